From an optimization exercise on the open Yosys and OpenROAD flow, aimed at small area, a short achievable clock period and few clock cycles per item; shortcuts taken in it are not production practice.
RTL that was checked went through simulation tests only; none was proved equivalent to the original.
Order is by start time. A run may have started before the one above it ended, and the first run may already hold edits.
The series may have gaps, and a smaller design here may also do less where the tests do not look.
For runs 2, 4, 5, 7 and 8, only the layout was checked, not whether the RTL still works.

## constraint.sdc

```tcl
create_clock -name core_clock -period 11.0 [get_ports {clk}]
set_input_delay 2.2000 -clock core_clock [delete_from_list [all_inputs] [get_ports {clk}]]
set_output_delay 2.2000 -clock core_clock [all_outputs]
set_load 0.01 [all_outputs]
```

## run.sh

```bash
#!/bin/bash
# synth_recipe.tcl (not shown) runs the flow's synth.tcl, then flattens the netlist and writes it again
# the make line also repeats each setting of config.mk as NAME=value (left out here)
make -C /OpenROAD-flow-scripts/flow DESIGN_CONFIG=/design/flow/config.mk WORK_HOME=/design/flow/orfs CLKGATE_MAP_FILE= SYNTH_SCRIPT=/design/flow/synth_recipe.tcl finish
```

## design.v

```verilog
package lemc_pkg;
	localparam int MOT_W  = 16;
	localparam int QFRAC  = 12;
	localparam int PROD_W = 18;
	localparam int AREA_W = 18;
	localparam int REG_W  = 16;
	localparam int TICK_W = 7;
	localparam int DIST_W = 8;
	localparam logic [TICK_W-1:0] TICK_ARM_LIM   = 7'd8;
	localparam logic [TICK_W-1:0] TICK_DAMP_LIM  = 7'd85;
	localparam logic [TICK_W-1:0] TICK_CLEAR_LIM = 7'd120;
	localparam logic [TICK_W-1:0] TICK_MAX       = 7'd127;
	localparam logic [DIST_W-1:0] NEAR_DIST      = 8'd11;
	localparam logic signed [MOT_W-1:0] FIX_M0P65 = -16'sd2662;
	localparam logic signed [MOT_W-1:0] FIX_P0P65 = 16'sd2662;
	localparam logic signed [MOT_W-1:0] FIX_M0P70 = -16'sd2867;
	localparam logic signed [MOT_W-1:0] FIX_P0P70 = 16'sd2867;
	localparam logic signed [PROD_W-1:0] SAT_MAX = 18'sd32767;
	localparam logic signed [PROD_W-1:0] SAT_MIN = -18'sd32768;
	localparam logic CFG_ARMED    = 1'b0;
	localparam logic CFG_KEEP_OUT = 1'b1;
	typedef enum logic [4:0] {
		S_IDLE,
		S_ON_X,
		S_ON_Y,
		S_ON_FIX,
		S_F_DRAIN,
		S_F_X,
		S_F_Y,
		S_B_DRAIN,
		S_B_X,
		S_B_Y,
		S_R_DRAIN,
		S_R_Y,
		S_R_X,
		S_L_DRAIN,
		S_L_Y,
		S_L_X,
		S_OFF_FIN,
		S_DONE
	} state_t;
	typedef enum logic [3:0] {
		COEF_M1P20,
		COEF_M0P80,
		COEF_M0P65,
		COEF_P1P20,
		COEF_M0P70,
		COEF_P0P70,
		COEF_P0P40,
		COEF_P1P25,
		COEF_P0P50,
		COEF_P0P65
	} coef_t;
	typedef struct packed {
		logic  use_y;
		coef_t coef;
	} mul_ctrl_t;
	function automatic logic signed [MOT_W-1:0] coef_value(coef_t c);
		logic signed [MOT_W-1:0] v;
		case (c)
			lemc_pkg::COEF_M1P20: v = -16'sd4915;
			lemc_pkg::COEF_M0P80: v = -16'sd3277;
			lemc_pkg::COEF_M0P65: v = -16'sd2662;
			lemc_pkg::COEF_P1P20: v = 16'sd4915;
			lemc_pkg::COEF_M0P70: v = -16'sd2867;
			lemc_pkg::COEF_P0P70: v = 16'sd2867;
			lemc_pkg::COEF_P0P40: v = 16'sd1638;
			lemc_pkg::COEF_P1P25: v = 16'sd5120;
			lemc_pkg::COEF_P0P50: v = 16'sd2048;
			lemc_pkg::COEF_P0P65: v = 16'sd2662;
			default:    v = '0;
		endcase
		coef_value = v;
	endfunction
endpackage
module lemc_qmul (
	input  logic signed [lemc_pkg::MOT_W-1:0]  x_op,
	input  logic signed [lemc_pkg::MOT_W-1:0]  y_op,
	input  lemc_pkg::mul_ctrl_t                ctrl,
	output logic signed [lemc_pkg::PROD_W-1:0] prod,
	output logic signed [lemc_pkg::MOT_W-1:0]  prod_sat
);
	logic signed [lemc_pkg::MOT_W-1:0]   op;
	logic signed [2*lemc_pkg::MOT_W-1:0] full;
	assign op   = ctrl.use_y ? y_op : x_op;
	assign full = op * lemc_pkg::coef_value(ctrl.coef);
	assign prod = full[lemc_pkg::QFRAC+lemc_pkg::PROD_W-1:lemc_pkg::QFRAC];
	always_comb begin
		if (prod > lemc_pkg::SAT_MAX) begin
			prod_sat = lemc_pkg::SAT_MAX[lemc_pkg::MOT_W-1:0];
		end else if (prod < lemc_pkg::SAT_MIN) begin
			prod_sat = lemc_pkg::SAT_MIN[lemc_pkg::MOT_W-1:0];
		end else begin
			prod_sat = prod[lemc_pkg::MOT_W-1:0];
		end
	end
endmodule
module line_escape_motion_controller (
	input  logic                                clk,
	input  logic                                arst_n,
	input  logic                                cfg_we,
	input  logic [0:0]                          cfg_index,
	input  logic [lemc_pkg::REG_W-1:0]          cfg_data,
	input  logic                                in_valid,
	output logic                                in_ready,
	input  logic                                on_line,
	input  logic                                front_level,
	input  logic                                back_level,
	input  logic                                right_level,
	input  logic                                left_level,
	input  logic signed [lemc_pkg::MOT_W-1:0]   move_x,
	input  logic signed [lemc_pkg::MOT_W-1:0]   move_y,
	input  logic [lemc_pkg::DIST_W-1:0]         ir_distance,
	output logic                                out_valid,
	input  logic                                out_ready,
	output logic signed [lemc_pkg::MOT_W-1:0]   drive_x,
	output logic signed [lemc_pkg::MOT_W-1:0]   drive_y
);
	lemc_pkg::state_t state_q, state_nxt;
	lemc_pkg::mul_ctrl_t mul_ctrl;
	logic [lemc_pkg::REG_W-1:0]          armed_q, keep_q;
	logic [lemc_pkg::TICK_W-1:0]         ticks_q;
	logic signed [lemc_pkg::AREA_W-1:0]  front_q, back_q, right_q, left_q;
	logic signed [lemc_pkg::MOT_W-1:0]   x_q, y_q, drive_x_q, drive_y_q;
	logic                                see_f_q, see_b_q, see_r_q, see_l_q, near_q;
	logic                                out_valid_q;
	logic signed [lemc_pkg::PROD_W-1:0]  prod;
	logic signed [lemc_pkg::MOT_W-1:0]   prod_sat;
	logic signed [lemc_pkg::AREA_W-1:0]  arm_s, ko_s;
	logic signed [lemc_pkg::MOT_W-1:0]   fx1, fx2, fy1, fy2;
	logic                                accept, load_out, early, damp;
	logic                                f_cond, b_cond, r_cond, l_cond;
	lemc_qmul u_qmul (
		.x_op     (x_q),
		.y_op     (y_q),
		.ctrl     (mul_ctrl),
		.prod     (prod),
		.prod_sat (prod_sat)
	);
	assign accept   = in_valid && in_ready;
	assign load_out = (state_q == lemc_pkg::S_DONE) && (!out_valid_q || out_ready);
	assign early    = ticks_q < lemc_pkg::TICK_ARM_LIM;
	assign damp     = ticks_q < lemc_pkg::TICK_DAMP_LIM;
	assign arm_s    = {{(lemc_pkg::AREA_W-lemc_pkg::REG_W){1'b0}}, armed_q};
	assign ko_s     = {{(lemc_pkg::AREA_W-lemc_pkg::REG_W){1'b0}}, keep_q};
	assign f_cond = (front_q > 0) && (y_q < 0);
	assign b_cond = (back_q > 0) && (y_q > 0);
	assign r_cond = (right_q > 0) && (x_q < 0);
	assign l_cond = (left_q > 0) && (x_q > 0);
	always_comb begin
		fy1 = ((front_q > 0) && (y_q > 0)) ? lemc_pkg::FIX_M0P65 : y_q;
		fy2 = ((back_q > 0) && (fy1 < 0)) ? lemc_pkg::FIX_P0P65 : fy1;
		fx1 = ((right_q > 0) && (x_q > 0)) ? lemc_pkg::FIX_M0P70 : x_q;
		fx2 = ((left_q > 0) && (fx1 < 0)) ? lemc_pkg::FIX_P0P70 : fx1;
	end
	always_comb begin
		state_nxt = state_q;
		case (state_q)
			lemc_pkg::S_IDLE:    if (accept) state_nxt = on_line ? lemc_pkg::S_ON_X
									: lemc_pkg::S_F_DRAIN;
			lemc_pkg::S_ON_X:    state_nxt = lemc_pkg::S_ON_Y;
			lemc_pkg::S_ON_Y:    state_nxt = lemc_pkg::S_ON_FIX;
			lemc_pkg::S_ON_FIX:  state_nxt = lemc_pkg::S_DONE;
			lemc_pkg::S_F_DRAIN: state_nxt = f_cond ? lemc_pkg::S_F_X : lemc_pkg::S_B_DRAIN;
			lemc_pkg::S_F_X:     state_nxt = lemc_pkg::S_F_Y;
			lemc_pkg::S_F_Y:     state_nxt = lemc_pkg::S_B_DRAIN;
			lemc_pkg::S_B_DRAIN: state_nxt = b_cond ? lemc_pkg::S_B_X : lemc_pkg::S_R_DRAIN;
			lemc_pkg::S_B_X:     state_nxt = lemc_pkg::S_B_Y;
			lemc_pkg::S_B_Y:     state_nxt = lemc_pkg::S_R_DRAIN;
			lemc_pkg::S_R_DRAIN: state_nxt = r_cond ? lemc_pkg::S_R_Y : lemc_pkg::S_L_DRAIN;
			lemc_pkg::S_R_Y:     state_nxt = lemc_pkg::S_R_X;
			lemc_pkg::S_R_X:     state_nxt = lemc_pkg::S_L_DRAIN;
			lemc_pkg::S_L_DRAIN: state_nxt = l_cond ? lemc_pkg::S_L_Y : lemc_pkg::S_OFF_FIN;
			lemc_pkg::S_L_Y:     state_nxt = lemc_pkg::S_L_X;
			lemc_pkg::S_L_X:     state_nxt = lemc_pkg::S_OFF_FIN;
			lemc_pkg::S_OFF_FIN: state_nxt = lemc_pkg::S_DONE;
			lemc_pkg::S_DONE:    if (load_out) state_nxt = lemc_pkg::S_IDLE;
			default:             state_nxt = lemc_pkg::S_IDLE;
		endcase
	end
	always_comb begin
		in_ready       = (state_q == lemc_pkg::S_IDLE);
		mul_ctrl.use_y = 1'b0;
		mul_ctrl.coef  = lemc_pkg::COEF_P0P50;
		case (state_q)
			lemc_pkg::S_ON_X: begin
				mul_ctrl.coef = early ? lemc_pkg::COEF_M1P20 : lemc_pkg::COEF_M0P80;
			end
			lemc_pkg::S_ON_Y: begin
				mul_ctrl.use_y = 1'b1;
				mul_ctrl.coef  = early ? lemc_pkg::COEF_M0P80 : lemc_pkg::COEF_M0P65;
			end
			lemc_pkg::S_F_DRAIN: begin
				mul_ctrl.use_y = 1'b1;
				mul_ctrl.coef  = lemc_pkg::COEF_M1P20;
			end
			lemc_pkg::S_F_X, lemc_pkg::S_B_X: begin
				mul_ctrl.coef = lemc_pkg::COEF_P0P40;
			end
			lemc_pkg::S_F_Y, lemc_pkg::S_B_Y: begin
				mul_ctrl.use_y = 1'b1;
				mul_ctrl.coef  = lemc_pkg::COEF_P1P25;
			end
			lemc_pkg::S_B_DRAIN: begin
				mul_ctrl.use_y = 1'b1;
				mul_ctrl.coef  = lemc_pkg::COEF_P1P20;
			end
			lemc_pkg::S_R_DRAIN: begin
				mul_ctrl.coef = lemc_pkg::COEF_M0P70;
			end
			lemc_pkg::S_L_DRAIN: begin
				mul_ctrl.coef = lemc_pkg::COEF_P0P70;
			end
			lemc_pkg::S_R_Y, lemc_pkg::S_L_Y: begin
				mul_ctrl.use_y = 1'b1;
				mul_ctrl.coef  = lemc_pkg::COEF_P0P50;
			end
			lemc_pkg::S_R_X, lemc_pkg::S_L_X: begin
				mul_ctrl.coef = lemc_pkg::COEF_P0P65;
			end
			default: begin
				mul_ctrl.use_y = 1'b0;
			end
		endcase
	end
	always_ff @(posedge clk or negedge arst_n) begin
		if (!arst_n) begin
			state_q     <= lemc_pkg::S_IDLE;
			armed_q     <= 16'd4096;
			keep_q      <= 16'd2048;
			ticks_q     <= '0;
			front_q     <= '0;
			back_q      <= '0;
			right_q     <= '0;
			left_q      <= '0;
			out_valid_q <= 1'b0;
		end else begin
			state_q <= state_nxt;
			if (cfg_we) begin
				case (cfg_index)
					lemc_pkg::CFG_ARMED:    armed_q <= cfg_data;
					lemc_pkg::CFG_KEEP_OUT: keep_q  <= cfg_data;
					default:                armed_q <= armed_q;
				endcase
			end
			if (load_out) begin
				out_valid_q <= 1'b1;
			end else if (out_ready) begin
				out_valid_q <= 1'b0;
			end
			if (accept) begin
				if (!on_line) begin
					ticks_q <= '0;
				end else if (ticks_q != lemc_pkg::TICK_MAX) begin
					ticks_q <= ticks_q + 1'b1;
				end
			end
			case (state_q)
				lemc_pkg::S_ON_X: begin
					if (early) begin
						if (see_f_q && front_q < arm_s) front_q <= arm_s;
						if (see_b_q && back_q < arm_s)  back_q  <= arm_s;
						if (see_r_q && right_q < arm_s) right_q <= arm_s;
						if (see_l_q && left_q < arm_s)  left_q  <= arm_s;
					end
				end
				lemc_pkg::S_ON_FIX: begin
					if (ticks_q > lemc_pkg::TICK_CLEAR_LIM) begin
						front_q <= '0;
						back_q  <= '0;
						right_q <= '0;
						left_q  <= '0;
					end
				end
				lemc_pkg::S_F_DRAIN: if (f_cond) front_q <= front_q - prod;
				lemc_pkg::S_B_DRAIN: if (b_cond) back_q  <= back_q - prod;
				lemc_pkg::S_R_DRAIN: if (r_cond) right_q <= right_q - prod;
				lemc_pkg::S_L_DRAIN: if (l_cond) left_q  <= left_q - prod;
				lemc_pkg::S_OFF_FIN: begin
					if (near_q || front_q < 0) front_q <= '0;
					if (near_q || back_q < 0)  back_q  <= '0;
					if (near_q || right_q < 0) right_q <= '0;
					if (near_q || left_q < 0)  left_q  <= '0;
				end
				default: begin
					front_q <= front_q;
				end
			endcase
		end
	end
	always_ff @(posedge clk) begin
		if (accept) begin
			x_q     <= move_x;
			y_q     <= move_y;
			see_f_q <= !front_level;
			see_b_q <= !back_level;
			see_r_q <= !right_level;
			see_l_q <= !left_level;
			near_q  <= ir_distance < lemc_pkg::NEAR_DIST;
		end
		if (load_out) begin
			drive_x_q <= x_q;
			drive_y_q <= y_q;
		end
		case (state_q)
			lemc_pkg::S_ON_X: if (damp) x_q <= prod_sat;
			lemc_pkg::S_ON_Y: if (damp) y_q <= prod_sat;
			lemc_pkg::S_ON_FIX: begin
				if (!early) begin
					x_q <= fx2;
					y_q <= fy2;
				end
			end
			lemc_pkg::S_F_X, lemc_pkg::S_B_X, lemc_pkg::S_R_X, lemc_pkg::S_L_X: begin
				x_q <= prod_sat;
			end
			lemc_pkg::S_F_Y, lemc_pkg::S_B_Y, lemc_pkg::S_R_Y, lemc_pkg::S_L_Y: begin
				y_q <= prod_sat;
			end
			lemc_pkg::S_OFF_FIN: begin
				if (front_q > ko_s || back_q > ko_s) y_q <= '0;
				if (right_q > ko_s || left_q > ko_s) x_q <= '0;
			end
			default: begin
			end
		endcase
	end
	assign out_valid = out_valid_q;
	assign drive_x   = drive_x_q;
	assign drive_y   = drive_y_q;
endmodule
```

## config.mk

```make
export PLATFORM = sky130hd
export DESIGN_NAME = line_escape_motion_controller
export DESIGN_NICKNAME = line_escape_motion_controller
export VERILOG_FILES = /design/flow/design.v
export SDC_FILE = /design/flow/constraint.sdc
export NUM_CORES = 4
export LEC_CHECK = 0
export CAP_MARGIN = 20
export CORE_MARGIN = 2
export CORE_UTILIZATION = 40
export SLEW_MARGIN = 20
```

==> flow_summary.json, run 1 <==
{
  "avgSynthCellArea_um2": 8.74,
  "synth_top_area_share_pct": 20.2,
  "start_util_pct": 40.3,
  "start_kind": "flop",
  "fp.dieArea_um2": 63900,
  "placed_area_um2": 27100,
  "worstPathMaxFanout": 9,
  "drc": 0,
  "final_nets": 3536,
  "cts_buffer_depth": 2,
  "ys_ff_latch": 186,
  "first_pass_iters": 6,
  "routed-via-count": 21785,
  "required_ns": 11.41,
  "finalCriticalPeriod_ns": 10.53,
  "drive_gt1_share_pct": 7.07,
  "status": "finished clean",
  "hold_violations": 0,
  "yosysWarnings": 2,
  "grt_pass1_vias": 21440,
  "fmax_mhz": 95.0,
  "ys_types": 79,
  "dp_cells": 3710,
  "grt_pass1_wl_um": 137000,
  "crit_type": "flop to flop",
  "synth_area_um2": 24800,
  "grt_max_degree": 68,
  "coreArea_um2": 61500,
  "syn_nets": 3427,
  "ant_nets": 0,
  "post-synth-top-area-cell": "fa_1",
  "finalCritPeriodShare_pct": 95.7,
  "synth_edf_count": 67,
  "areaGrowthSynthToFinish_pct": 12.2,
  "setup_violations": 0,
  "worst_ep_arrival_time_ns": 10.94,
  "diodes": 0,
  "final_cell_count_no_fill": 3745,
  "wirelength_um": 90700,
  "busiest_layer": "met2",
  "wl_per_cell_um": 24.2,
  "synthTopCellsByCount": "inv_1, ha_1, nand2_1, fa_1, nor2_1",
  "met1_usage_pct": 41.1,
  "grt_overflow": 0,
  "end_kind": "flop",
  "grt_antenna_before_repair": 1,
  "drt_iter0_drc": 1887,
  "cp_slowest_cell": "or4_4",
  "cts-buffers-inserted": 17,
  "dieWidth_um": 253,
  "drv_cap": 0,
  "syn_inst": 2833,
  "fin_util_pct": 45.2,
  "holdCritPathClass": "flop to flop",
  "ys_async_sr_fraction_pct": 62.9,
  "hpwl_um": 74300,
  "post-synth-top-count-cell": "inv_1",
  "tightest_slew_ns": 1.05,
  "clk_pin_slew_worst_paths_ns": 0.09,
  "design_area_um2": 27800,
  "grt_use_met2_pct": 44.6,
  "cts_tree": "built",
  "placement_rows": 91,
  "synth.area.top_cells": "fa_1, ha_1, dfrtp_1, edfxtp_1, inv_1",
  "gp_congestion": 0.990,
  "io_buffers": 100,
  "slowest_delay_ns": 0.61,
  "die_y_um": 253,
  "use_met3_pct": 4.93,
  "io-pin-count": 101,
  "finClkSkew_ns": 0.0224,
  "grt_use_total_pct": 28.9,
  "clock_sinks": 186,
  "critPathMostFrequentCell": "fa_1",
  "crit_buf_inv": 7,
  "path_delay_family": "adder cells",
  "clk-insertion-delay-late_ns": 0.52,
  "avgViaCountPerCell": 5.82,
  "drv_slew": 0,
  "slew_headroom_pct": 29.9,
  "ys_seq_area_share_pct": 20.1,
  "synth_ff_type": "dfrtp_1",
  "hold_ws_ns": 0.510,
  "root_buffer": "clkbuf_16",
  "htreeDepth": 4
}
==> metrics by stage <==
| step | TNS (ns) | setup WS, ns |
|---|---|---|
| CTS | 0 | 0.0189 |
| global placement | 0 | 0.0981 |
| global route | -0.0203 | -0.00747 |
| detailed placement | -0.162 | -0.0873 |
| floorplan | 0 | 0.774 |
| finish | 0 | 0.473 |
==> metal layers <==
layer / share of wire [%] / vias to the layer above
met2: 44 / 896
li1: - / 9918
met5: 0.072 / -
met1: 45 / 10828
met4: 3.4 / 4
met3: 7.6 / 139
==> layout make-up <==
cell class              instances  area [um^2]
multi-input cells            2132        18000
flip-flops and latches        186         4980
fillers                      6045        33700
inverters                     429         1610
repair buffers                176         1610
well taps                     790          988
clock inverters                14          156
clock buffers                  18          429
==> sequential cells by signal, indices dropped and copies added, names as in the netlist, 5 cells and up <==
register and cells:
state_q 5, drive_x_q 16, right_q 18, x_q 16, y_q 16, ticks_q 7
drive_y_q 16, front_q 18, back_q 18, armed_q 16, keep_q 16, left_q 18
==> cell usage in the layout (no fill, tap or decap), types with 17 or more instances in the layout <==
master,instances
mux2i_1,39
edfxtp_1,67
nor3_1,25
or3_1,17
a21oi_1,183
nor2b_1,23
ha_1,277
and2_1,17
clkbuf_16,17
o21ai_0,150
a211oi_1,22
nand2b_1,25
nand2_1,267
dfrtp_1,114
nand4_1,28
mux2_2,47
a21o_1,75
a31oi_1,55
fa_1,250
nand3_1,76
buf_4,74
nor4_1,29
xnor2_1,58
xor2_1,25
nor2_1,225
o21a_1,17
clkdlybuf4s50_1,99
inv_1,426
==> final timing paths <==
path	startpoint	end	slack, ns	depth (start not counted)
max	ticks_q[4]$_DFFE_PN0P_	front_q[17]$_DFFE_PN0P_	0.47	39
min	keep_q[10]$_DFFE_PN0P_	keep_q[10]$_DFFE_PN0P_	0.51	1
max reg2reg	ticks_q[4]$_DFFE_PN0P_	front_q[17]$_DFFE_PN0P_	0.47	39
min reg2reg	keep_q[10]$_DFFE_PN0P_	keep_q[10]$_DFFE_PN0P_	0.51	1
max in group asynchronous	arst_n	state_q[0]$_DFFE_PN0P_	7.69	2
min in group asynchronous	arst_n	keep_q[6]$_DFFE_PN0P_	1.73	1
==> cells by family after synthesis <==
family | count (synthesis) | share of synthesized area [%]
simple gates | 784 | 14.5
flops | 186 | 20.1
xor+xnor | 86 | 3.07
fa+ha+maj | 527 | 34.2
mux | 86 | 3.71
compound gates | 649 | 16.6
buf+inv | 515 | 7.86
==> repair_timing <==
item / CTS / global route
gates resized for setup: 1 / 16
pin swaps: 0 / 1
endpoints found under the setup margin: 3 / 29
endpoints found under the hold margin: 0 / 0
setup buffers: 0 / 2
hold buffers: 0 / 0
Testbench counts, summed over its fixed seeds: cycles 61,810, items 12,000.
Power of run 1 is left out: the tool's default activity adds up to more than one toggle a clock period on the data nets, which glitch-free logic cannot reach.
==> inputs of run 2 (changes only) <==
==> design.v (replaced) <==
package lemc_pkg;
	localparam int MOT_W  = 16;
	localparam int AREA_W = 16;
	localparam int REG_W  = 16;
	localparam int TICK_W = 7;
	localparam int DIST_W = 8;
	localparam logic [DIST_W-1:0] NEAR_DIST = 8'd11;
endpackage
module lemc_qmul (
	input  logic signed [15:0] op,
	input  logic signed [17:0] o3,
	input  logic               m1_1,
	input  logic               m1_1024,
	input  logic               m1_2048,
	input  logic               m1_4096,
	input  logic               k0,
	input  logic               k1,
	input  logic               k2,
	input  logic               neg,
	output logic signed [17:0] r
);
	logic signed [28:0] o, t3, m1, a0, a4, a8, p;
	assign o  = 29'(op);
	assign t3 = 29'(o3);
	assign m1 = (m1_1 ? o : 29'sd0) | (m1_1024 ? (o <<< 10) : 29'sd0)
		| (m1_2048 ? (o <<< 11) : 29'sd0) | (m1_4096 ? (o <<< 12) : 29'sd0);
	assign a0 = (k0 ? t3 : 29'sd0) | (k1 ? (t3 <<< 1) : 29'sd0) | (k2 ? (t3 <<< 2) : 29'sd0);
	assign a4 = (k0 ? (t3 <<< 4) : 29'sd0) | (k1 ? (t3 <<< 5) : 29'sd0) | (k2 ? (t3 <<< 6) : 29'sd0);
	assign a8 = (k0 ? (t3 <<< 8) : 29'sd0) | (k1 ? (t3 <<< 9) : 29'sd0) | (k2 ? (t3 <<< 10) : 29'sd0);
	assign p  = m1 + a0 + a4 + a8 - 29'(neg);
	assign r  = {p[28], p[28:12]} ^ {18{neg}};
endmodule
module line_escape_motion_controller (
	input  logic                                clk,
	input  logic                                arst_n,
	input  logic                                cfg_we,
	input  logic [0:0]                          cfg_index,
	input  logic [lemc_pkg::REG_W-1:0]          cfg_data,
	input  logic                                in_valid,
	output logic                                in_ready,
	input  logic                                on_line,
	input  logic                                front_level,
	input  logic                                back_level,
	input  logic                                right_level,
	input  logic                                left_level,
	input  logic signed [lemc_pkg::MOT_W-1:0]   move_x,
	input  logic signed [lemc_pkg::MOT_W-1:0]   move_y,
	input  logic [lemc_pkg::DIST_W-1:0]         ir_distance,
	output logic                                out_valid,
	input  logic                                out_ready,
	output logic signed [lemc_pkg::MOT_W-1:0]   drive_x,
	output logic signed [lemc_pkg::MOT_W-1:0]   drive_y
);
	logic [15:0] armed_q, keep_q;
	logic [6:0]  ticks_q;
	logic [15:0] front_q, back_q, right_q, left_q;
	logic        vi_q, step_q, a2_q, on_q, early_q, damp_q, clr_q, near_q, koy_q;
	logic        see_f_q, see_b_q, see_r_q, see_l_q;
	logic signed [15:0] x_q, y_q;
	logic signed [17:0] x3_q, y3_q;
	logic        ov_q;
	logic signed [15:0] dx_q, dy_q;
	logic out_free, fire, accept, stepa;
	assign out_free = !ov_q || out_ready;
	assign in_ready = !vi_q || ((on_q || step_q) && out_free);
	assign accept   = in_valid && in_ready;
	assign fire     = vi_q && (on_q || step_q) && out_free;
	assign stepa    = vi_q && !on_q && !step_q && !a2_q;
	logic xm_1, xm_2048, xm_4096, xk0, xk1, xk2, xneg;
	logic ym_1, ym_1024, ym_4096, yk0, yk1, yk2, yneg, y_use_x;
	logic signed [17:0] xr, yr;
	logic signed [15:0] y_op;
	logic signed [17:0] y_o3, x3_d, y3_d;
	logic signed [15:0] x3_src;
	always_comb begin
		xm_1 = 1'b0; xm_2048 = 1'b0; xm_4096 = 1'b0; xk0 = 1'b0; xk1 = 1'b0; xk2 = 1'b0;
		xneg = 1'b0;
		ym_1 = 1'b0; ym_1024 = 1'b0; ym_4096 = 1'b0; yk0 = 1'b0; yk1 = 1'b0; yk2 = 1'b0;
		yneg = 1'b0; y_use_x = 1'b0;
		if (on_q) begin
			xneg = 1'b1;
			yneg = 1'b1;
			if (early_q) begin
				xm_4096 = 1'b1; xk0 = 1'b1;
				ym_1 = 1'b1; yk2 = 1'b1;
			end else begin
				xm_1 = 1'b1; xk2 = 1'b1;
				ym_1024 = 1'b1; yk1 = 1'b1;
			end
		end else if (!step_q) begin   
			xk1 = 1'b1;
			ym_4096 = 1'b1; yk0 = 1'b1; yneg = y_q[15];
		end else begin
			xm_2048 = 1'b1; xk0 = 1'b1; xneg = x_q[15];
			ym_1024 = 1'b1; yk1 = 1'b1; y_use_x = 1'b1;
		end
	end
	assign y_op = y_use_x ? x_q : y_q;
	assign y_o3 = y_use_x ? x3_q : y3_q;
	assign x3_src = a2_q ? x_q : move_x;
	assign x3_d = 18'(x3_src) + (18'(x3_src) <<< 1);
	assign y3_d = 18'(move_y) + (18'(move_y) <<< 1);
	lemc_qmul u_xmul (
		.op (x_q), .o3 (x3_q), .m1_1 (xm_1), .m1_1024 (1'b0), .m1_2048 (xm_2048), .m1_4096 (xm_4096),
		.k0 (xk0), .k1 (xk1), .k2 (xk2), .neg (xneg), .r (xr)
	);
	lemc_qmul u_ymul (
		.op (y_op), .o3 (y_o3), .m1_1 (ym_1), .m1_1024 (ym_1024), .m1_2048 (1'b0), .m1_4096 (ym_4096),
		.k0 (yk0), .k1 (yk1), .k2 (yk2), .neg (yneg), .r (yr)
	);
	function automatic logic signed [15:0] sat16(input logic signed [17:0] v);
		if (v[16] != v[15]) sat16 = {v[16], {15{!v[16]}}};
		else sat16 = v[15:0];
	endfunction
	logic signed [15:0] xd, yd, xm, ym, on_x, on_y;
	logic x_gt0, x_lt0, x_ltm1, y_gt0, y_lt0, y_ltm1;
	logic xpos, xneg_v, ypos, yneg_v, cx1, cx2, cy1, cy2;
	logic [15:0] front_a, back_a, right_a, left_a;
	assign x_lt0  = x_q[15];
	assign x_gt0  = !x_q[15] && (|x_q[14:0]);
	assign x_ltm1 = x_q[15] && !(&x_q[14:0]);
	assign y_lt0  = y_q[15];
	assign y_gt0  = !y_q[15] && (|y_q[14:0]);
	assign y_ltm1 = y_q[15] && !(&y_q[14:0]);
	assign xd = sat16(xr);
	assign yd = sat16(yr);
	assign xm = damp_q ? xd : x_q;
	assign ym = damp_q ? yd : y_q;
	assign xpos   = damp_q ? x_ltm1 : x_gt0;
	assign xneg_v = damp_q ? x_gt0 : x_lt0;
	assign ypos   = damp_q ? y_ltm1 : y_gt0;
	assign yneg_v = damp_q ? y_gt0 : y_lt0;
	assign cy1 = (|front_q) && ypos;
	assign cy2 = (|back_q) && (cy1 || yneg_v);
	assign cx1 = (|right_q) && xpos;
	assign cx2 = (|left_q) && (cx1 || xneg_v);
	always_comb begin
		if (early_q) begin
			on_x = xm;
			on_y = ym;
		end else begin
			on_x = cx2 ? 16'sd2867 : (cx1 ? -16'sd2867 : xm);
			on_y = cy2 ? 16'sd2662 : (cy1 ? -16'sd2662 : ym);
		end
	end
	assign front_a = (early_q && see_f_q && front_q < armed_q) ? armed_q : front_q;
	assign back_a  = (early_q && see_b_q && back_q  < armed_q) ? armed_q : back_q;
	assign right_a = (early_q && see_r_q && right_q < armed_q) ? armed_q : right_q;
	assign left_a  = (early_q && see_l_q && left_q  < armed_q) ? armed_q : left_q;
	logic signed [15:0] v_op;
	logic [15:0] a_p, a_n, a_d, a_o, new_p, new_n;
	logic [16:0] d;
	logic signed [17:0] sub, e;
	logic cond_p, cond_n, drain, ko, c1, c2;
	logic signed [16:0] y5;
	logic signed [15:0] y1, off_x, off_y;
	assign v_op   = step_q ? x_q : y_q;
	assign a_p    = step_q ? right_q : front_q;
	assign a_n    = step_q ? left_q : back_q;
	assign cond_p = (|a_p) && v_op[15];
	assign cond_n = (|a_n) && !v_op[15] && (|v_op[14:0]);
	assign drain  = cond_p || cond_n;
	assign a_d    = cond_n ? a_n : a_p;
	assign a_o    = cond_n ? a_p : a_n;
	assign d      = step_q ? xr[16:0] : yr[16:0];
	assign sub    = $signed({2'b00, a_d}) - $signed({1'b0, d});
	assign e      = $signed({2'b00, a_d}) - $signed({2'b00, keep_q});
	assign c1     = drain ? (e > $signed({1'b0, d})) : (e > 18'sd0);
	assign c2     = a_o > keep_q;
	assign ko     = c1 || c2;
	assign new_p  = (near_q || (cond_p && sub[17])) ? 16'd0 : (cond_p ? sub[15:0] : a_p);
	assign new_n  = (near_q || (cond_n && sub[17])) ? 16'd0 : (cond_n ? sub[15:0] : a_n);
	assign y5    = 17'(y_q) + 17'(y_q >>> 2);
	assign y1    = (y5[16] != y5[15]) ? {y5[16], {15{!y5[16]}}} : y5[15:0];
	assign off_x = ko ? 16'sd0 : (drain ? yr[15:0] : x_q);
	assign off_y = koy_q ? 16'sd0 : (drain ? (y_q >>> 1) : y_q);
	always_ff @(posedge clk or negedge arst_n) begin
		if (!arst_n) begin
			armed_q <= 16'd4096;
			keep_q  <= 16'd2048;
			ticks_q <= '0;
			front_q <= '0;
			back_q  <= '0;
			right_q <= '0;
			left_q  <= '0;
			vi_q    <= 1'b0;
			step_q  <= 1'b0;
			a2_q    <= 1'b0;
			ov_q    <= 1'b0;
		end else begin
			if (cfg_we) begin
				if (cfg_index == 1'b0) armed_q <= cfg_data;
				else keep_q <= cfg_data;
			end
			if (accept) begin
				if (!on_line) ticks_q <= '0;
				else if (ticks_q != 7'd127) ticks_q <= ticks_q + 7'd1;
			end
			if (in_ready) begin
				vi_q   <= in_valid;
				step_q <= 1'b0;
				a2_q   <= 1'b0;
			end else if (stepa) begin
				a2_q   <= drain;
				step_q <= !drain;
			end else if (a2_q) begin
				a2_q   <= 1'b0;
				step_q <= 1'b1;
			end
			if (fire) ov_q <= 1'b1;
			else if (out_ready) ov_q <= 1'b0;
			if (fire && on_q) begin
				front_q <= clr_q ? 16'd0 : front_a;
				back_q  <= clr_q ? 16'd0 : back_a;
				right_q <= clr_q ? 16'd0 : right_a;
				left_q  <= clr_q ? 16'd0 : left_a;
			end
			if (stepa) begin
				front_q <= new_p;
				back_q  <= new_n;
			end
			if (fire && !on_q) begin
				right_q <= new_p;
				left_q  <= new_n;
			end
		end
	end
	always_ff @(posedge clk) begin
		if (in_ready) begin
			on_q    <= on_line;
			x_q     <= move_x;
			y_q     <= move_y;
			x3_q    <= x3_d;
			y3_q    <= y3_d;
			see_f_q <= !front_level;
			see_b_q <= !back_level;
			see_r_q <= !right_level;
			see_l_q <= !left_level;
			near_q  <= ir_distance < lemc_pkg::NEAR_DIST;
			early_q <= (ticks_q[6:3] == 4'd0) && (ticks_q[2:0] != 3'd7);
			damp_q  <= !ticks_q[6] || (!ticks_q[5] && (!ticks_q[4] || !(ticks_q[3] || ticks_q[2])));
			clr_q   <= &ticks_q[6:3];
		end else if (stepa) begin
			if (drain) begin
				x_q <= xr[15:0];
				y_q <= y1;
			end
			koy_q <= ko;
		end else if (a2_q) begin
			x3_q <= x3_d;
		end
		if (fire) begin
			dx_q <= on_q ? on_x : off_x;
			dy_q <= on_q ? on_y : off_y;
		end
	end
	assign out_valid = ov_q;
	assign drive_x   = dx_q;
	assign drive_y   = dy_q;
endmodule
==> run 2 against run 1 <==
Against the previous run: maximum frequency is 15% higher; final cell count is 0.29% lower; via count is 4.0% higher; clock skew is 0.0037 ns higher; non-clock buffer count is 37 lower; sequential cell count is 31 higher; highest routed layer is now met4.
==> flow_summary.json, run 2 <==
{
  "drt_iter0_drc": 2272,
  "required_ns": 11.53,
  "synth_ff_type": "edfxtp_1",
  "die_y_um": 253,
  "ys_seq_area_share_pct": 24.1,
  "io_buffers": 100,
  "final_cell_mix": "ha_1, inv_1, a21oi_1, nand2_1, nor2_1",
  "fmax_mhz": 110,
  "cp_slowest_cell": "xnor2_1",
  "syn_nets": 3256,
  "grt_overflow": 0,
  "cts_tree": "built",
  "ys_types": 103,
  "grt_max_degree": 74,
  "rsz0062_at_grt": "no",
  "post_cts_buffers": 0,
  "dieWidth_um": 253,
  "areaGrowthSynthToFinish_pct": 11.6,
  "drc": 0,
  "grt_pass1_wl_um": 133000,
  "end_kind": "flop",
  "worst_ep_arrival_time_ns": 9.65,
  "drv_cap": 0,
  "fp.dieArea_um2": 64100,
  "start_util_pct": 40.3,
  "final_nets": 3284,
  "finalCriticalPeriod_ns": 9.12,
  "gp_congestion": 0.976,
  "cts-buffers-inserted": 29,
  "layout_commonest_cell": "ha_1",
  "holdCritPathClass": "flop to flop",
  "grt_pass1_vias": 21748,
  "yosysWarnings": 1,
  "synth_top_area_share_pct": 13.7,
  "syn_inst": 2846,
  "fill_cells": 6021,
  "post-synth-top-count-cell": "ha_1",
  "crit_buf_inv": 5,
  "slowest_delay_ns": 0.80,
  "busiest_layer": "met2",
  "synthTopCellsByCount": "ha_1, inv_1, a21oi_1, nand2_1, nor2_1",
  "clk-insertion-delay-late_ns": 0.60,
  "clk_pin_slew_worst_paths_ns": 0.06,
  "ys_ff_latch": 217,
  "cts_buffer_depth": 3,
  "drive_gt1_share_pct": 8.53,
  "finalCritPeriodShare_pct": 82.9,
  "routed-via-count": 22663,
  "post-synth-top-area-cell": "ha_1",
  "synth_edf_count": 110,
  "met1_usage_pct": 38.0,
  "grt_antenna_before_repair": 0,
  "root_buffer": "clkbuf_16",
  "io-pin-count": 101,
  "grt_use_total_pct": 27.0,
  "tightest_slew_ns": 1.24,
  "slew_headroom_pct": 17.2,
  "clock_sinks": 217,
  "coreArea_um2": 61600,
  "path_delay_family": "compound AO/OA/AOI/OAI gates",
  "finClkSkew_ns": 0.0261,
  "ant_nets": 0,
  "grt_use_met2_pct": 41.2,
  "avgViaCountPerCell": 6.07,
  "setup_tns_ns": 0,
  "reg_top3": "x3_q x18, y3_q x18",
  "drv_slew": 0,
  "hpwl_um": 67600,
  "wirelength_um": 87500,
  "postCtsResizedCells": 0,
  "first_pass_iters": 9,
  "crit_type": "flop to flop",
  "use_met3_pct": 5.01,
  "wl_per_cell_um": 23.4,
  "worstPathMaxFanout": 32,
  "setup_violations": 0,
  "htreeDepth": 1,
  "synth.area.top_cells": "ha_1, edfxtp_1, dfrtp_1, fa_1, a21oi_1",
  "synth_area_um2": 24800,
  "hold_violations": 0,
  "ys_async_sr_fraction_pct": 49.3,
  "status": "finished clean",
  "cts-hold-fix-buffers": 0,
  "avgSynthCellArea_um2": 8.73,
  "placement_rows": 91,
  "start_kind": "flop"
}
run 2: routing by layer:
layer / part of all wire, % / up-vias
met2: 43 / 1053
met5: 0 / -
met1: 44 / 11058
met4: 4.0 / 0
met3: 8.8 / 203
li1: - / 10349
run 2: cells by family (layout without fill, tap and decap cells):
kind of cell	Yosys count	count (layout)	share of synthesized area (%)
and+or+nand+nor	699	699	13.4
other	0	1	0
adders and majority gates	372	372	20.6
buffers and inverters	398	448	6.18
muxes	162	162	8.15
AOI/OAI and AO/OA	851	851	22.4
DFF	217	217	24.1
xor gates and xnor gates	147	147	5.24
run 2: area by class of cell:
type	instances	area (um^2)	area share, %
Antenna cell	1	2.50	0.00903
Clock buffer	33	741	2.67
Clock inverter	20	270	0.975
Inverter	256	961	3.47
Multi-Input combinational cell	2231	17400	62.8
Sequential cell	217	5990	21.6
Tap cell	837	1050	3.78
Timing Repair Buffer	139	1310	4.73
run 2: worst reg2reg max path, delay by kind of cell (launching register included):
kind	cells	cell delay [ns]
adders and majority gates	5	1.68
buffers and inverters	5	0.82
AOI/OAI and AO/OA	14	3.77
DFF	1	0.64
and+or+nand+nor	6	1.07
xor gates and xnor gates	2	0.96
muxes	1	0.15
run 2: per-stage QoR:
stage	cell area, um^2	hold WS [ns]	utilization (%)	setup slack (ns)	instances
final	27700	0.508	45.0	1.88	3734
after global placement	26700	0.478	43.3	2.05	3679
after CTS	27700	0.510	44.9	1.80	3732
after detailed placement	26700	0.498	43.3	1.86	3679
after floorplan	24800	0.461	-	2.45	2846
after global routing	27700	0.526	45.0	1.58	3733
run 2: path summary, 6_finish.rpt:
path	start	endpoint	slack, ns	cells past startpoint
hold / removal	keep_q[15]$_DFFE_PN0P_	keep_q[15]$_DFFE_PN0P_	0.51	1
max in group asynchronous	arst_n	front_q[2]$_DFFE_PN0P_	8.09	2
setup reg to reg	step_q$_DFFE_PN0P_	front_q[5]$_DFFE_PN0P_	1.88	33
hold reg to reg	keep_q[15]$_DFFE_PN0P_	keep_q[15]$_DFFE_PN0P_	0.51	1
min in group asynchronous	arst_n	left_q[10]$_DFFE_PN0P_	1.68	1
setup / recovery	step_q$_DFFE_PN0P_	front_q[5]$_DFFE_PN0P_	1.88	33
Power of run 2 is left out for the same reason.
==> inputs of run 3 (changes only) <==
--- a/design.v
+++ b/design.v
@@ -150,7 +150,7 @@
 	logic signed [15:0] v_op;
 	logic [15:0] a_p, a_n, a_d, a_o, new_p, new_n;
 	logic [16:0] d;
-	logic signed [17:0] sub, e;
+	logic signed [17:0] sub, e, ad_s, d_s, k_s;
 	logic cond_p, cond_n, drain, ko, c1, c2;
 	logic signed [16:0] y5;
 	logic signed [15:0] y1, off_x, off_y;
@@ -163,9 +163,12 @@
 	assign a_d    = cond_n ? a_n : a_p;
 	assign a_o    = cond_n ? a_p : a_n;
 	assign d      = step_q ? xr[16:0] : yr[16:0];
-	assign sub    = $signed({2'b00, a_d}) - $signed({1'b0, d});
-	assign e      = $signed({2'b00, a_d}) - $signed({2'b00, keep_q});
-	assign c1     = drain ? (e > $signed({1'b0, d})) : (e > 18'sd0);
+	assign ad_s   = {2'b00, a_d};
+	assign d_s    = {1'b0, d};
+	assign k_s    = {2'b00, keep_q};
+	assign sub    = ad_s - d_s;
+	assign e      = ad_s - k_s;
+	assign c1     = drain ? (e > d_s) : (e > 18'sd0);
 	assign c2     = a_o > keep_q;
 	assign ko     = c1 || c2;
 	assign new_p  = (near_q || (cond_p && sub[17])) ? 16'd0 : (cond_p ? sub[15:0] : a_p);
==> run 3 against run 2 <==
Against the previous run: still clean; count of clock-buffer cells in the layout is the same; global-route usage stayed put; via count unchanged; hold slack stayed put; first-iteration DRC count is the same.
==> flow_summary.json, run 3 <==
{
  "met3WireLength_um": 7680,
  "placement_rows": 91,
  "areaGrowthSynthToFinish_pct": 11.6,
  "drive_gt1_share_pct": 8.53,
  "io_buffers": 100,
  "cts-hold-fix-buffers": 0,
  "grt_pass1_vias": 21748,
  "final_cell_mix": "ha_1, inv_1, a21oi_1, nand2_1, nor2_1",
  "cts_tree": "built",
  "hpwl_um": 67600,
  "grt_antenna_before_repair": 0,
  "start_util_pct": 40.3,
  "post-synth-top-count-cell": "ha_1",
  "highest_layer": "met4",
  "wl_per_cell_um": 23.4,
  "status": "finished clean",
  "ys_async_sr_fraction_pct": 49.3,
  "avgSynthCellArea_um2": 8.73,
  "cp_slowest_cell": "xnor2_1",
  "grt_pass1_wl_um": 133000,
  "dp_cells": 3679,
  "setup_tns_ns": 0,
  "drv_cap": 0,
  "finalCritPeriodShare_pct": 82.9,
  "post_cts_buffers": 0,
  "reg_top3": "x3_q x18, y3_q x18",
  "clock_sinks": 217,
  "routed-via-count": 22663,
  "hold_violations": 0,
  "fmax_mhz": 110,
  "cts-buffers-inserted": 29,
  "rsz0062_at_grt": "no",
  "synth_ff_type": "edfxtp_1",
  "hold_ws_ns": 0.508,
  "slowest_delay_ns": 0.80,
  "end_kind": "flop",
  "wirelength_um": 87500,
  "worstPathMaxFanout": 32,
  "yosysWarnings": 1,
  "die_y_um": 253,
  "htreeDepth": 1,
  "postCtsResizedCells": 0,
  "reg2reg_slack_ns": 1.88,
  "coreArea_um2": 61600,
  "grt_max_degree": 74,
  "syn_nets": 3256,
  "finalCriticalPeriod_ns": 9.12,
  "synth_edf_count": 110,
  "final_nets": 3284,
  "syn_inst": 2846,
  "grt_overflow": 0,
  "met1_length_um": 38500,
  "ys_seq_area_share_pct": 24.1,
  "gp_congestion": 0.976,
  "fp.dieArea_um2": 64100,
  "post-synth-top-area-cell": "ha_1",
  "root_buffer": "clkbuf_16",
  "layout_commonest_cell": "ha_1",
  "avgViaCountPerCell": 6.07,
  "required_ns": 11.53,
  "synth_area_um2": 24800,
  "ant_nets": 0,
  "grt_use_total_pct": 27.0,
  "ys_types": 103,
  "synthTopCellsByCount": "ha_1, inv_1, a21oi_1, nand2_1, nor2_1",
  "finClkSkew_ns": 0.0261,
  "synth_top_area_share_pct": 13.7,
  "ys_ff_latch": 217,
  "design_area_um2": 27700,
  "holdCritPathClass": "flop to flop",
  "placed_area_um2": 26700,
  "io-pin-count": 101,
  "clk_pin_slew_worst_paths_ns": 0.06,
  "crit_type": "flop to flop",
  "drv_slew": 0,
  "clk-insertion-delay-late_ns": 0.60,
  "wl_met2_um": 37800,
  "drc": 0,
  "setup_violations": 0,
  "worst_ep_arrival_time_ns": 9.65,
  "start_kind": "flop",
  "first_pass_iters": 9,
  "slew_headroom_pct": 17.2,
  "final_cell_count_no_fill": 3734,
  "synth.area.top_cells": "ha_1, edfxtp_1, dfrtp_1, fa_1, a21oi_1",
  "tightest_slew_ns": 1.24,
  "dieWidth_um": 253,
  "cts_buffer_depth": 3,
  "drt_iter0_drc": 2272
}
run 3: cell counts after synthesis:
Identical to the previous run, type by type.
run 3: path summary, 6_finish.rpt:
path | from | end | depth (start not counted)
max | step_q$_DFFE_PN0P_ | front_q[5]$_DFFE_PN0P_ | 33
min | keep_q[15]$_DFFE_PN0P_ | keep_q[15]$_DFFE_PN0P_ | 1
max reg2reg | step_q$_DFFE_PN0P_ | front_q[5]$_DFFE_PN0P_ | 33
min reg2reg | keep_q[15]$_DFFE_PN0P_ | keep_q[15]$_DFFE_PN0P_ | 1
max in group asynchronous | arst_n | front_q[2]$_DFFE_PN0P_ | 2
min in group asynchronous | arst_n | left_q[10]$_DFFE_PN0P_ | 1
run 3: per-layer routing:
layer | GRT usage, % | up-vias
met5 | 0 | -
met2 | 41.2 | 1053
met3 | 5.01 | 203
met1 | 38.0 | 11058
met4 | 10.3 | 0
li1 | - | 10349
run 3: critical path: cells and delay by family, from the launching register on:
family,cells,cell delay (ns)
adders and majority gates,5,1.68
AOI/OAI and AO/OA,14,3.73
DFF,1,0.64
xor gates and xnor gates,2,0.96
buffers and inverters,5,0.82
and+or+nand+nor,6,1.04
muxes,1,0.15
run 3: logic make-up after synthesis:
family / Yosys count / synth area share [%]
AO/OA/AOI/OAI: 851 / 22.4
flip-flops: 217 / 24.1
multiplexers: 162 / 8.15
adder cells (fa/ha/maj): 372 / 20.6
XOR/XNOR: 147 / 5.24
AND/OR/NAND/NOR: 699 / 13.4
buffers and inverters: 398 / 6.18
run 3: cell type report:
type	count	area, um^2
Multi-Input combinational cell	2231	17400
Antenna cell	1	2.50
Inverter	256	961
Clock inverter	20	270
Fill cell	6021	33900
Sequential cell	217	5990
Timing Repair Buffer	139	1310
Tap cell	837	1050
Clock buffer	33	741
run 3: stage by stage:
stage | utilization, % | worst slack (ns)
finish | 45.0 | 1.88
global route | 45.0 | 1.58
CTS | 44.9 | 1.80
detailed placement | 43.3 | 1.86
global placement | 43.3 | 2.05
floorplan | - | 2.45
Testbench counts for the RTL of run 3, summed over its fixed seeds: cycles 12,726, items 12,000.
Power of run 3 is left out for the same reason.
==> inputs of run 4 (changes only) <==
==> design.v (replaced) <==
package lemc_pkg;
	localparam int MOT_W  = 16;
	localparam int AREA_W = 16;
	localparam int REG_W  = 16;
	localparam int TICK_W = 7;
	localparam int DIST_W = 8;
	localparam logic [DIST_W-1:0] NEAR_DIST = 8'd11;
endpackage
module lemc_qmul (
	input  logic signed [15:0] op,
	input  logic signed [17:0] o3,
	input  logic               m1_1,
	input  logic               m1_1024,
	input  logic               m1_2048,
	input  logic               m1_4096,
	input  logic               k0,
	input  logic               k1,
	input  logic               k2,
	input  logic               neg,
	output logic signed [17:0] r
);
	logic signed [28:0] o, t3, m1, a0, a4, a8, p;
	assign o  = 29'(op);
	assign t3 = 29'(o3);
	assign m1 = (m1_1 ? o : 29'sd0) | (m1_1024 ? (o <<< 10) : 29'sd0)
		| (m1_2048 ? (o <<< 11) : 29'sd0) | (m1_4096 ? (o <<< 12) : 29'sd0);
	assign a0 = (k0 ? t3 : 29'sd0) | (k1 ? (t3 <<< 1) : 29'sd0) | (k2 ? (t3 <<< 2) : 29'sd0);
	assign a4 = (k0 ? (t3 <<< 4) : 29'sd0) | (k1 ? (t3 <<< 5) : 29'sd0) | (k2 ? (t3 <<< 6) : 29'sd0);
	assign a8 = (k0 ? (t3 <<< 8) : 29'sd0) | (k1 ? (t3 <<< 9) : 29'sd0) | (k2 ? (t3 <<< 10) : 29'sd0);
	assign p  = m1 + a0 + a4 + a8 - 29'(neg);
	assign r  = {p[28], p[28:12]} ^ {18{neg}};
endmodule
module line_escape_motion_controller (
	input  logic                                clk,
	input  logic                                arst_n,
	input  logic                                cfg_we,
	input  logic [0:0]                          cfg_index,
	input  logic [lemc_pkg::REG_W-1:0]          cfg_data,
	input  logic                                in_valid,
	output logic                                in_ready,
	input  logic                                on_line,
	input  logic                                front_level,
	input  logic                                back_level,
	input  logic                                right_level,
	input  logic                                left_level,
	input  logic signed [lemc_pkg::MOT_W-1:0]   move_x,
	input  logic signed [lemc_pkg::MOT_W-1:0]   move_y,
	input  logic [lemc_pkg::DIST_W-1:0]         ir_distance,
	output logic                                out_valid,
	input  logic                                out_ready,
	output logic signed [lemc_pkg::MOT_W-1:0]   drive_x,
	output logic signed [lemc_pkg::MOT_W-1:0]   drive_y
);
	logic [15:0] armed_q, keep_q;
	logic [6:0]  ticks_q;
	logic [15:0] front_q, back_q, right_q, left_q;
	logic        on_e_q, on_l_q, pa_q, da_q, pb_q, pb2_q;
	logic        damp_q, clr_q, near_q, koy_q, cp_q, cn_q;
	logic        see_f_q, see_b_q, see_r_q, see_l_q;
	logic signed [15:0] x_q, y_q;
	logic signed [17:0] x3_q, y3_q;
	logic [16:0] d_q;
	logic        ov_q, ov2_q, rdy_q;
	logic signed [15:0] dx_q, dy_q, dx2_q, dy2_q;
	logic signed [15:0] res_x, res_y;
	logic vi, on, pop, fire, accept;
	logic vi_n, on_n, pb2_n, ov2_n;
	assign on       = on_e_q || on_l_q;
	assign vi       = on || pa_q || da_q || pb_q || pb2_q;
	assign pop      = ov_q && out_ready;
	assign in_ready = rdy_q;
	assign accept   = in_valid && rdy_q;
	assign fire     = (on || pb2_q) && !ov2_q;
	logic signed [17:0] xr, yr;
	logic signed [15:0] y_op;
	logic signed [17:0] y_o3, x3_d, y3_d;
	logic signed [15:0] x3_src;
	assign y_op = pb_q ? x_q : y_q;
	assign y_o3 = pb_q ? x3_q : y3_q;
	assign x3_src = rdy_q ? move_x : x_q;
	assign x3_d = 18'(x3_src) + (18'(x3_src) <<< 1);
	assign y3_d = 18'(move_y) + (18'(move_y) <<< 1);
	lemc_qmul u_xmul (
		.op (x_q), .o3 (x3_q), .m1_1 (on_l_q), .m1_1024 (1'b0), .m1_2048 (pb_q),
		.m1_4096 (on_e_q), .k0 (on_e_q || pb_q), .k1 (pa_q), .k2 (on_l_q),
		.neg (on || (pb_q && x_q[15])), .r (xr)
	);
	lemc_qmul u_ymul (
		.op (y_op), .o3 (y_o3), .m1_1 (on_e_q), .m1_1024 (on_l_q || pb_q), .m1_2048 (1'b0),
		.m1_4096 (pa_q), .k0 (pa_q), .k1 (on_l_q || pb_q), .k2 (on_e_q),
		.neg (on || (pa_q && y_q[15])), .r (yr)
	);
	function automatic logic signed [15:0] sat16(input logic signed [17:0] v);
		if (v[16] != v[15]) sat16 = {v[16], {15{!v[16]}}};
		else sat16 = v[15:0];
	endfunction
	logic signed [15:0] xd, yd, xm, ym, on_x, on_y;
	logic x_gt0, x_lt0, x_ltm1, y_gt0, y_lt0, y_ltm1;
	logic xpos, xneg_v, ypos, yneg_v, cx1, cx2, cy1, cy2;
	logic [15:0] front_a, back_a, right_a, left_a;
	assign x_lt0  = x_q[15];
	assign x_gt0  = !x_q[15] && (|x_q[14:0]);
	assign x_ltm1 = x_q[15] && !(&x_q[14:0]);
	assign y_lt0  = y_q[15];
	assign y_gt0  = !y_q[15] && (|y_q[14:0]);
	assign y_ltm1 = y_q[15] && !(&y_q[14:0]);
	assign xd = sat16(xr);
	assign yd = sat16(yr);
	assign xm = damp_q ? xd : x_q;
	assign ym = damp_q ? yd : y_q;
	assign xpos   = damp_q ? x_ltm1 : x_gt0;
	assign xneg_v = damp_q ? x_gt0 : x_lt0;
	assign ypos   = damp_q ? y_ltm1 : y_gt0;
	assign yneg_v = damp_q ? y_gt0 : y_lt0;
	assign cy1 = (|front_q) && ypos;
	assign cy2 = (|back_q) && (cy1 || yneg_v);
	assign cx1 = (|right_q) && xpos;
	assign cx2 = (|left_q) && (cx1 || xneg_v);
	always_comb begin
		if (on_e_q) begin
			on_x = xm;
			on_y = ym;
		end else begin
			on_x = cx2 ? 16'sd2867 : (cx1 ? -16'sd2867 : xm);
			on_y = cy2 ? 16'sd2662 : (cy1 ? -16'sd2662 : ym);
		end
	end
	assign front_a = (on_e_q && see_f_q && front_q < armed_q) ? armed_q : front_q;
	assign back_a  = (on_e_q && see_b_q && back_q  < armed_q) ? armed_q : back_q;
	assign right_a = (on_e_q && see_r_q && right_q < armed_q) ? armed_q : right_q;
	assign left_a  = (on_e_q && see_l_q && left_q  < armed_q) ? armed_q : left_q;
	logic signed [15:0] v_op;
	logic [15:0] pa_p, pa_n;
	logic c_p, c_n, drain;
	logic signed [16:0] y5;
	logic signed [15:0] y1;
	assign v_op  = pb_q ? x_q : y_q;
	assign pa_p  = pb_q ? right_q : front_q;
	assign pa_n  = pb_q ? left_q : back_q;
	assign c_p   = (|pa_p) && v_op[15];
	assign c_n   = (|pa_n) && !v_op[15] && (|v_op[14:0]);
	assign drain = c_p || c_n;
	assign y5 = 17'(y_q) + 17'(y_q >>> 2);
	assign y1 = (y5[16] != y5[15]) ? {y5[16], {15{!y5[16]}}} : y5[15:0];
	logic [15:0] a_p, a_n, a_d, new_p, new_n;
	logic signed [17:0] sub, ad_s, d_s, k_s;
	logic ko;
	assign a_p   = pb2_q ? right_q : front_q;
	assign a_n   = pb2_q ? left_q : back_q;
	assign a_d   = cn_q ? a_n : a_p;
	assign ad_s  = {2'b00, a_d};
	assign d_s   = {1'b0, d_q};
	assign k_s   = {2'b00, keep_q};
	assign sub   = ad_s - d_s;
	assign ko    = (cp_q ? sub > k_s : a_p > keep_q) || (cn_q ? sub > k_s : a_n > keep_q);
	assign new_p = (near_q || (cp_q && sub[17])) ? 16'd0 : (cp_q ? sub[15:0] : a_p);
	assign new_n = (near_q || (cn_q && sub[17])) ? 16'd0 : (cn_q ? sub[15:0] : a_n);
	assign res_x = on ? on_x : (ko ? 16'sd0 : x_q);
	assign res_y = on ? on_y : (koy_q ? 16'sd0 : y_q);
	always_comb begin
		if (accept) begin
			vi_n = 1'b1; on_n = on_line; pb2_n = 1'b0;
		end else begin
			vi_n = vi && !fire; on_n = on; pb2_n = pb_q || (pb2_q && !fire);
		end
		if (pop || !ov_q) ov2_n = ov2_q && fire;
		else ov2_n = ov2_q || fire;
	end
	always_ff @(posedge clk or negedge arst_n) begin
		if (!arst_n) begin
			armed_q <= 16'd4096;
			keep_q  <= 16'd2048;
			ticks_q <= '0;
			front_q <= '0;
			back_q  <= '0;
			right_q <= '0;
			left_q  <= '0;
			on_e_q  <= 1'b0;
			on_l_q  <= 1'b0;
			pa_q    <= 1'b0;
			da_q    <= 1'b0;
			pb_q    <= 1'b0;
			pb2_q   <= 1'b0;
			ov_q    <= 1'b0;
			ov2_q   <= 1'b0;
			rdy_q   <= 1'b1;
		end else begin
			if (cfg_we) begin
				if (cfg_index == 1'b0) armed_q <= cfg_data;
				else keep_q <= cfg_data;
			end
			if (accept) begin
				if (!on_line) ticks_q <= '0;
				else if (ticks_q != 7'd127) ticks_q <= ticks_q + 7'd1;
			end
			rdy_q <= !vi_n || ((on_n || pb2_n) && !ov2_n);
			if (rdy_q) begin
				on_e_q <= in_valid && on_line && (ticks_q[6:3] == 4'd0) && (ticks_q[2:0] != 3'd7);
				on_l_q <= in_valid && on_line && !((ticks_q[6:3] == 4'd0) && (ticks_q[2:0] != 3'd7));
				pa_q   <= in_valid && !on_line;
				da_q   <= 1'b0;
				pb_q   <= 1'b0;
				pb2_q  <= 1'b0;
			end else begin
				if (fire) begin
					on_e_q <= 1'b0;
					on_l_q <= 1'b0;
					pb2_q  <= 1'b0;
				end
				pa_q <= 1'b0;
				if (pa_q) begin
					da_q <= 1'b1;
					pb_q <= !drain;
				end else if (da_q && !pb_q) begin
					da_q <= 1'b0;
					pb_q <= 1'b1;
				end else if (pb_q) begin
					da_q  <= 1'b0;
					pb_q  <= 1'b0;
					pb2_q <= 1'b1;
				end
			end
			if (fire && on) begin
				front_q <= clr_q ? 16'd0 : front_a;
				back_q  <= clr_q ? 16'd0 : back_a;
				right_q <= clr_q ? 16'd0 : right_a;
				left_q  <= clr_q ? 16'd0 : left_a;
			end
			if (da_q) begin
				front_q <= new_p;
				back_q  <= new_n;
			end
			if (fire && pb2_q) begin
				right_q <= new_p;
				left_q  <= new_n;
			end
			if (pop || !ov_q) ov_q <= ov2_q || fire;
			ov2_q <= ov2_n;
		end
	end
	always_ff @(posedge clk) begin
		d_q <= pb_q ? xr[16:0] : yr[16:0];
		if (rdy_q) begin
			x_q     <= move_x;
			y_q     <= move_y;
			x3_q    <= x3_d;
			y3_q    <= y3_d;
			see_f_q <= !front_level;
			see_b_q <= !back_level;
			see_r_q <= !right_level;
			see_l_q <= !left_level;
			near_q  <= ir_distance < lemc_pkg::NEAR_DIST;
			damp_q  <= !ticks_q[6] || (!ticks_q[5] && (!ticks_q[4] || !(ticks_q[3] || ticks_q[2])));
			clr_q   <= &ticks_q[6:3];
		end else begin
			if (pa_q || pb_q) begin
				cp_q <= c_p;
				cn_q <= c_n;
			end
			if (pa_q && drain) begin
				x_q <= xr[15:0];
				y_q <= y1;
			end
			if (pb_q && drain) begin
				x_q <= yr[15:0];
				y_q <= y_q >>> 1;
			end
			if (da_q) koy_q <= ko;
			if (da_q && !pb_q) x3_q <= x3_d;
		end
	end
	always_ff @(posedge clk) begin
		if (pop || !ov_q) begin
			dx_q <= ov2_q ? dx2_q : res_x;
			dy_q <= ov2_q ? dy2_q : res_y;
		end
		if (fire) begin
			dx2_q <= res_x;
			dy2_q <= res_y;
		end
	end
	assign out_valid = ov_q;
	assign drive_x   = dx_q;
	assign drive_y   = dy_q;
endmodule
--- a/config.mk
+++ b/config.mk
@@ -8,4 +8,5 @@
 export CAP_MARGIN = 20
 export CORE_MARGIN = 2
 export CORE_UTILIZATION = 40
+export SETUP_SLACK_MARGIN = 5
 export SLEW_MARGIN = 20
==> run 4 against run 3 <==
Against the previous run: setup slack improved by 3.3 ns; synthesized cell count fell by 1.3%; non-clock buffer count rose by 41; hold slack got worse by 0.0023 ns; register-to-register slack improved by 3.3 ns; area after synthesis rose by 1.6%; clock skew fell by 0.0086 ns; sequential cell count rose by 54; largest cell class unchanged.
==> flow_summary.json, run 4 <==
{
  "status": "finished clean",
  "syn_nets": 3231,
  "first_pass_iters": 6,
  "ys_async_sr_fraction_pct": 41.3,
  "final_cell_count_no_fill": 3789,
  "wirelength_um": 86100,
  "ys_seq_area_share_pct": 29.4,
  "hold_violations": 0,
  "grt_use_met2_pct": 46.3,
  "root_buffer": "clkbuf_16",
  "crit_path_start": "on_e_q$_DFFE_PN0P_",
  "final_nets": 3335,
  "finalCriticalPeriod_ns": 5.83,
  "start_kind": "flop",
  "synth.area.top_cells": "edfxtp_1, ha_1, dfrtp_1, mux2_2, fa_1",
  "post-synth-top-area-cell": "edfxtp_1",
  "use_met3_pct": 3.32,
  "ys_ff_latch": 271,
  "setup_tns_ns": 0,
  "io-pin-count": 101,
  "drive_gt1_share_pct": 12.7,
  "synth_top_area_share_pct": 16.9,
  "placement_rows": 92,
  "drv_slew": 0,
  "post-synth-top-count-cell": "nand2_1",
  "reg2reg_slack_ns": 5.17,
  "dieWidth_um": 255,
  "reg2reg_to": "dx_q[13]$_DFFE_PN_",
  "hold_ws_ns": 0.505,
  "tightest_slew_ns": 1.17,
  "whs_path_depth": 1,
  "final_cell_mix": "nand2_1, ha_1, inv_1, o21ai_0, a21oi_1",
  "required_ns": 11.33,
  "fp.dieArea_um2": 65100,
  "met1_usage_pct": 32.6,
  "start_util_pct": 40.2,
  "cts_buffer_depth": 3,
  "reg_top3": "x3_q x18, y3_q x18, d_q x17",
  "synth_edf_count": 142,
  "busiest_layer": "met2",
  "end_kind": "flop",
  "fill_cells": 6028,
  "cts-buffers-inserted": 36,
  "slew_headroom_pct": 19.8,
  "worstPathMaxFanout": 65,
  "grt_use_total_pct": 26.4,
  "routed-via-count": 22086,
  "holdCritPathClass": "flop to flop",
  "drv_cap": 0,
  "coreArea_um2": 62700,
  "io_buffers": 100,
  "grt_pass1_wl_um": 131000,
  "hpwl_um": 66000,
  "gp_congestion": 0.937,
  "crit_end": "dx_q[13]$_DFFE_PN_",
  "fmax_mhz": 171,
  "reg2reg_depth": 22,
  "clk-insertion-delay-late_ns": 0.58,
  "clk_pin_slew_worst_paths_ns": 0.06,
  "grt_antenna_before_repair": 1,
  "dp_cells": 3667,
  "wl_per_cell_um": 22.7,
  "synth_area_um2": 25200,
  "clock_sinks": 271,
  "htreeDepth": 2,
  "synth_ff_type": "edfxtp_1",
  "finalCritPeriodShare_pct": 53.0,
  "areaGrowthSynthToFinish_pct": 15.0,
  "worst_ep_arrival_time_ns": 6.16,
  "die_y_um": 255,
  "drt_iter0_drc": 2154,
  "grt_max_degree": 75,
  "layout_commonest_cell": "nand2_1",
  "avgViaCountPerCell": 5.83,
  "ant_nets": 0,
  "r2r-start": "on_e_q$_DFFE_PN0P_",
  "grt_overflow": 0,
  "syn_inst": 2810,
  "avgSynthCellArea_um2": 8.98,
  "synthTopCellsByCount": "nand2_1, ha_1, inv_1, o21ai_0, a21oi_1",
  "rsz0062_at_grt": "no",
  "grt_pass1_vias": 22304,
  "cts_tree": "built",
  "ys_types": 94,
  "finClkSkew_ns": 0.0175,
  "crit_type": "flop to flop",
  "yosysWarnings": 1,
  "setup_violations": 0,
  "drc": 0,
  "min_from": "keep_q[14]$_DFFE_PN0P_"
}
run 4: cell types whose count changed after synthesis, moves of 32 or more:
cell / previous run / this run
nand2_1: 221 / 305
mux2_2: 77 / 152
o21ai_0: 188 / 250
nor2_1: 202 / 144
a21oi_1: 233 / 178
a211oi_1: 57 / 14
mux2i_1: 60 / 25
edfxtp_1: 110 / 142
run 4: what timing repair did:
| action | in CTS | in global routing |
|---|---|---|
| hold buffers | 0 | 0 |
| gates resized for setup | 16 | 52 |
| gates cloned | 1 | 2 |
| setup buffers | 34 | 17 |
| pin swaps | 23 | 17 |
| setup endpoints to repair | 84 | 67 |
run 4: cell families after synthesis:
family / after synthesis / share of synthesized area (%)
fa+ha+maj: 363 / 19.8
xor+xnor: 148 / 5.27
simple gates: 692 / 12.6
mux: 178 / 7.82
flops: 271 / 29.4
compound gates: 760 / 19.1
buf+inv: 398 / 6.04
run 4: layout make-up:
cell class              instances  area [um^2]  area share [%]
clock inverters                19          236           0.814
well taps                     846         1060            3.65
inverters                     281         1050            3.63
flip-flops and latches        271         7420            25.6
clock buffers                  46          968            3.34
repair buffers                180         1680            5.80
diodes                          2         5.00          0.0172
multi-input cells            2144        16600            57.2
run 4: through the flow:
step	cell area (um^2)	utilization, %	setup slack, ns
floorplan	25300	-	5.00
global placement	27100	43.2	4.02
detailed placement	27100	43.2	3.87
CTS	28600	45.7	5.01
global route	29000	46.3	4.95
finish	29000	46.3	5.17
run 4: layer usage:
layer / wire length (um) / vias up
met5: 0 / -
met4: 3710 / 0
met3: 5270 / 200
met2: 42200 / 813
met1: 34900 / 10786
li1: - / 10287
run 4: worst max-delay path, stage by stage (launching register included):
cell and delay, ns:
dfrtp_2 0.41, buf_12 0.19, or2_2 0.42, buf_4 0.16, o21a_1 0.17, a21oi_2 0.26
ha_1 0.29, inv_1 0.07, fa_1 0.43, fa_1 0.44, ha_1 0.37, o21ai_0 0.19
nand2b_1 0.12, a21oi_1 0.23, o211ai_1 0.12, buf_4 0.16, a31oi_1 0.27, xnor2_2 0.19
buf_4 0.17, maj3_1 0.32, a21oi_1 0.17, o21ai_1 0.09, mux2_2 0.27
run 4: worst min path at each step:
stage	endpoint
after CTS	keep_q[14]$_DFFE_PN0P_
after detailed placement	keep_q[9]$_DFFE_PN0P_
after global routing	keep_q[9]$_DFFE_PN0P_
after floorplan	keep_q[15]$_DFFE_PN0P_
after global placement	keep_q[5]$_DFFE_PN0P_
final	keep_q[14]$_DFFE_PN0P_
Power of run 4 is left out for the same reason.
==> inputs of run 5 (changes only) <==
--- a/design.v
+++ b/design.v
@@ -8,7 +8,7 @@
 endpackage
 module lemc_qmul (
 	input  logic signed [15:0] op,
-	input  logic signed [17:0] o3,
+	input  logic signed [19:0] o13,
 	input  logic               m1_1,
 	input  logic               m1_1024,
 	input  logic               m1_2048,
@@ -19,15 +19,15 @@
 	input  logic               neg,
 	output logic signed [17:0] r
 );
-	logic signed [28:0] o, t3, m1, a0, a4, a8, p;
+	logic signed [28:0] o, w, m1, a6, an, p;
 	assign o  = 29'(op);
-	assign t3 = 29'(o3);
+	assign w  = 29'(o13);
 	assign m1 = (m1_1 ? o : 29'sd0) | (m1_1024 ? (o <<< 10) : 29'sd0)
 		| (m1_2048 ? (o <<< 11) : 29'sd0) | (m1_4096 ? (o <<< 12) : 29'sd0);
-	assign a0 = (k0 ? t3 : 29'sd0) | (k1 ? (t3 <<< 1) : 29'sd0) | (k2 ? (t3 <<< 2) : 29'sd0);
-	assign a4 = (k0 ? (t3 <<< 4) : 29'sd0) | (k1 ? (t3 <<< 5) : 29'sd0) | (k2 ? (t3 <<< 6) : 29'sd0);
-	assign a8 = (k0 ? (t3 <<< 8) : 29'sd0) | (k1 ? (t3 <<< 9) : 29'sd0) | (k2 ? (t3 <<< 10) : 29'sd0);
-	assign p  = m1 + a0 + a4 + a8 - 29'(neg);
+	assign a6 = (k0 ? (w <<< 6) : 29'sd0) | (k1 ? (w <<< 7) : 29'sd0) | (k2 ? (w <<< 8) : 29'sd0)
+		| 29'(!neg);
+	assign an = ~((k0 ? w : 29'sd0) | (k1 ? (w <<< 1) : 29'sd0) | (k2 ? (w <<< 2) : 29'sd0));
+	assign p  = m1 + a6 + an;
 	assign r  = {p[28], p[28:12]} ^ {18{neg}};
 endmodule
 module line_escape_motion_controller (
@@ -58,35 +58,35 @@
 	logic        damp_q, clr_q, near_q, koy_q, cp_q, cn_q;
 	logic        see_f_q, see_b_q, see_r_q, see_l_q;
 	logic signed [15:0] x_q, y_q;
-	logic signed [17:0] x3_q, y3_q;
+	logic signed [19:0] x13_q, y13_q;
 	logic [16:0] d_q;
-	logic        ov_q, ov2_q, rdy_q;
-	logic signed [15:0] dx_q, dy_q, dx2_q, dy2_q;
+	logic        ov_q;
+	logic signed [15:0] dx_q, dy_q;
 	logic signed [15:0] res_x, res_y;
-	logic vi, on, pop, fire, accept;
-	logic vi_n, on_n, pb2_n, ov2_n;
+	logic vi, on, out_free, fire, accept, rdy;
 	assign on       = on_e_q || on_l_q;
 	assign vi       = on || pa_q || da_q || pb_q || pb2_q;
-	assign pop      = ov_q && out_ready;
-	assign in_ready = rdy_q;
-	assign accept   = in_valid && rdy_q;
-	assign fire     = (on || pb2_q) && !ov2_q;
+	assign out_free = !ov_q || out_ready;
+	assign fire     = (on || pb2_q) && out_free;
+	assign rdy      = !vi || fire;
+	assign in_ready = rdy;
+	assign accept   = in_valid && rdy;
 	logic signed [17:0] xr, yr;
 	logic signed [15:0] y_op;
-	logic signed [17:0] y_o3, x3_d, y3_d;
-	logic signed [15:0] x3_src;
+	logic signed [19:0] y_o13, x13_d, y13_d;
+	logic signed [15:0] x13_src;
 	assign y_op = pb_q ? x_q : y_q;
-	assign y_o3 = pb_q ? x3_q : y3_q;
-	assign x3_src = rdy_q ? move_x : x_q;
-	assign x3_d = 18'(x3_src) + (18'(x3_src) <<< 1);
-	assign y3_d = 18'(move_y) + (18'(move_y) <<< 1);
+	assign y_o13 = pb_q ? x13_q : y13_q;
+	assign x13_src = (da_q && !pb_q) ? x_q : move_x;
+	assign x13_d = 20'(x13_src) + (20'(x13_src) <<< 2) + (20'(x13_src) <<< 3);
+	assign y13_d = 20'(move_y) + (20'(move_y) <<< 2) + (20'(move_y) <<< 3);
 	lemc_qmul u_xmul (
-		.op (x_q), .o3 (x3_q), .m1_1 (on_l_q), .m1_1024 (1'b0), .m1_2048 (pb_q),
+		.op (x_q), .o13 (x13_q), .m1_1 (on_l_q), .m1_1024 (1'b0), .m1_2048 (pb_q),
 		.m1_4096 (on_e_q), .k0 (on_e_q || pb_q), .k1 (pa_q), .k2 (on_l_q),
 		.neg (on || (pb_q && x_q[15])), .r (xr)
 	);
 	lemc_qmul u_ymul (
-		.op (y_op), .o3 (y_o3), .m1_1 (on_e_q), .m1_1024 (on_l_q || pb_q), .m1_2048 (1'b0),
+		.op (y_op), .o13 (y_o13), .m1_1 (on_e_q), .m1_1024 (on_l_q || pb_q), .m1_2048 (1'b0),
 		.m1_4096 (pa_q), .k0 (pa_q), .k1 (on_l_q || pb_q), .k2 (on_e_q),
 		.neg (on || (pa_q && y_q[15])), .r (yr)
 	);
@@ -157,15 +157,6 @@
 	assign new_n = (near_q || (cn_q && sub[17])) ? 16'd0 : (cn_q ? sub[15:0] : a_n);
 	assign res_x = on ? on_x : (ko ? 16'sd0 : x_q);
 	assign res_y = on ? on_y : (koy_q ? 16'sd0 : y_q);
-	always_comb begin
-		if (accept) begin
-			vi_n = 1'b1; on_n = on_line; pb2_n = 1'b0;
-		end else begin
-			vi_n = vi && !fire; on_n = on; pb2_n = pb_q || (pb2_q && !fire);
-		end
-		if (pop || !ov_q) ov2_n = ov2_q && fire;
-		else ov2_n = ov2_q || fire;
-	end
 	always_ff @(posedge clk or negedge arst_n) begin
 		if (!arst_n) begin
 			armed_q <= 16'd4096;
@@ -182,8 +173,6 @@
 			pb_q    <= 1'b0;
 			pb2_q   <= 1'b0;
 			ov_q    <= 1'b0;
-			ov2_q   <= 1'b0;
-			rdy_q   <= 1'b1;
 		end else begin
 			if (cfg_we) begin
 				if (cfg_index == 1'b0) armed_q <= cfg_data;
@@ -193,8 +182,7 @@
 				if (!on_line) ticks_q <= '0;
 				else if (ticks_q != 7'd127) ticks_q <= ticks_q + 7'd1;
 			end
-			rdy_q <= !vi_n || ((on_n || pb2_n) && !ov2_n);
-			if (rdy_q) begin
+			if (rdy) begin
 				on_e_q <= in_valid && on_line && (ticks_q[6:3] == 4'd0) && (ticks_q[2:0] != 3'd7);
 				on_l_q <= in_valid && on_line && !((ticks_q[6:3] == 4'd0) && (ticks_q[2:0] != 3'd7));
 				pa_q   <= in_valid && !on_line;
@@ -234,17 +222,17 @@
 				right_q <= new_p;
 				left_q  <= new_n;
 			end
-			if (pop || !ov_q) ov_q <= ov2_q || fire;
-			ov2_q <= ov2_n;
+			if (fire) ov_q <= 1'b1;
+			else if (out_ready) ov_q <= 1'b0;
 		end
 	end
 	always_ff @(posedge clk) begin
 		d_q <= pb_q ? xr[16:0] : yr[16:0];
-		if (rdy_q) begin
+		if (rdy) begin
 			x_q     <= move_x;
 			y_q     <= move_y;
-			x3_q    <= x3_d;
-			y3_q    <= y3_d;
+			x13_q   <= x13_d;
+			y13_q   <= y13_d;
 			see_f_q <= !front_level;
 			see_b_q <= !back_level;
 			see_r_q <= !right_level;
@@ -266,17 +254,13 @@
 				y_q <= y_q >>> 1;
 			end
 			if (da_q) koy_q <= ko;
-			if (da_q && !pb_q) x3_q <= x3_d;
+			if (da_q && !pb_q) x13_q <= x13_d;
 		end
 	end
 	always_ff @(posedge clk) begin
-		if (pop || !ov_q) begin
-			dx_q <= ov2_q ? dx2_q : res_x;
-			dy_q <= ov2_q ? dy2_q : res_y;
-		end
 		if (fire) begin
-			dx2_q <= res_x;
-			dy2_q <= res_y;
+			dx_q <= res_x;
+			dy_q <= res_y;
 		end
 	end
 	assign out_valid = ov_q;
==> run 5 against run 4 <==
Against the previous run: critical path type is now primary input to output port; count of clock-buffer cells in the layout fell by 10; core utilization is 0.11 points lower; register-to-register slack worse by 0.05 ns; still clean; design area down 10%; via count shrank 7.7%; wire length shrank 5.9%; clock skew about the same; die area shrank 9.3%.
==> flow_summary.json, run 5 <==
{
  "status": "finished clean",
  "crit_buf_inv": 4,
  "layout_commonest_cell": "nand2_1",
  "ys_seq_area_share_pct": 28.5,
  "reg2reg_slack_ns": 5.12,
  "cts-hold-fix-buffers": 0,
  "path_delay_family": "buffers and inverters",
  "cts_tree": "built",
  "synthTopCellsByCount": "nand2_1, ha_1, inv_1, o21ai_0, nor2_1",
  "synth_area_um2": 22900,
  "drv_slew": 0,
  "crit_chain": "clkdlybuf4s50_1 > nand2b_4 > o21ai_4 > clkinvlp_4 > nor2_4 > clkinv_8 > dlygate4sd2_1",
  "io_buffers": 100,
  "holdCritPathClass": "flop to flop",
  "root_buffer": "clkbuf_16",
  "post-synth-top-area-cell": "edfxtp_1",
  "grt_pass1_wl_um": 123000,
  "ys_ff_latch": 241,
  "ys_types": 90,
  "routed-via-count": 20395,
  "finalCritPeriodShare_pct": 53.6,
  "clk_pin_slew_worst_paths_ns": 0.06,
  "fp.dieArea_um2": 59100,
  "synth_edf_count": 114,
  "final_cell_mix": "nand2_1, ha_1, inv_1, o21ai_0, nor2_1",
  "areaGrowthSynthToFinish_pct": 13.9,
  "finalCriticalPeriod_ns": 5.89,
  "reg2reg_depth": 18,
  "worstPathMaxFanout": 7,
  "die_y_um": 243,
  "ys_async_sr_fraction_pct": 45.6,
  "cp_slowest_cell": "clkdlybuf4s50_1",
  "worstHoldEndpoint": "keep_q[9]$_DFFE_PN0P_",
  "dieWidth_um": 243,
  "grt_pass1_vias": 20213,
  "post-synth-top-count-cell": "nand2_1",
  "required_ns": 8.80,
  "hpwl_um": 60400,
  "grt_overflow": 0,
  "dp_slack_ns": 3.07,
  "syn_inst": 2516,
  "io-pin-count": 101,
  "worst_ep_arrival_time_ns": 3.69,
  "reg_top3": "x13_q x20, y13_q x20, d_q x17",
  "synth_top_area_share_pct": 15.0,
  "fin_util_pct": 46.2,
  "slew_headroom_pct": 28.7,
  "rsz0062_at_grt": "no",
  "clock_sinks": 241,
  "coreArea_um2": 56400,
  "drive_gt1_share_pct": 11.4,
  "wl_per_cell_um": 24.0,
  "start_util_pct": 40.5,
  "placement_rows": 87,
  "final_cell_count_no_fill": 3370,
  "htreeDepth": 1,
  "end_kind": "output port",
  "fmax_mhz": 170,
  "whs_path_depth": 1,
  "finClkSkew_ns": 0.0177,
  "drc": 0,
  "wirelength_um": 81000,
  "hold_violations": 0,
  "min_from": "keep_q[9]$_DFFE_PN0P_",
  "diodes": 0,
  "grt_max_degree": 64,
  "start_kind": "primary input",
  "reg2reg_to": "dy_q[11]$_DFFE_PP_",
  "setup_violations": 0,
  "clk-insertion-delay-late_ns": 0.62,
  "setup_tns_ns": 0,
  "yosysWarnings": 1,
  "drt_iter0_drc": 1839,
  "final_nets": 2972,
  "ant_nets": 0,
  "r2r-start": "pb_q$_DFF_PN0_",
  "synth.area.top_cells": "edfxtp_1, ha_1, dfrtp_1, mux2_2, fa_1",
  "grt_use_total_pct": 26.9,
  "gp_congestion": 0.964,
  "crit_type": "primary input to output port",
  "first_pass_iters": 8,
  "grt_antenna_before_repair": 0,
  "synth_ff_type": "edfxtp_1",
  "syn_nets": 2899,
  "slowest_delay_ns": 0.42,
  "avgViaCountPerCell": 6.05,
  "tightest_slew_ns": 1.06,
  "avgSynthCellArea_um2": 9.08,
  "dp_cells": 3283,
  "layout_setup_ws_ns": 5.11,
  "cts_buffer_depth": 3,
  "drv_cap": 0,
  "cts-buffers-inserted": 31
}
-- run 5: cell types whose count changed in the layout (fill, tap and decap cells not counted), sizes merged, moves of 30 or more --
| cell | before | now |
|---|---|---|
| a21oi | 179 | 138 |
| inv | 283 | 204 |
| xnor2 | 106 | 76 |
| o21ai | 260 | 166 |
| buf | 81 | 50 |
| ha | 290 | 250 |
-- run 5: kinds of logic (layout without fill, tap and decap cells) --
family / Yosys count / after routing / synth area share [%]
AO/OA/AOI/OAI: 668 / 668 / 20.2
XOR/XNOR: 120 / 120 / 4.67
flip-flops: 241 / 241 / 28.5
buffers and inverters: 315 / 412 / 5.30
adder cells (fa/ha/maj): 316 / 316 / 19.5
AND/OR/NAND/NOR: 700 / 701 / 14.2
multiplexers: 156 / 156 / 7.58
-- run 5: routing by layer --
layer  track usage (%)  routed length (um)
met3              3.49                5520
met5                 0                   0
met1              33.0               31900
met4              15.2                5680
met2              45.5               37900
-- run 5: how the worst max path moves through the flow --
stage | from | endpoint | slack (ns) | cells past startpoint
2_1_floorplan | pb_q$_DFF_PN0_ | dy_q[4]$_DFFE_PP_ | 5.05 | 22
3_3_place_gp | out_ready | in_ready | 3.16 | 7
3_5_place_dp | out_ready | in_ready | 3.07 | 7
4_1_cts | out_ready | in_ready | 4.96 | 7
5_1_grt | on_e_q$_DFFE_PN0P_ | dx_q[9]$_DFFE_PP_ | 4.96 | 20
6_report | out_ready | in_ready | 5.11 | 7
-- run 5: area by class of cell --
cell class / instances / area [um^2]
Fill cell: 5422 / 30400
Multi-Input combinational cell: 1961 / 15300
Sequential cell: 241 / 6530
Timing Repair Buffer: 149 / 1420
Tap cell: 756 / 946
Clock buffer: 36 / 805
Inverter: 203 / 778
Clock inverter: 22 / 248
Timing Repair inverter: 2 / 13.8
-- run 5: through the flow --
stage | hold WS, ns | area [um^2]
after floorplan | 0.462 | 22900
after global placement | 0.485 | 24600
after detailed placement | 0.494 | 24600
after CTS | 0.512 | 25900
after global routing | 0.539 | 26000
final | 0.510 | 26000
-- run 5: worst reg2reg max path, cell delays in order, from the launching register on --
cell and delay [ns]:
dfrtp_4 0.60, buf_8 0.22, or2_4 0.36, a222oi_1 0.42, inv_1 0.14, fa_1 0.55, inv_1 0.04, ha_1 0.29
and4_1 0.19, a41oi_1 0.38, o211ai_2 0.17, a41oi_2 0.28, o21ai_2 0.17, a41oi_4 0.36, xor2_4 0.27, inv_1 0.10
ha_2 0.41, o2111a_1 0.36, a221o_1 0.35
-- run 5: repair_timing --
item | 4_1_cts | 5_1_grt
endpoints found under the hold margin | 0 | 0
setup buffers | 15 | 11
resized for setup | 18 | 15
pin swaps | 9 | 7
setup endpoints to repair | 31 | 32
gates cloned | 2 | 1
Power of run 5 is left out for the same reason.
==> inputs of run 6 (changes only) <==
--- a/design.v
+++ b/design.v
@@ -54,8 +54,11 @@
 	logic [15:0] armed_q, keep_q;
 	logic [6:0]  ticks_q;
 	logic [15:0] front_q, back_q, right_q, left_q;
+	logic [15:0] front_d, back_d, right_d, left_d;
+	logic        fnz_q, bnz_q, rnz_q, lnz_q;      
 	logic        on_e_q, on_l_q, pa_q, da_q, pb_q, pb2_q;
 	logic        damp_q, clr_q, near_q, koy_q, cp_q, cn_q;
+	logic        xgt_q, ygt_q;                    
 	logic        see_f_q, see_b_q, see_r_q, see_l_q;
 	logic signed [15:0] x_q, y_q;
 	logic signed [19:0] x13_q, y13_q;
@@ -63,7 +66,7 @@
 	logic        ov_q;
 	logic signed [15:0] dx_q, dy_q;
 	logic signed [15:0] res_x, res_y;
-	logic vi, on, out_free, fire, accept, rdy;
+	logic vi, on, out_free, fire, accept, rdy, fb, amode, bmode, dstep;
 	assign on       = on_e_q || on_l_q;
 	assign vi       = on || pa_q || da_q || pb_q || pb2_q;
 	assign out_free = !ov_q || out_ready;
@@ -71,23 +74,24 @@
 	assign rdy      = !vi || fire;
 	assign in_ready = rdy;
 	assign accept   = in_valid && rdy;
+	assign fb    = (fnz_q && y_q[15]) || (bnz_q && ygt_q);
+	assign amode = pa_q && fb;
+	assign bmode = pb_q || (pa_q && !fb);
+	assign dstep = da_q || (pa_q && !fb);
 	logic signed [17:0] xr, yr;
-	logic signed [15:0] y_op;
-	logic signed [19:0] y_o13, x13_d, y13_d;
+	logic signed [19:0] x13_d, y13_d;
 	logic signed [15:0] x13_src;
-	assign y_op = pb_q ? x_q : y_q;
-	assign y_o13 = pb_q ? x13_q : y13_q;
-	assign x13_src = (da_q && !pb_q) ? x_q : move_x;
+	assign x13_src = da_q ? x_q : move_x;
 	assign x13_d = 20'(x13_src) + (20'(x13_src) <<< 2) + (20'(x13_src) <<< 3);
 	assign y13_d = 20'(move_y) + (20'(move_y) <<< 2) + (20'(move_y) <<< 3);
 	lemc_qmul u_xmul (
-		.op (x_q), .o13 (x13_q), .m1_1 (on_l_q), .m1_1024 (1'b0), .m1_2048 (pb_q),
-		.m1_4096 (on_e_q), .k0 (on_e_q || pb_q), .k1 (pa_q), .k2 (on_l_q),
-		.neg (on || (pb_q && x_q[15])), .r (xr)
+		.op (x_q), .o13 (x13_q), .m1_1 (on_l_q), .m1_1024 (pb2_q), .m1_2048 (bmode),
+		.m1_4096 (on_e_q), .k0 (on_e_q || bmode), .k1 (amode || pb2_q), .k2 (on_l_q),
+		.neg (on || (bmode && x_q[15])), .r (xr)
 	);
 	lemc_qmul u_ymul (
-		.op (y_op), .o13 (y_o13), .m1_1 (on_e_q), .m1_1024 (on_l_q || pb_q), .m1_2048 (1'b0),
-		.m1_4096 (pa_q), .k0 (pa_q), .k1 (on_l_q || pb_q), .k2 (on_e_q),
+		.op (y_q), .o13 (y13_q), .m1_1 (on_e_q), .m1_1024 (on_l_q), .m1_2048 (1'b0),
+		.m1_4096 (pa_q), .k0 (pa_q), .k1 (on_l_q), .k2 (on_e_q),
 		.neg (on || (pa_q && y_q[15])), .r (yr)
 	);
 	function automatic logic signed [15:0] sat16(input logic signed [17:0] v);
@@ -112,10 +116,10 @@
 	assign xneg_v = damp_q ? x_gt0 : x_lt0;
 	assign ypos   = damp_q ? y_ltm1 : y_gt0;
 	assign yneg_v = damp_q ? y_gt0 : y_lt0;
-	assign cy1 = (|front_q) && ypos;
-	assign cy2 = (|back_q) && (cy1 || yneg_v);
-	assign cx1 = (|right_q) && xpos;
-	assign cx2 = (|left_q) && (cx1 || xneg_v);
+	assign cy1 = fnz_q && ypos;
+	assign cy2 = bnz_q && (cy1 || yneg_v);
+	assign cx1 = rnz_q && xpos;
+	assign cx2 = lnz_q && (cx1 || xneg_v);
 	always_comb begin
 		if (on_e_q) begin
 			on_x = xm;
@@ -129,34 +133,51 @@
 	assign back_a  = (on_e_q && see_b_q && back_q  < armed_q) ? armed_q : back_q;
 	assign right_a = (on_e_q && see_r_q && right_q < armed_q) ? armed_q : right_q;
 	assign left_a  = (on_e_q && see_l_q && left_q  < armed_q) ? armed_q : left_q;
-	logic signed [15:0] v_op;
-	logic [15:0] pa_p, pa_n;
 	logic c_p, c_n, drain;
 	logic signed [16:0] y5;
 	logic signed [15:0] y1;
-	assign v_op  = pb_q ? x_q : y_q;
-	assign pa_p  = pb_q ? right_q : front_q;
-	assign pa_n  = pb_q ? left_q : back_q;
-	assign c_p   = (|pa_p) && v_op[15];
-	assign c_n   = (|pa_n) && !v_op[15] && (|v_op[14:0]);
+	assign c_p   = bmode ? (rnz_q && x_q[15]) : (fnz_q && y_q[15]);
+	assign c_n   = bmode ? (lnz_q && xgt_q) : (bnz_q && ygt_q);
 	assign drain = c_p || c_n;
 	assign y5 = 17'(y_q) + 17'(y_q >>> 2);
 	assign y1 = (y5[16] != y5[15]) ? {y5[16], {15{!y5[16]}}} : y5[15:0];
 	logic [15:0] a_p, a_n, a_d, new_p, new_n;
 	logic signed [17:0] sub, ad_s, d_s, k_s;
-	logic ko;
+	logic ko, cpe, cne;
 	assign a_p   = pb2_q ? right_q : front_q;
 	assign a_n   = pb2_q ? left_q : back_q;
-	assign a_d   = cn_q ? a_n : a_p;
+	assign cpe   = cp_q && !pa_q;
+	assign cne   = cn_q && !pa_q;
+	assign a_d   = cne ? a_n : a_p;
 	assign ad_s  = {2'b00, a_d};
 	assign d_s   = {1'b0, d_q};
 	assign k_s   = {2'b00, keep_q};
 	assign sub   = ad_s - d_s;
-	assign ko    = (cp_q ? sub > k_s : a_p > keep_q) || (cn_q ? sub > k_s : a_n > keep_q);
-	assign new_p = (near_q || (cp_q && sub[17])) ? 16'd0 : (cp_q ? sub[15:0] : a_p);
-	assign new_n = (near_q || (cn_q && sub[17])) ? 16'd0 : (cn_q ? sub[15:0] : a_n);
-	assign res_x = on ? on_x : (ko ? 16'sd0 : x_q);
+	assign ko    = (cpe ? sub > k_s : a_p > keep_q) || (cne ? sub > k_s : a_n > keep_q);
+	assign new_p = (near_q || (cpe && sub[17])) ? 16'd0 : (cpe ? sub[15:0] : a_p);
+	assign new_n = (near_q || (cne && sub[17])) ? 16'd0 : (cne ? sub[15:0] : a_n);
+	assign res_x = on ? on_x : (ko ? 16'sd0 : ((cp_q || cn_q) ? xr[15:0] : x_q));
 	assign res_y = on ? on_y : (koy_q ? 16'sd0 : y_q);
+	always_comb begin
+		front_d = front_q;
+		back_d  = back_q;
+		right_d = right_q;
+		left_d  = left_q;
+		if (fire && on) begin
+			front_d = clr_q ? 16'd0 : front_a;
+			back_d  = clr_q ? 16'd0 : back_a;
+			right_d = clr_q ? 16'd0 : right_a;
+			left_d  = clr_q ? 16'd0 : left_a;
+		end
+		if (dstep) begin
+			front_d = new_p;
+			back_d  = new_n;
+		end
+		if (fire && pb2_q) begin
+			right_d = new_p;
+			left_d  = new_n;
+		end
+	end
 	always_ff @(posedge clk or negedge arst_n) begin
 		if (!arst_n) begin
 			armed_q <= 16'd4096;
@@ -166,6 +187,10 @@
 			back_q  <= '0;
 			right_q <= '0;
 			left_q  <= '0;
+			fnz_q   <= 1'b0;
+			bnz_q   <= 1'b0;
+			rnz_q   <= 1'b0;
+			lnz_q   <= 1'b0;
 			on_e_q  <= 1'b0;
 			on_l_q  <= 1'b0;
 			pa_q    <= 1'b0;
@@ -196,38 +221,24 @@
 					pb2_q  <= 1'b0;
 				end
 				pa_q <= 1'b0;
-				if (pa_q) begin
-					da_q <= 1'b1;
-					pb_q <= !drain;
-				end else if (da_q && !pb_q) begin
-					da_q <= 1'b0;
-					pb_q <= 1'b1;
-				end else if (pb_q) begin
-					da_q  <= 1'b0;
-					pb_q  <= 1'b0;
-					pb2_q <= 1'b1;
-				end
-			end
-			if (fire && on) begin
-				front_q <= clr_q ? 16'd0 : front_a;
-				back_q  <= clr_q ? 16'd0 : back_a;
-				right_q <= clr_q ? 16'd0 : right_a;
-				left_q  <= clr_q ? 16'd0 : left_a;
-			end
-			if (da_q) begin
-				front_q <= new_p;
-				back_q  <= new_n;
-			end
-			if (fire && pb2_q) begin
-				right_q <= new_p;
-				left_q  <= new_n;
-			end
+				da_q <= amode;
+				pb_q <= da_q;
+				if (bmode) pb2_q <= 1'b1;
+			end
+			front_q <= front_d;
+			back_q  <= back_d;
+			right_q <= right_d;
+			left_q  <= left_d;
+			fnz_q   <= |front_d;
+			bnz_q   <= |back_d;
+			rnz_q   <= |right_d;
+			lnz_q   <= |left_d;
 			if (fire) ov_q <= 1'b1;
 			else if (out_ready) ov_q <= 1'b0;
 		end
 	end
 	always_ff @(posedge clk) begin
-		d_q <= pb_q ? xr[16:0] : yr[16:0];
+		if (pa_q || pb_q) d_q <= bmode ? xr[16:0] : yr[16:0];
 		if (rdy) begin
 			x_q     <= move_x;
 			y_q     <= move_y;
@@ -240,21 +251,21 @@
 			near_q  <= ir_distance < lemc_pkg::NEAR_DIST;
 			damp_q  <= !ticks_q[6] || (!ticks_q[5] && (!ticks_q[4] || !(ticks_q[3] || ticks_q[2])));
 			clr_q   <= &ticks_q[6:3];
+			xgt_q   <= !move_x[15] && (|move_x[14:0]);
+			ygt_q   <= !move_y[15] && (|move_y[14:0]);
 		end else begin
 			if (pa_q || pb_q) begin
 				cp_q <= c_p;
 				cn_q <= c_n;
 			end
-			if (pa_q && drain) begin
-				x_q <= xr[15:0];
-				y_q <= y1;
-			end
-			if (pb_q && drain) begin
-				x_q <= yr[15:0];
-				y_q <= y_q >>> 1;
-			end
-			if (da_q) koy_q <= ko;
-			if (da_q && !pb_q) x13_q <= x13_d;
+			if (amode) begin
+				x_q   <= xr[15:0];
+				y_q   <= y1;
+				xgt_q <= !xr[15] && (|xr[14:0]);
+			end
+			if (bmode && drain) y_q <= y_q >>> 1;
+			if (dstep) koy_q <= ko;
+			if (da_q) x13_q <= x13_d;
 		end
 	end
 	always_ff @(posedge clk) begin
==> run 6 against run 5 <==
Against the previous run: design area increased by 3.0%; clock skew increased by 0.015 ns; first-iteration DRC count is 41% higher; sequential share of layout area is 0.50 points higher; global-route usage down 1.1 points; via count rose by 3.9%; final cell count rose by 3.1%; sequential cell count grew 6; synthesized cell count increased by 3.8%; critical path depth increased by 2; setup slack lost 0.064 ns; critical path type unchanged; highest routed layer unchanged.
==> flow_summary.json, run 6 <==
{
  "worst_ep_arrival_time_ns": 3.76,
  "crit_chain": "clkdlybuf4s50_1 > nand2b_4 > nand2_4 > buf_12 > nand2_8 > a21oi_4 > buf_12 > inv_2 > dlygate4sd2_1",
  "required_ns": 8.80,
  "post-synth-top-area-cell": "edfxtp_1",
  "start_util_pct": 40.5,
  "slowest_delay_ns": 0.40,
  "crit_buf_inv": 5,
  "path_delay_family": "buffers and inverters",
  "finClkSkew_ns": 0.0327,
  "placement_rows": 88,
  "reg_top3": "x13_q x20, y13_q x20, d_q x17",
  "ant_nets": 0,
  "fmax_mhz": 168,
  "worstPathMaxFanout": 12,
  "cts_tree": "built",
  "critPathMostFrequentCell": "buf_12",
  "synth_ff_type": "edfxtp_1",
  "drt_iter0_drc": 2597,
  "die_y_um": 246,
  "grt_pass1_wl_um": 120000,
  "grt_use_total_pct": 25.7,
  "start_kind": "primary input",
  "tightest_slew_ns": 1.15,
  "fp.dieArea_um2": 60400,
  "finalCritPeriodShare_pct": 54.2,
  "synth_edf_count": 133,
  "status": "finished clean",
  "clk_pin_slew_worst_paths_ns": 0.07,
  "ys_types": 97,
  "yosysWarnings": 1,
  "grt_pass1_vias": 20321,
  "crit_type": "primary input to output port",
  "syn_nets": 3002,
  "wl_per_cell_um": 23.0,
  "root_buffer": "clkbuf_16",
  "fill_cells": 5538,
  "setup_tns_ns": 0,
  "ys_async_sr_fraction_pct": 46.2,
  "holdCritPathClass": "flop to flop",
  "rsz0062_at_grt": "yes",
  "io-pin-count": 101,
  "avgSynthCellArea_um2": 8.96,
  "gp_congestion": 0.984,
  "final_cell_mix": "ha_1, inv_1, nand2_1, nor2_1, a21oi_1",
  "htreeDepth": 1,
  "final_nets": 3075,
  "drv_slew": 0,
  "synth_area_um2": 23400,
  "ys_seq_area_share_pct": 29.3,
  "diodes": 0,
  "fin_util_pct": 46.4,
  "first_pass_iters": 9,
  "slew_headroom_pct": 23.0,
  "ys_ff_latch": 247,
  "synth.area.top_cells": "edfxtp_1, ha_1, dfrtp_1, fa_1, inv_1",
  "synthTopCellsByCount": "ha_1, inv_1, nand2_1, nor2_1, a21oi_1",
  "drv_cap": 0,
  "grt_antenna_before_repair": 0,
  "hpwl_um": 58900,
  "coreArea_um2": 57800,
  "areaGrowthSynthToFinish_pct": 14.5,
  "routed-via-count": 21193,
  "grt_overflow": 0,
  "wirelength_um": 79800,
  "clock_sinks": 247,
  "clk-insertion-delay-late_ns": 0.60,
  "cts-hold-fix-buffers": 0,
  "cts-buffers-inserted": 31,
  "layout_setup_ws_ns": 5.04,
  "syn_inst": 2612,
  "post-synth-top-count-cell": "ha_1",
  "drc": 0,
  "io_buffers": 100,
  "setup_violations": 0,
  "multi_input_area_um2": 15300,
  "dieWidth_um": 246,
  "finalCriticalPeriod_ns": 5.96,
  "grt_max_degree": 76,
  "end_kind": "output port",
  "dp_slack_ns": 3.59,
  "avgViaCountPerCell": 6.10,
  "cp_slowest_cell": "clkdlybuf4s50_1",
  "drive_gt1_share_pct": 9.63,
  "hold_violations": 0,
  "cts_buffer_depth": 3,
  "synth_top_area_share_pct": 17.1,
  "seq_area_um2": 6860,
  "layout_commonest_cell": "ha_1"
}
## run 6: routing by layer
layer  up-vias  wire [um]  global-route usage [%]
met4         0       4510                    12.5
met1     10209      32900                    33.9
li1       9704          -                       -
met2      1059      36000                    41.3
met3       221       6410                    3.68
met5         -          0                       0
## run 6: what timing repair did
action,in CTS,in global routing
cloned,4,2
pin swaps,12,17
setup buffers,16,19
resized for setup,41,23
setup endpoints to repair,22,20
## run 6: layout make-up
type | count | share of cell area [%]
Inverter | 251 | 3.52
Multi-Input combinational cell | 1981 | 57.1
Clock inverter | 26 | 0.887
Timing Repair Buffer | 173 | 6.39
Sequential cell | 247 | 25.6
Tap cell | 765 | 3.57
Clock buffer | 32 | 2.99
## run 6: worst paths after layout
check / start / end / slack, ns / cells past startpoint
worst max-delay path: out_ready / in_ready / 5.04 / 9
min in group asynchronous: arst_n / keep_q[0]$_DFFE_PN0P_ / 1.71 / 1
worst max register to register: pb2_q$_DFFE_PN0P_ / dx_q[6]$_DFFE_PP_ / 5.16 / 20
max in group asynchronous: arst_n / pb2_q$_DFFE_PN0P_ / 7.95 / 2
worst min-delay path: ticks_q[1]$_DFFE_PN0P_ / ticks_q[1]$_DFFE_PN0P_ / 0.51 / 2
worst min register to register: ticks_q[1]$_DFFE_PN0P_ / ticks_q[1]$_DFFE_PN0P_ / 0.51 / 2
## run 6: logic make-up (layout without fill, tap and decap cells)
group,Yosys count,in the layout,share of synthesized area (%)
muxes,78,78,3.63
DFF,247,247,29.3
xor gates and xnor gates,118,118,4.42
adders and majority gates,323,323,19.5
buffers and inverters,385,482,6.42
and+or+nand+nor,683,684,13.8
AOI/OAI and AO/OA,778,778,23.0
## run 6: worst register-to-register path, delay by kind of cell (launching register included)
| kind | cells | cell delay (ns) |
|---|---|---|
| AND/OR/NAND/NOR | 4 | 1.11 |
| AO/OA/AOI/OAI | 11 | 1.96 |
| flip-flops | 1 | 0.49 |
| buffers and inverters | 1 | 0.21 |
| adder cells (fa/ha/maj) | 2 | 0.79 |
| multiplexers | 1 | 0.48 |
| XOR/XNOR | 1 | 0.70 |
## run 6: stage by stage
stage	hold WS (ns)	instance area [um^2]	std cells
after detailed placement	0.493	25100	3376
after global placement	0.484	25100	3376
after floorplan	0.462	23400	2612
final	0.508	26800	3475
after global routing	0.521	26800	3475
after CTS	0.508	26500	3454
Testbench counts for the RTL of run 6, summed over its fixed seeds: cycles 12,895, items 12,000.
Power of run 6 is left out for the same reason.
==> inputs of run 7 (changes only) <==
--- a/design.v
+++ b/design.v
@@ -129,10 +129,16 @@
 			on_y = cy2 ? 16'sd2662 : (cy1 ? -16'sd2662 : ym);
 		end
 	end
-	assign front_a = (on_e_q && see_f_q && front_q < armed_q) ? armed_q : front_q;
-	assign back_a  = (on_e_q && see_b_q && back_q  < armed_q) ? armed_q : back_q;
-	assign right_a = (on_e_q && see_r_q && right_q < armed_q) ? armed_q : right_q;
-	assign left_a  = (on_e_q && see_l_q && left_q  < armed_q) ? armed_q : left_q;
+	function automatic logic lt16(input logic [15:0] a, input logic [15:0] b);
+		logic c;
+		c = 1'b0;
+		for (int i = 0; i < 16; i++) c = (!a[i] && b[i]) || ((!a[i] || b[i]) && c);
+		lt16 = c;
+	endfunction
+	assign front_a = (on_e_q && see_f_q && lt16(front_q, armed_q)) ? armed_q : front_q;
+	assign back_a  = (on_e_q && see_b_q && lt16(back_q, armed_q))  ? armed_q : back_q;
+	assign right_a = (on_e_q && see_r_q && lt16(right_q, armed_q)) ? armed_q : right_q;
+	assign left_a  = (on_e_q && see_l_q && lt16(left_q, armed_q))  ? armed_q : left_q;
 	logic c_p, c_n, drain;
 	logic signed [16:0] y5;
 	logic signed [15:0] y1;
==> run 7 against run 6 <==
Against the previous run: still clean; sequential cell count did not move; wire length up 3.9%; via count fell by 0.14%; clock skew is 0.00099 ns higher; design area is 2.2% lower; global-route usage increased by 1.7 points; count of clock-buffer cells in the layout is the same; highest routed layer unchanged.
==> flow_summary.json, run 7 <==
{
  "routed-via-count": 21163,
  "grt_antenna_before_repair": 1,
  "dieWidth_um": 244,
  "grt_pass1_vias": 21069,
  "syn_inst": 2627,
  "setup_tns_ns": 0,
  "fmax_mhz": 167,
  "rsz0062_at_grt": "yes",
  "drt_iter0_drc": 2395,
  "slew_headroom_pct": 22.1,
  "post-synth-top-count-cell": "inv_1",
  "io_buffers": 100,
  "finClkSkew_ns": 0.0337,
  "drv_cap": 0,
  "post-synth-top-area-cell": "edfxtp_1",
  "clk_pin_slew_worst_paths_ns": 0.06,
  "worstPathMaxFanout": 8,
  "gp_congestion": 0.970,
  "drv_slew": 0,
  "grt_use_met2_pct": 45.6,
  "grt_max_degree": 75,
  "cts_tree": "built",
  "synth_top_area_share_pct": 17.4,
  "ys_types": 83,
  "start_kind": "primary input",
  "final_cell_mix": "inv_1, nand2_1, o21ai_0, ha_1, a21oi_1",
  "avgViaCountPerCell": 6.11,
  "min_from": "ticks_q[1]$_DFFE_PN0P_",
  "avgSynthCellArea_um2": 8.74,
  "setup_violations": 0,
  "crit_path_start": "out_ready",
  "worst_ep_arrival_time_ns": 3.79,
  "ys_async_sr_fraction_pct": 46.2,
  "clock_sinks": 247,
  "synth_edf_count": 133,
  "grt_pass1_wl_um": 127000,
  "first_pass_iters": 11,
  "start_util_pct": 40.6,
  "busiest_layer": "met2",
  "finalCriticalPeriod_ns": 5.99,
  "finalCritPeriodShare_pct": 54.4,
  "io-pin-count": 101,
  "areaGrowthSynthToFinish_pct": 14.2,
  "grt_use_total_pct": 27.4,
  "use_met3_pct": 4.04,
  "tightest_slew_ns": 1.16,
  "syn_nets": 2957,
  "ys_seq_area_share_pct": 29.8,
  "layout_commonest_cell": "inv_1",
  "crit_type": "primary input to output port",
  "root_buffer": "clkbuf_16",
  "met1_usage_pct": 34.7,
  "htreeDepth": 1,
  "placement_rows": 87,
  "die_y_um": 244,
  "drc": 0,
  "fp.dieArea_um2": 59400,
  "cts-hold-fix-buffers": 0,
  "grt_overflow": 0,
  "yosysWarnings": 1,
  "holdCritPathClass": "flop to flop",
  "dp_slack_ns": 3.76,
  "ys_ff_latch": 247,
  "hold_violations": 0,
  "r2r-start": "pa_q$_DFF_PN0_",
  "coreArea_um2": 56600,
  "drive_gt1_share_pct": 8.65,
  "final_nets": 3012,
  "cts-buffers-inserted": 29,
  "status": "finished clean",
  "synth_area_um2": 23000,
  "end_kind": "output port",
  "wl_per_cell_um": 23.9,
  "clk-insertion-delay-late_ns": 0.59,
  "reg_top3": "x13_q x20, y13_q x20, d_q x17",
  "wirelength_um": 82900,
  "required_ns": 8.80,
  "cts_buffer_depth": 3,
  "hpwl_um": 62500,
  "synth_ff_type": "edfxtp_1",
  "synth.area.top_cells": "edfxtp_1, dfrtp_1, ha_1, fa_1, inv_1",
  "layout_setup_ws_ns": 5.01,
  "ant_nets": 0,
  "synthTopCellsByCount": "inv_1, nand2_1, a21oi_1, ha_1, o21ai_0"
}
## run 7: changes by cell type after synthesis, moves of 18 or more
cell	change
clkbuf_1	+22
a22o_1	-23
nand2b_1	+27
xnor2_1	-19
nor2_1	-36
ha_1	-64
o221ai_1	+18
o21ai_0	+24
## run 7: layout make-up
class / count / area [um^2]
Multi-Input combinational cell: 1978 / 14900
Sequential cell: 247 / 6850
Clock buffer: 32 / 758
Inverter: 260 / 976
Fill cell: 5549 / 30400
Antenna cell: 2 / 5.00
Tap cell: 756 / 946
Timing Repair Buffer: 166 / 1610
Clock inverter: 21 / 184
## run 7: final timing paths
| kind | to | slack, ns | cells after the start |
|---|---|---|---|
| min reg2reg | ticks_q[1]$_DFFE_PN0P_ | 0.51 | 2 |
| max | in_ready | 5.01 | 8 |
| max in group asynchronous | on_e_q$_DFFE_PN0P_ | 7.93 | 2 |
| min | ticks_q[1]$_DFFE_PN0P_ | 0.51 | 2 |
| min in group asynchronous | keep_q[12]$_DFFE_PN0P_ | 1.76 | 1 |
| max reg2reg | lnz_q$_DFF_PN0_ | 5.28 | 17 |
## run 7: kinds of logic (layout without fill, tap and decap cells)
kind of cell | count (synthesis) | in the layout | share of synthesized area (%)
AND/OR/NAND/NOR | 724 | 725 | 15.2
flip-flops | 247 | 247 | 29.8
multiplexers | 82 | 82 | 3.85
other | 0 | 2 | 0
XOR/XNOR | 108 | 108 | 4.12
adder cells (fa/ha/maj) | 280 | 280 | 17.5
AO/OA/AOI/OAI | 783 | 783 | 22.8
buffers and inverters | 403 | 479 | 6.65
## run 7: per-layer routing
| metal | vias up | part of all wire [%] |
|---|---|---|
| met4 | 0 | 5.5 |
| met3 | 220 | 7.2 |
| met1 | 10343 | 41 |
| li1 | 9678 | - |
| met5 | - | 0 |
| met2 | 922 | 47 |
## run 7: critical path: stages
cell and delay, ns:
clkdlybuf4s50_1 0.46, nand2b_4 0.20, and2_4 0.18, nor2_4 0.14, o31a_1 0.22, buf_12 0.14, inv_2 0.06, dlymetal6s2s_1 0.18
## run 7: through the flow
step / utilization, % / hold slack, ns / cell area (um^2) / std cells
2_1_floorplan: - / 0.462 / 23000 / 2627
3_3_place_gp: 43.6 / 0.483 / 24700 / 3375
3_5_place_dp: 43.6 / 0.494 / 24700 / 3375
4_1_cts: 45.6 / 0.514 / 25800 / 3441
5_1_grt: 46.3 / 0.535 / 26200 / 3461
6_report: 46.3 / 0.507 / 26200 / 3462
## run 7: what timing repair did
action / 4_1_cts / 5_1_grt
resized for setup: 27 / 42
setup buffers: 11 / 17
pin swaps: 6 / 10
cloned: 2 / 2
endpoints found under the setup margin: 46 / 38
Power of run 7 is left out for the same reason.
==> inputs of run 8 (changes only) <==
--- a/config.mk
+++ b/config.mk
@@ -7,6 +7,9 @@
 export LEC_CHECK = 0
 export CAP_MARGIN = 20
 export CORE_MARGIN = 2
-export CORE_UTILIZATION = 40
+export CORE_UTILIZATION = 55
+export CTS_CLUSTER_DIAMETER = 100
+export CTS_CLUSTER_SIZE = 40
+export PLACE_DENSITY = 0.7
 export SETUP_SLACK_MARGIN = 5
 export SLEW_MARGIN = 20
==> run 8 against run 7 <==
Against the previous run: still clean on timing, DRC and antenna; via count about the same; maximum frequency up 0.61%; design area down 2.9%; largest cell class unchanged.
==> flow_summary.json, run 8 <==
{
  "status": "finished clean",
  "grt_pass1_vias": 20884,
  "avgSynthCellArea_um2": 8.74,
  "start_kind": "primary input",
  "hold_violations": 0,
  "io-pin-count": 101,
  "clock_sinks": 247,
  "drt_iter0_drc": 2503,
  "end_kind": "output port",
  "layout_setup_ws_ns": 5.05,
  "final_cell_mix": "inv_1, nand2_1, ha_1, a21oi_1, o21ai_0",
  "finClkSkew_ns": 0.0299,
  "hpwl_um": 60600,
  "syn_nets": 2957,
  "synth_edf_count": 133,
  "grt_pass1_wl_um": 122000,
  "io_buffers": 100,
  "synth_top_area_share_pct": 17.4,
  "clk_pin_slew_worst_paths_ns": 0.11,
  "wl_per_cell_um": 24.9,
  "worst_ep_arrival_time_ns": 3.75,
  "avgViaCountPerCell": 6.61,
  "met1_usage_pct": 44.5,
  "first_pass_iters": 10,
  "rsz0062_at_grt": "yes",
  "diodes": 0,
  "finalCritPeriodShare_pct": 54.1,
  "holdCritPathClass": "flop to flop",
  "grt_antenna_before_repair": 0,
  "slew_headroom_pct": 28.7,
  "final_cell_count_no_fill": 3203,
  "cts_tree": "built",
  "drc": 0,
  "tightest_slew_ns": 1.07,
  "layout_commonest_cell": "inv_1",
  "routed-via-count": 21165,
  "die_y_um": 208,
  "use_met3_pct": 4.18,
  "grt_max_degree": 64,
  "grt_use_total_pct": 36.1,
  "syn_inst": 2627,
  "htreeDepth": 1,
  "placement_rows": 74,
  "fp.dieArea_um2": 43400,
  "root_buffer": "clkbuf_16",
  "ys_ff_latch": 247,
  "dp_slack_ns": 3.86,
  "wirelength_um": 79700,
  "grt_overflow": 0,
  "cts-buffers-inserted": 15,
  "setup_tns_ns": 0,
  "clk-insertion-delay-late_ns": 0.54,
  "reg_top3": "x13_q x20, y13_q x20, d_q x17",
  "drv_cap": 0,
  "ant_nets": 0,
  "post-synth-top-count-cell": "inv_1",
  "finalCriticalPeriod_ns": 5.95,
  "grt_use_met2_pct": 61.2,
  "areaGrowthSynthToFinish_pct": 10.9,
  "synth_area_um2": 23000,
  "post-synth-top-area-cell": "edfxtp_1",
  "busiest_layer": "met2",
  "crit_type": "primary input to output port",
  "gp_congestion": 0.992,
  "final_nets": 2993,
  "start_util_pct": 56.0,
  "drive_gt1_share_pct": 8.09,
  "synthTopCellsByCount": "inv_1, nand2_1, a21oi_1, ha_1, o21ai_0",
  "dp_cells": 3145,
  "yosysWarnings": 1,
  "required_ns": 8.80,
  "coreArea_um2": 41000,
  "drv_slew": 0,
  "ys_seq_area_share_pct": 29.8,
  "cts_buffer_depth": 3,
  "fmax_mhz": 168,
  "worstPathMaxFanout": 9,
  "ys_types": 83,
  "synth_ff_type": "edfxtp_1",
  "synth.area.top_cells": "edfxtp_1, dfrtp_1, ha_1, fa_1, inv_1",
  "setup_violations": 0,
  "ys_async_sr_fraction_pct": 46.2,
  "dieWidth_um": 208
}
run 8: critical path, stage by stage:
cell and delay, ns:
clkdlybuf4s50_1 0.40, nand2b_4 0.19, and2_4 0.18, nor2_4 0.11, o31a_1 0.21, buf_12 0.14, inv_2 0.04, dlygate4sd2_1 0.27
run 8: stage by stage:
stage | instance area (um^2) | util [%] | hold WS (ns)
2_1_floorplan | 23000 | - | 0.462
3_3_place_gp | 24300 | 59.3 | 0.483
6_report | 25500 | 62.1 | 0.523
3_5_place_dp | 24300 | 59.3 | 0.497
5_1_grt | 25500 | 62.1 | 0.536
4_1_cts | 25100 | 61.2 | 0.523
run 8: cell families (layout without fill, tap and decap cells):
| logic type | after synthesis | in the layout | synth area share (%) |
|---|---|---|---|
| compound gates | 783 | 783 | 22.8 |
| xor+xnor | 108 | 108 | 4.12 |
| fa+ha+maj | 280 | 280 | 17.5 |
| buf+inv | 403 | 446 | 6.65 |
| flops | 247 | 247 | 29.8 |
| mux | 82 | 82 | 3.85 |
| simple gates | 724 | 725 | 15.2 |
run 8: what timing repair did:
item / CTS / global route
pin swaps: 6 / 22
hold buffers: 0 / 0
cloned: 2 / 0
setup buffers: 12 / 19
setup endpoints to repair: 41 / 44
resized for setup: 33 / 52
run 8: final cells by class:
| cell class | instances | area [um^2] |
|---|---|---|
| Clock buffer | 17 | 404 |
| Clock inverter | 8 | 101 |
| Fill cell | 3585 | 15500 |
| Inverter | 260 | 976 |
| Multi-Input combinational cell | 1978 | 14900 |
| Sequential cell | 247 | 6860 |
| Tap cell | 532 | 666 |
| Timing Repair Buffer | 161 | 1540 |
run 8: worst paths after layout:
path,cells after the start,slack [ns],to,from
worst max register to register,23,5.18,dx_q[0]$_DFFE_PP_,pb2_q$_DFFE_PN0P_
max in group asynchronous,2,7.86,pb2_q$_DFFE_PN0P_,arst_n
min in group asynchronous,1,1.74,keep_q[7]$_DFFE_PN0P_,arst_n
worst max-delay path,8,5.05,in_ready,out_ready
worst min register to register,1,0.52,keep_q[8]$_DFFE_PN0P_,keep_q[8]$_DFFE_PN0P_
worst min-delay path,1,0.52,keep_q[8]$_DFFE_PN0P_,keep_q[8]$_DFFE_PN0P_
run 8: metal layers:
layer  routed length [um]  share of wire, %
met5                    0                 0
met4                 5590               7.0
met3                 5870               7.4
met2                37700                47
met1                30600                38
Power of run 8 is left out for the same reason.
==> inputs of run 9 (changes only) <==
--- a/design.v
+++ b/design.v
@@ -159,7 +159,7 @@
 	assign d_s   = {1'b0, d_q};
 	assign k_s   = {2'b00, keep_q};
 	assign sub   = ad_s - d_s;
-	assign ko    = (cpe ? sub > k_s : a_p > keep_q) || (cne ? sub > k_s : a_n > keep_q);
+	assign ko    = (cpe ? sub > k_s : lt16(keep_q, a_p)) || (cne ? sub > k_s : lt16(keep_q, a_n));
 	assign new_p = (near_q || (cpe && sub[17])) ? 16'd0 : (cpe ? sub[15:0] : a_p);
 	assign new_n = (near_q || (cne && sub[17])) ? 16'd0 : (cne ? sub[15:0] : a_n);
 	assign res_x = on ? on_x : (ko ? 16'sd0 : ((cp_q || cn_q) ? xr[15:0] : x_q));
==> run 9 against run 8 <==
Against the previous run: area after synthesis decreased by 0.61%; hold slack better by 0.0025 ns; setup slack improved by 0.0083 ns; sequential cell count unchanged; die area fell by 0.60%; synthesized cell count shrank 0.99%; register-to-register slack about the same; via count grew 0.21%.
==> flow_summary.json, run 9 <==
{
  "status": "finished clean",
  "grt_overflow": 0,
  "yosysWarnings": 1,
  "diodes": 0,
  "ys_ff_latch": 247,
  "tightest_slew_ns": 1.22,
  "layout_commonest_cell": "inv_1",
  "cp_slowest_cell": "clkdlybuf4s50_1",
  "fmax_mhz": 168,
  "first_pass_iters": 9,
  "placement_rows": 74,
  "slew_headroom_pct": 17.9,
  "post-synth-top-area-cell": "edfxtp_1",
  "drive_gt1_share_pct": 8.34,
  "hpwl_um": 58600,
  "grt_max_degree": 71,
  "ant_nets": 0,
  "cts-buffers-inserted": 15,
  "synth.area.top_cells": "edfxtp_1, dfrtp_1, ha_1, fa_1, inv_1",
  "crit_chain": "clkdlybuf4s50_1 > nand2b_4 > nand2_8 > nand2_8 > a21oi_4 > buf_12 > inv_2 > buf_12 > clkbuf_2",
  "crit_type": "primary input to output port",
  "finClkSkew_ns": 0.0167,
  "synth_edf_count": 133,
  "cts_tree": "built",
  "setup_tns_ns": 0,
  "ys_types": 99,
  "clk-insertion-delay-late_ns": 0.54,
  "io_buffers": 100,
  "fp.dieArea_um2": 43200,
  "drv_cap": 0,
  "syn_inst": 2601,
  "clk_pin_slew_worst_paths_ns": 0.10,
  "clock_sinks": 247,
  "synth_top_area_share_pct": 17.5,
  "avgViaCountPerCell": 6.64,
  "synth_ff_type": "edfxtp_1",
  "die_y_um": 208,
  "htreeDepth": 1,
  "end_kind": "output port",
  "reg_top3": "x13_q x20, y13_q x20, d_q x17",
  "path_delay_family": "buffers and inverters",
  "cts-hold-fix-buffers": 0,
  "coreArea_um2": 40900,
  "ys_async_sr_fraction_pct": 46.2,
  "final_cell_mix": "inv_1, nand2_1, nor2_1, o21ai_0, a21oi_1",
  "root_buffer": "clkbuf_16",
  "synthTopCellsByCount": "inv_1, nand2_1, nor2_1, o21ai_0, a21oi_1",
  "hold_violations": 0,
  "start_util_pct": 55.8,
  "wirelength_um": 79000,
  "worst_ep_arrival_time_ns": 3.74,
  "slowest_delay_ns": 0.49,
  "avgSynthCellArea_um2": 8.78,
  "grt_pass1_vias": 20737,
  "final_nets": 2951,
  "post-synth-top-count-cell": "inv_1",
  "areaGrowthSynthToFinish_pct": 11.3,
  "rsz0062_at_grt": "yes",
  "finalCritPeriodShare_pct": 54.0,
  "worstPathMaxFanout": 20,
  "dieWidth_um": 208,
  "drv_slew": 0,
  "synth_area_um2": 22800,
  "start_kind": "primary input",
  "drt_iter0_drc": 2834,
  "io-pin-count": 101,
  "fill_cells": 3581,
  "syn_nets": 2899,
  "gp_congestion": 0.988,
  "grt_use_total_pct": 35.7,
  "ys_seq_area_share_pct": 30.0,
  "setup_violations": 0,
  "finalCriticalPeriod_ns": 5.94,
  "drc": 0,
  "crit_buf_inv": 5,
  "grt_pass1_wl_um": 121000,
  "grt_antenna_before_repair": 0,
  "cts_buffer_depth": 3,
  "holdCritPathClass": "flop to flop",
  "routed-via-count": 21210,
  "required_ns": 8.80,
  "wl_per_cell_um": 24.7
}
run 9: worst register-to-register path, cell delays in order (launching register included):
cell and delay (ns):
edfxtp_1 0.46, nand2_1 0.13, and2_2 0.24, nand2b_2 0.23, nand2_4 0.17, a222oi_1 0.29, buf_4 0.18, inv_1 0.06
fa_1 0.47, inv_1 0.04, ha_1 0.34, a21o_1 0.21, o311a_1 0.36, or3_1 0.40, a21o_1 0.22, a21o_1 0.22
a21oi_1 0.18, xor2_1 0.89, nand4_1 0.20, nor3_1 0.22, nor2_1 0.07
run 9: path summary, 6_finish.rpt:
check / slack (ns) / to / startpoint / depth (start not counted)
worst max register to register: 5.18 / xgt_q$_DFFE_PP_ / y_q[15]$_DFFE_PP_ / 20
min in group asynchronous: 1.69 / armed_q[2]$_DFFE_PN0P_ / arst_n / 1
worst min-delay path: 0.53 / ticks_q[0]$_DFFE_PN0P_ / ticks_q[0]$_DFFE_PN0P_ / 1
worst min register to register: 0.53 / ticks_q[0]$_DFFE_PN0P_ / ticks_q[0]$_DFFE_PN0P_ / 1
worst max-delay path: 5.06 / in_ready / out_ready / 9
max in group asynchronous: 7.87 / left_q[7]$_DFF_PN0_ / arst_n / 2
run 9: stage by stage:
stage	worst slack [ns]	utilization, %	area [um^2]	cells	hold slack (ns)
6_report	5.06	62.1	25400	3193	0.526
5_1_grt	4.94	62.1	25400	3193	0.549
4_1_cts	4.86	61.2	25000	3169	0.531
3_5_place_dp	3.23	59.1	24200	3124	0.517
3_3_place_gp	3.27	59.1	24200	3124	0.494
2_1_floorplan	5.10	-	22800	2601	0.478
run 9: final cells by class:
| type | count | area (um^2) | share of cell area [%] |
|---|---|---|---|
| inverter | 258 | 972 | 3.83 |
| multi-input combinational | 1951 | 14700 | 57.7 |
| clock buffer | 15 | 375 | 1.48 |
| timing repair buffer | 180 | 1730 | 6.81 |
| tap | 532 | 666 | 2.62 |
| clock inverter | 10 | 135 | 0.532 |
| sequential | 247 | 6860 | 27.0 |
run 9: per-layer routing:
| layer | vias up | part of all wire, % | track usage, % |
|---|---|---|---|
| li1 | 9630 | - | - |
| met1 | 10162 | 38 | 43.7 |
| met2 | 1132 | 47 | 59.8 |
| met3 | 286 | 7.8 | 4.77 |
| met4 | 0 | 7.5 | 22.0 |
| met5 | - | 0 | 0 |
run 9: kinds of logic (layout without fill, tap and decap cells):
| kind of cell | after synthesis | after routing | share of synthesized area (%) |
|---|---|---|---|
| compound gates | 788 | 788 | 23.6 |
| simple gates | 708 | 711 | 14.9 |
| xor+xnor | 102 | 102 | 3.91 |
| flops | 247 | 247 | 30.0 |
| mux | 95 | 95 | 4.50 |
| buf+inv | 406 | 463 | 7.00 |
| fa+ha+maj | 255 | 255 | 16.2 |
run 9: timing repair:
item | in CTS | in global routing
endpoints found under the hold margin | 0 | 0
gates resized for setup | 41 | 46
pin swaps | 14 | 24
setup buffers | 18 | 20
endpoints found under the setup margin | 43 | 36
gates cloned | 2 | 4
Testbench counts for the RTL of run 9, summed over its fixed seeds: cycles 12,895, items 12,000.
Power of run 9 is left out for the same reason.
==> inputs of run 10 (changes only) <==
==> flow/run.sh (new file) <==
#!/bin/bash
# The standard layout (standard.sh make call: same synthesis and settings), with
# the port buffers that global placement inserts on every input and output made
# sky130_fd_sc_hd__buf_1 cells. make's output goes to make.log; each tool's full log is
# under orfs/logs.
set -euo pipefail
W=$(pwd)
cmd=$(grep '^make ' standard.sh | head -1)
eval "$cmd BUFFER_PORTS_ARGS='-buffer_cell sky130_fd_sc_hd__buf_1'" > make.log 2>&1
res=$(ls -d "$W"/orfs/results/*/line_escape_motion_controller/base)
: # left out here: write the final layout as DEF
==> standard.sh (new file) <==
#!/bin/bash
# synth_recipe.tcl (not shown) runs the flow's synth.tcl, then flattens the netlist and writes it again
# the make line also repeats each setting of config.mk as NAME=value (left out here)
make -C /OpenROAD-flow-scripts/flow DESIGN_CONFIG=/design/flow/config.mk WORK_HOME=/design/flow/orfs CLKGATE_MAP_FILE= SYNTH_SCRIPT=/design/flow/synth_recipe.tcl "${@:-finish}"
--- a/config.mk
+++ b/config.mk
@@ -8,8 +8,6 @@
 export CAP_MARGIN = 20
 export CORE_MARGIN = 2
 export CORE_UTILIZATION = 55
-export CTS_CLUSTER_DIAMETER = 100
-export CTS_CLUSTER_SIZE = 40
 export PLACE_DENSITY = 0.7
 export SETUP_SLACK_MARGIN = 5
 export SLEW_MARGIN = 20
removed: run.sh
==> run 10 against run 9 <==
Against the previous run: via count grew 0.12%; design area fell by 2.0%; hold slack worse by 0.018 ns; sequential share of layout area up 0.55 points; area after synthesis unchanged; clock skew barely moved; critical endpoint unchanged.
==> flow_summary.json, run 10 <==
{
  "status": "finished clean",
  "synth_mux_area_share_pct": 4.50,
  "synth.area.top_cells": "edfxtp_1, dfrtp_1, ha_1, fa_1, inv_1",
  "final_cell_mix": "inv_1, nand2_1, nor2_1, o21ai_0, a21oi_1",
  "post-synth-top-count-cell": "inv_1",
  "required_ns": 8.80,
  "clock_sinks": 247,
  "drive_gt1_share_pct": 8.15,
  "fin_util_pct": 60.8,
  "yosysWarnings": 1,
  "hold_violations": 0,
  "wirelength_um": 76900,
  "yosys.area_share.simple_pct": 14.9,
  "syn_nets": 2899,
  "ys_types": 99,
  "dp_slack_ns": 3.91,
  "grt_overflow": 0,
  "ys_seq_area_share_pct": 30.0,
  "drc": 0,
  "die_y_um": 208,
  "clk_pin_slew_worst_paths_ns": 0.06,
  "synth_xor_area_share_pct": 3.91,
  "synth_area_um2": 22800,
  "layout_setup_ws_ns": 5.15,
  "slowest_delay_ns": 0.26,
  "ys_ff_latch": 247,
  "avgViaCountPerCell": 6.62,
  "synth_top_area_share_pct": 17.5,
  "seq_area_um2": 6860,
  "diodes": 0,
  "hold_ws_ns": 0.508,
  "worst_ep_arrival_time_ns": 3.65,
  "drt_iter0_drc": 2831,
  "multi_input_area_um2": 14600,
  "layout_commonest_cell": "inv_1",
  "grt_pass1_vias": 20636,
  "holdCritPathClass": "flop to flop",
  "cts_tree": "built",
  "gp_congestion": 0.991,
  "htreeDepth": 1,
  "finalCritPeriodShare_pct": 53.2,
  "io-pin-count": 101,
  "slew_headroom_pct": 21.3,
  "grt_use_total_pct": 34.6,
  "cts-buffers-inserted": 29,
  "fmax_mhz": 171,
  "io_buffers": 100,
  "root_buffer": "clkbuf_16",
  "cts_buffer_depth": 3,
  "routed-via-count": 21236,
  "ys_async_sr_fraction_pct": 46.2,
  "worstPathMaxFanout": 39,
  "first_pass_iters": 12,
  "setup_tns_ns": 0,
  "grt_max_degree": 77,
  "avgSynthCellArea_um2": 8.78,
  "end_kind": "output port",
  "drv_cap": 0,
  "synth_comb_area_leader": "compound AO/OA/AOI/OAI gates",
  "whs_path_depth": 1,
  "wl_per_cell_um": 24.0,
  "synth_compound_area_share_pct": 23.6,
  "coreArea_um2": 40900,
  "start_util_pct": 55.8,
  "grt_pass1_wl_um": 118000,
  "finClkSkew_ns": 0.0171,
  "placement_rows": 74,
  "reg_top3": "x13_q x20, y13_q x20, d_q x17",
  "fill_cells": 3569,
  "ant_nets": 0,
  "cp_slowest_cell": "nand2b_2",
  "critPathMostFrequentCell": "buf_1",
  "fp.dieArea_um2": 43200,
  "clk-insertion-delay-late_ns": 0.60,
  "areaGrowthSynthToFinish_pct": 9.02,
  "syn_inst": 2601,
  "synth_edf_count": 133,
  "synthTopCellsByCount": "inv_1, nand2_1, nor2_1, o21ai_0, a21oi_1",
  "drv_slew": 0,
  "tightest_slew_ns": 1.16,
  "crit_type": "primary input to output port",
  "setup_violations": 0,
  "grt_antenna_before_repair": 2,
  "synthAdderAreaFrac_pct": 16.2,
  "hpwl_um": 57300,
  "start_kind": "primary input",
  "post-synth-top-area-cell": "edfxtp_1",
  "dieWidth_um": 208,
  "finalCriticalPeriod_ns": 5.85,
  "reg2reg_depth": 19,
  "crit_chain": "buf_1 > nand2b_2 > nand2_2 > nand2_8 > a21oi_4 > buf_12 > inv_2 > buf_1",
  "final_nets": 2949,
  "synth_ff_type": "edfxtp_1",
  "rsz0062_at_grt": "yes"
}
## run 10: cell count changes in the layout (fill, tap and decap cells not counted), moves of 5 or more
cell             delta
clkinv_1            +5
clkbuf_1            +6
buf_4              -12
clkinv_2            +9
clkbuf_16          +13
clkdlybuf4s50_1    -93
buf_1              +99
## run 10: repair_timing
action	4_1_cts	5_1_grt
resized for setup	22	30
endpoints found under the setup margin	43	37
pin swaps	8	17
hold buffers	0	0
gates cloned	0	2
setup buffers	10	18
## run 10: cells by family after synthesis
group | after synthesis
AO/OA/AOI/OAI | 788
XOR/XNOR | 102
buffers and inverters | 406
flip-flops | 247
AND/OR/NAND/NOR | 708
multiplexers | 95
adder cells (fa/ha/maj) | 255
## run 10: final timing paths
path                                         from                      to  slack, ns
min reg2reg                ticks_q[0]$_DFFE_PN0P_  ticks_q[0]$_DFFE_PN0P_       0.51
min in group asynchronous                  arst_n    front_q[2]$_DFF_PN0_       1.74
max                                     out_ready                in_ready       5.15
max reg2reg                     y_q[15]$_DFFE_PP_         xgt_q$_DFFE_PP_       5.29
min                        ticks_q[0]$_DFFE_PN0P_  ticks_q[0]$_DFFE_PN0P_       0.51
max in group asynchronous                  arst_n       pb2_q$_DFFE_PN0P_       7.84
## run 10: area by class of cell
type,count,share of cell area (%)
Multi-Input combinational cell,1949,58.6
Timing Repair Buffer,166,3.78
Sequential cell,247,27.5
Clock inverter,19,0.462
Inverter,258,3.91
Clock buffer,35,3.01
Tap cell,532,2.67
## run 10: through the flow
stage,std cells,instance area [um^2]
global route,3206,24900
detailed placement,3122,23600
floorplan,2601,22800
CTS,3186,24600
finish,3206,24900
global placement,3122,23600
## run 10: worst max-delay path: cells and delay by family
kind                   cells  cell delay (ns)
buffers and inverters      4             0.58
AOI/OAI and AO/OA          1             0.20
and+or+nand+nor            3             0.62
## run 10: metal layers
layer | GRT usage, % | wire length (um) | vias up
met4 | 21.4 | 5650 | 2
met3 | 5.81 | 6890 | 312
met1 | 43.1 | 29200 | 10102
met5 | 0 | 13 | -
li1 | - | - | 9637
met2 | 56.2 | 35200 | 1183
Power of run 10 is left out for the same reason.
==> inputs of run 11 (changes only) <==
--- a/config.mk
+++ b/config.mk
@@ -8,6 +8,8 @@
 export CAP_MARGIN = 20
 export CORE_MARGIN = 2
 export CORE_UTILIZATION = 55
+export CTS_CLUSTER_DIAMETER = 80
+export CTS_CLUSTER_SIZE = 30
 export PLACE_DENSITY = 0.7
 export SETUP_SLACK_MARGIN = 5
 export SLEW_MARGIN = 20
==> run 11 against run 10 <==
Against the previous run: first-iteration DRC count decreased by 5.1%; final cell count down 0.44%; maximum frequency decreased by 0.24%; global-route usage about the same; count of clock-buffer cells in the layout is 13 lower; synthesized cell count did not move; critical endpoint unchanged; highest routed layer is now met4; still clean on timing, DRC and antenna; die area unchanged.
==> flow_summary.json, run 11 <==
{
  "status": "finished clean",
  "clock_sinks": 247,
  "synth.area.top_cells": "edfxtp_1, dfrtp_1, ha_1, fa_1, inv_1",
  "cp_slowest_cell": "nand2b_2",
  "setup_violations": 0,
  "grt_pass1_wl_um": 118000,
  "placement_rows": 74,
  "dp_slack_ns": 3.91,
  "reg2reg_slack_ns": 5.29,
  "grt_antenna_before_repair": 0,
  "worst_ep_arrival_time_ns": 3.66,
  "drt_iter0_drc": 2688,
  "synth_top_area_share_pct": 17.5,
  "worstHoldEndpoint": "ticks_q[0]$_DFFE_PN0P_",
  "fill_cells": 3559,
  "fp.dieArea_um2": 43200,
  "grt_overflow": 0,
  "grt_max_degree": 77,
  "worstPathMaxFanout": 39,
  "avgSynthCellArea_um2": 8.78,
  "grt_use_total_pct": 34.6,
  "min_from": "ticks_q[0]$_DFFE_PN0P_",
  "fmax_mhz": 171,
  "finClkSkew_ns": 0.0308,
  "cts-buffers-inserted": 22,
  "synth_ff_type": "edfxtp_1",
  "cts_tree": "built",
  "required_ns": 8.80,
  "drive_gt1_share_pct": 8.12,
  "io-pin-count": 101,
  "crit_buf_inv": 4,
  "drc": 0,
  "reg2reg_depth": 23,
  "cts_buffer_depth": 3,
  "drv_cap": 0,
  "critPathMostFrequentCell": "buf_1",
  "holdCritPathClass": "flop to flop",
  "syn_nets": 2899,
  "gp_congestion": 0.991,
  "ys_ff_latch": 247,
  "post-synth-top-area-cell": "edfxtp_1",
  "die_y_um": 208,
  "tightest_slew_ns": 1.08,
  "ys_async_sr_fraction_pct": 46.2,
  "diodes": 0,
  "first_pass_iters": 14,
  "wirelength_um": 76800,
  "slew_headroom_pct": 26.8,
  "final_cell_mix": "inv_1, nand2_1, nor2_1, o21ai_0, a21oi_1",
  "ys_types": 99,
  "root_buffer": "clkbuf_16",
  "crit_type": "primary input to output port",
  "cts-hold-fix-buffers": 0,
  "final_nets": 2942,
  "avgViaCountPerCell": 6.65,
  "layout_commonest_cell": "inv_1",
  "ant_nets": 0,
  "whs_path_depth": 1,
  "wl_per_cell_um": 24.0,
  "reg2reg_to": "dx_q[2]$_DFFE_PP_",
  "areaGrowthSynthToFinish_pct": 8.88,
  "dieWidth_um": 208,
  "path_delay_family": "simple AND/OR/NAND/NOR gates",
  "coreArea_um2": 40900,
  "setup_tns_ns": 0,
  "finalCritPeriodShare_pct": 53.3,
  "layout_setup_ws_ns": 5.14,
  "yosysWarnings": 1,
  "io_buffers": 100,
  "end_kind": "output port",
  "start_kind": "primary input",
  "routed-via-count": 21223,
  "clk_pin_slew_worst_paths_ns": 0.08,
  "crit_cells": 8,
  "start_util_pct": 55.8,
  "crit_chain": "buf_1 > nand2b_2 > nand2_2 > nand2_8 > a21oi_4 > buf_12 > inv_2 > buf_1",
  "ys_seq_area_share_pct": 30.0,
  "syn_inst": 2601,
  "clk-insertion-delay-late_ns": 0.58,
  "htreeDepth": 1,
  "r2r-start": "pa_q$_DFF_PN0_",
  "post-synth-top-count-cell": "inv_1",
  "synth_area_um2": 22800,
  "hpwl_um": 57300,
  "synthTopCellsByCount": "inv_1, nand2_1, nor2_1, o21ai_0, a21oi_1",
  "slowest_delay_ns": 0.26,
  "synth_edf_count": 133,
  "rsz0062_at_grt": "yes",
  "grt_pass1_vias": 20594,
  "drv_slew": 0,
  "hold_violations": 0,
  "reg_top3": "x13_q x20, y13_q x20, d_q x17",
  "finalCriticalPeriod_ns": 5.86
}
-- run 11: cell types whose count changed in the layout (fill, tap and decap cells not counted) --
cell	previous run	this run
clkinvlp_4	4	1
clkinv_1	5	0
bufinv_16	0	2
buf_1	99	98
clkinv_2	9	0
inv_8	0	3
clkbuf_1	6	0
inv_6	0	3
inv_12	0	3
clkbuf_16	30	23
clkinv_8	0	5
clkbuf_2	0	1
-- run 11: per-layer routing --
layer	vias up	part of all wire [%]	global-route usage (%)
li1	9608	-	-
met1	10083	38	43.1
met2	1243	46	56.4
met3	289	9.2	5.46
met4	0	7.0	21.4
met5	-	0	0
-- run 11: cells by family (layout without fill, tap and decap cells) --
family / count (synthesis) / in the layout / synth area share [%]
flip-flops: 247 / 247 / 30.0
AND/OR/NAND/NOR: 708 / 709 / 14.9
XOR/XNOR: 102 / 102 / 3.91
adder cells (fa/ha/maj): 255 / 255 / 16.2
buffers and inverters: 406 / 464 / 7.00
AO/OA/AOI/OAI: 788 / 788 / 23.6
multiplexers: 95 / 95 / 4.50
-- run 11: what timing repair did --
item / 4_1_cts / 5_1_grt
setup endpoints to repair: 44 / 40
cloned: 0 / 2
setup buffers: 10 / 18
resized for setup: 23 / 29
pin swaps: 8 / 17
-- run 11: worst reg2reg max path, stage by stage (launching register included) --
cell and delay (ns):
dfrtp_1 0.35, buf_6 0.32, nand2b_1 0.17, buf_6 0.33, mux2i_1 0.27, ha_1 0.31
o21a_1 0.22, o31a_1 0.13, o41a_1 0.38, o21ai_0 0.23, nor2b_1 0.19, xnor2_1 0.26
ha_1 0.34, a21o_1 0.18, a21oi_1 0.14, nor2b_1 0.06, o21ai_0 0.15, nand2b_1 0.08
a221oi_1 0.30, a41oi_1 0.12, o21ai_1 0.18, o211ai_1 0.26, or2_4 0.38, o21ai_0 0.20
-- run 11: area by class of cell --
class | instances | area, um^2 | share of cell area, %
timing repair buffer | 166 | 941 | 3.79
sequential | 247 | 6860 | 27.6
tap | 532 | 666 | 2.68
multi-input combinational | 1949 | 14600 | 58.7
inverter | 258 | 972 | 3.91
clock inverter | 18 | 279 | 1.12
clock buffer | 22 | 551 | 2.21
-- run 11: worst max path at each step --
stage,startpoint,to,slack (ns)
floorplan,out_ready,in_ready,5.10
global placement,y_q[15]$_DFFE_PP_,dx_q[4]$_DFFE_PP_,4.11
detailed placement,y_q[15]$_DFFE_PP_,dx_q[4]$_DFFE_PP_,3.91
CTS,out_ready,in_ready,5.01
global route,pa_q$_DFF_PN0_,dx_q[2]$_DFFE_PP_,4.95
finish,out_ready,in_ready,5.14
-- run 11: metrics by stage --
step                cell area [um^2]  utilization [%]  std cells  hold slack (ns)
floorplan                      22800                -       2601            0.478
global placement               23600             57.6       3122            0.494
detailed placement             23600             57.6       3122            0.503
CTS                            24600             60.0       3172            0.513
global route                   24900             60.7       3192            0.523
finish                         24900             60.7       3192            0.509
Power of run 11 is left out for the same reason.

==> port drivers added, routing unchanged <==
The results above use ideal ports. As a check the final layouts listed here were re-extracted and re-timed, cells and wires unchanged.
Step 1: set_driving_cell puts a clkbuf_16 on clk and a buf_2 on each other input, an assumption about the parent block.
Step 2 moves the port delays by t, midway between the first and last clock arrival at a register: inputs arrive t later, outputs are due t later. That takes back most of the time a late clock gives input paths.
Three values: ideal ports, drivers, drivers and shift; two values: the first two.
run | t, ns | setup WS [ns] | worst hold slack (ns) | worst register clock-pin slew, ns
run 1 | 0.564 | 0.473 / 0.473 / 0.473 | 0.510 / 0.510 / 0.510 | 0.09 / 0.09
run 2 | 0.649 | 1.879 / 1.879 / 1.879 | 0.508 / 0.508 / 0.508 | 0.07 / 0.07
run 3 | 0.649 | 1.879 / 1.879 / 1.879 | 0.508 / 0.508 / 0.508 | 0.07 / 0.07
run 4 | 0.636 | 5.165 / 5.165 / 4.770 | 0.505 / 0.505 / 0.505 | 0.06 / 0.06
run 5 | 0.675 | 5.108 / 5.066 / 4.650 | 0.510 / 0.510 / 0.510 | 0.07 / 0.07
run 6 | 0.647 | 5.043 / 5.021 / 4.757 | 0.508 / 0.508 / 0.508 | 0.07 / 0.07
run 7 | 0.627 | 5.013 / 4.991 / 4.629 | 0.507 / 0.507 / 0.507 | 0.07 / 0.07
run 8 | 0.579 | 5.049 / 5.026 / 4.614 | 0.523 / 0.523 / 0.523 | 0.11 / 0.11
run 9 | 0.591 | 5.057 / 5.031 / 4.759 | 0.526 / 0.526 / 0.526 | 0.12 / 0.12
run 10 | 0.644 | 5.152 / 5.129 / 4.727 | 0.508 / 0.508 / 0.508 | 0.06 / 0.06
run 11 | 0.624 | 5.138 / 5.115 / 4.728 | 0.509 / 0.509 / 0.509 | 0.09 / 0.09
After both steps setup and hold are still met in every run listed. The setup slack of run 5, which loses most, moves by -0.042 ns with the drivers and by -0.458 ns with both steps.
